This design comes from an exercise in tuning for small area on the open sky130 flow, not from production work.
Only simulation tests tie the RTL to the original design; equivalence was not proved.
Runs are listed by start time; runs that overlapped did not see each other's results, and the first one shown may already differ from the original design.
Not every run is shown, and edits may drop behaviour that the tests do not exercise.
Power figures rest on the tool's default switching activity, not on a simulated workload.

File: config.mk
export PLATFORM = sky130hd
export DESIGN_NAME = stable_priority_queue
export DESIGN_NICKNAME = stable_priority_queue
export VERILOG_FILES = /design/flow/design.v
export SDC_FILE = /design/flow/constraint.sdc
export NUM_CORES = 4
export LEC_CHECK = 0
export CAP_MARGIN = 20
export CORE_MARGIN = 2
export CORE_UTILIZATION = 40
export SLEW_MARGIN = 20
File: constraint.sdc
create_clock -name core_clock -period 5.0 [get_ports {clk}]
set_input_delay 1.0000 -clock core_clock [delete_from_list [all_inputs] [get_ports {clk}]]
set_output_delay 1.0000 -clock core_clock [all_outputs]
set_load 0.01 [all_outputs]
File: design.v
`timescale 1ns / 1ps
package spq_pkg;
    localparam int VALUE_W     = 32;
    localparam int IN_PRIO_W   = 8;
    localparam int TOTAL_W     = 36;
    localparam int COUNT_OUT_W = 5;
    typedef enum logic [2:0] {
        ACT_APPEND = 3'd0,
        ACT_INSERT = 3'd1,
        ACT_REMOVE = 3'd2,
        ACT_CLEAR  = 3'd3,
        ACT_STATUS = 3'd4
    } action_t;
    typedef enum logic [1:0] {
        ST_OK           = 2'd0,
        ST_DROPPED_FULL = 2'd1,
        ST_REMOVE_EMPTY = 2'd2
    } status_t;
    typedef struct packed {
        logic [2:0]                 action;
        logic signed [VALUE_W-1:0]  item_value;
        logic [IN_PRIO_W-1:0]       item_priority;
    } item_t;
    typedef struct packed {
        logic signed [VALUE_W-1:0]  out_value;
        logic                       had_item;
        logic [COUNT_OUT_W-1:0]     entry_count;
        logic signed [TOTAL_W-1:0]  total;
        logic                       is_empty;
        logic                       is_full;
        logic [1:0]                 status;
    } result_t;
    typedef struct packed {
        logic write_en;   
        logic by_prio;    
        logic remove;     
    } cell_ctl_t;
endpackage
`timescale 1ns / 1ps
module spq_cell #(
    parameter int IDX           = 0,
    parameter int PRIORITY_BITS = 8,
    parameter int COUNT_W       = 5
) (
    input  logic                                 clk,
    input  spq_pkg::cell_ctl_t                   ctl,
    input  logic [COUNT_W-1:0]                   count,
    input  logic signed [spq_pkg::VALUE_W-1:0]   new_value,
    input  logic [PRIORITY_BITS-1:0]             new_prio,
    input  logic signed [spq_pkg::VALUE_W-1:0]   left_value,
    input  logic [PRIORITY_BITS-1:0]             left_prio,
    input  logic signed [spq_pkg::VALUE_W-1:0]   right_value,
    input  logic [PRIORITY_BITS-1:0]             right_prio,
    input  logic                                 found_in,
    output logic                                 found_out,
    output logic signed [spq_pkg::VALUE_W-1:0]   value,
    output logic [PRIORITY_BITS-1:0]             prio,
    output logic signed [spq_pkg::VALUE_W-1:0]   value_next
);
    logic signed [spq_pkg::VALUE_W-1:0] value_reg;
    logic [PRIORITY_BITS-1:0]           prio_reg;
    logic [PRIORITY_BITS-1:0]           prio_next;
    logic                               occupied;
    logic                               candidate;
    logic                               hit;
    assign occupied  = count > COUNT_W'(IDX);
    assign candidate = ctl.write_en &&
                       (!occupied || (ctl.by_prio && (prio_reg < new_prio)));
    assign hit       = candidate && !found_in;
    assign found_out = found_in || candidate;
    always_comb
    begin
        value_next = value_reg;
        prio_next  = prio_reg;
        if (ctl.remove)
        begin
            value_next = right_value;
            prio_next  = right_prio;
        end
        else if (found_in && ctl.write_en)
        begin
            value_next = left_value;
            prio_next  = left_prio;
        end
        else if (hit)
        begin
            value_next = new_value;
            prio_next  = new_prio;
        end
    end
    always_ff @(posedge clk)
    begin
        value_reg <= value_next;
        prio_reg  <= prio_next;
    end
    assign value = value_reg;
    assign prio  = prio_reg;
endmodule
`timescale 1ns / 1ps
module stable_priority_queue #(
    parameter int DEPTH         = 16,
    parameter int PRIORITY_BITS = 8
) (
    input  logic             clk,
    input  logic             rst_n,
    input  logic             item_valid,
    output logic             item_stall,
    input  logic [42:0]      item_bits,
    output logic             result_valid,
    input  logic             result_stall,
    output logic [77:0]      result_bits
);
    spq_pkg::item_t                      item;
    spq_pkg::result_t                    result;
    assign item        = item_bits;
    assign result_bits = result;
    localparam int CW = $clog2(DEPTH + 1);
    logic [CW-1:0]                       count_reg;
    logic [CW-1:0]                       count_next;
    logic signed [spq_pkg::TOTAL_W-1:0]  sum_reg;
    logic signed [spq_pkg::TOTAL_W-1:0]  sum_next;
    logic                                result_valid_reg;
    logic                                result_valid_next;
    spq_pkg::result_t                    result_reg;
    spq_pkg::result_t                    result_next;
    logic                                accept;
    logic                                full;
    logic                                empty;
    logic                                add_act;
    logic                                removed;
    logic [1:0]                          status;
    logic [PRIORITY_BITS-1:0]            new_prio;
    spq_pkg::cell_ctl_t                  ctl;
    logic signed [spq_pkg::VALUE_W-1:0]  cell_value [DEPTH];
    logic signed [spq_pkg::VALUE_W-1:0]  cell_value_next [DEPTH];
    logic [PRIORITY_BITS-1:0]            cell_prio [DEPTH];
    logic                                found [DEPTH+1];
    assign item_stall = result_valid_reg && result_stall;
    assign accept     = item_valid && !item_stall;
    assign full     = count_reg == CW'(DEPTH);
    assign empty    = count_reg == '0;
    assign new_prio = PRIORITY_BITS'(item.item_priority);
    assign add_act  = (item.action == spq_pkg::ACT_APPEND) ||
                      (item.action == spq_pkg::ACT_INSERT);
    always_comb
    begin
        ctl.write_en = accept && !full && add_act;
        ctl.by_prio  = item.action == spq_pkg::ACT_INSERT;
        ctl.remove   = accept && !empty && (item.action == spq_pkg::ACT_REMOVE);
    end
    assign removed = ctl.remove;
    always_comb
    begin
        count_next = count_reg;
        sum_next   = sum_reg;
        status     = spq_pkg::ST_OK;
        unique case (item.action)
            spq_pkg::ACT_APPEND, spq_pkg::ACT_INSERT:
            begin
                if (full)
                begin
                    status = spq_pkg::ST_DROPPED_FULL;
                end
                else
                begin
                    count_next = count_reg + 1'b1;
                    sum_next   = sum_reg + spq_pkg::TOTAL_W'(item.item_value);
                end
            end
            spq_pkg::ACT_REMOVE:
            begin
                if (empty)
                begin
                    status = spq_pkg::ST_REMOVE_EMPTY;
                end
                else
                begin
                    count_next = count_reg - 1'b1;
                    sum_next   = sum_reg - spq_pkg::TOTAL_W'(cell_value[0]);
                end
            end
            spq_pkg::ACT_CLEAR:
            begin
                count_next = '0;
                sum_next   = '0;
            end
            default:
            begin
                count_next = count_reg;
            end
        endcase
    end
    always_comb
    begin
        result_next.out_value   = '0;
        result_next.had_item    = 1'b0;
        if (removed)
        begin
            result_next.out_value = cell_value[0];
            result_next.had_item  = 1'b1;
        end
        else if (count_next != '0)
        begin
            result_next.out_value = cell_value_next[0];
            result_next.had_item  = 1'b1;
        end
        result_next.entry_count = spq_pkg::COUNT_OUT_W'(count_next);
        result_next.total       = sum_next;
        result_next.is_empty    = count_next == '0;
        result_next.is_full     = count_next == CW'(DEPTH);
        result_next.status      = status;
    end
    always_comb
    begin
        result_valid_next = result_valid_reg;
        if (accept)
        begin
            result_valid_next = 1'b1;
        end
        else if (!result_stall)
        begin
            result_valid_next = 1'b0;
        end
    end
    always_ff @(posedge clk or negedge rst_n)
    begin
        if (!rst_n)
        begin
            count_reg        <= '0;
            sum_reg          <= '0;
            result_valid_reg <= 1'b0;
        end
        else
        begin
            result_valid_reg <= result_valid_next;
            if (accept)
            begin
                count_reg <= count_next;
                sum_reg   <= sum_next;
            end
        end
    end
    always_ff @(posedge clk)
    begin
        if (accept)
        begin
            result_reg <= result_next;
        end
    end
    assign result_valid = result_valid_reg;
    assign result       = result_reg;
    assign found[0] = 1'b0;
    for (genvar i = 0; i < DEPTH; i++)
    begin : g_cell
        logic signed [spq_pkg::VALUE_W-1:0] left_value;
        logic [PRIORITY_BITS-1:0]           left_prio;
        logic signed [spq_pkg::VALUE_W-1:0] right_value;
        logic [PRIORITY_BITS-1:0]           right_prio;
        if (i == 0)
        begin : g_head
            assign left_value = item.item_value;
            assign left_prio  = new_prio;
        end
        else
        begin : g_body
            assign left_value = cell_value[i-1];
            assign left_prio  = cell_prio[i-1];
        end
        if (i == DEPTH - 1)
        begin : g_tail
            assign right_value = item.item_value;
            assign right_prio  = new_prio;
        end
        else
        begin : g_inner
            assign right_value = cell_value[i+1];
            assign right_prio  = cell_prio[i+1];
        end
        spq_cell #(
            .IDX           (i),
            .PRIORITY_BITS (PRIORITY_BITS),
            .COUNT_W       (CW)
        ) u_cell (
            .clk         (clk),
            .ctl         (ctl),
            .count       (count_reg),
            .new_value   (item.item_value),
            .new_prio    (new_prio),
            .left_value  (left_value),
            .left_prio   (left_prio),
            .right_value (right_value),
            .right_prio  (right_prio),
            .found_in    (found[i]),
            .found_out   (found[i+1]),
            .value       (cell_value[i]),
            .prio        (cell_prio[i]),
            .value_next  (cell_value_next[i])
        );
    end
endmodule
File: run.sh
#!/bin/bash
# synth_recipe.tcl (not shown) runs the flow's synth.tcl, then flattens the netlist and writes it again
# the make line also repeats each setting of config.mk as NAME=value (left out here)
make -C /OpenROAD-flow-scripts/flow DESIGN_CONFIG=/design/flow/config.mk WORK_HOME=/design/flow/orfs CLKGATE_MAP_FILE= SYNTH_SCRIPT=/design/flow/synth_recipe.tcl finish
==> results.rst, run 1 <==
.. list-table::
   :header-rows: 1

   * - Metric
     - Value
   * - VDD IR max
     - ~350 uV
   * - Average size of a mapped cell
     - about 10 um^2
   * - Vias in the first global route
     - 33100
   * - Outcome
     - no timing/DRC/antenna violations
   * - Data arrival at the endpoint of the critical path
     - approximately 4.9 ns
   * - Leakage
     - about 19 nW
   * - Buffer levels on the longest clock path
     - 3
   * - Worst endpoint required time
     - around 5.4 ns
   * - Count of flip-flops with a built-in enable after synthesis
     - around 690
   * - Area overhead of the layout relative to synthesis
     - 14.6%
   * - Number of distinct library cells after synthesis
     - 79
   * - Max reg flops
     - approximately 510
   * - Initial standard-cell utilization of the core
     - 0.403
   * - Via count
     - about 34000
   * - DRC violation count after routing
     - 0
   * - Async S/R FF share, synth
     - 0.0553
   * - Post-detail-place hpwl
     - roughly 96000 um
   * - Worst Clk Skew
     - 0.0245 ns
   * - Cell type with the largest total area after synthesis
     - edfxtp_1
   * - First-pass GRT wire length
     - around 210000 um
   * - Detailed-route vias per instance
     - between 5 and 6
   * - Normalized max-slew margin
     - 0.224
   * - Compound-cell area share of the yosys netlist
     - 0.182
   * - Setup repair after global routing missed its margin
     - false
   * - Ratio of cells with drive above 1 in the final layout
     - 0.0877
   * - Boundary pin count
     - approximately 130
   * - Setup crit end kind
     - register
   * - Max capacitance violation total
     - 0
   * - Most frequently used flop master after synthesis
     - edfxtp_1
   * - Kind of critical path
     - reg -> reg
   * - Largest cells by area after synthesis
     - edfxtp_1 48%, nand2_1 7.4%, mux2i_1 6.4%
   * - Setup fix buffers added after clock tree synthesis
     - 0
   * - Worst setup SP type
     - register
   * - Number of inserted filler cells in the final layout
     - slightly below 10000
   * - Global route overflow
     - 0
   * - Multi-input combinational cell area
     - roughly 0.019 mm^2
   * - Worst-path maximum fanout
     - 3
   * - Number of levels in the clock H-tree
     - 3
   * - Class of the most critical hold timing path
     - in -> async
   * - Core area
     - 0.107 mm^2
   * - Most congested layer reported by global routing
     - met2
   * - Combinational family with the most area after synthesis
     - compound AO/OA/AOI/OAI gates
   * - Least-Margin Pin Slew
     - approximately 1.2 ns
   * - Final hold violation count
     - 0
   * - Detailed router's first-iteration violation count
     - ~3600
   * - Endpoints failing setup
     - 0
   * - Ys Warns
     - 22
   * - Hold buffers post-CTS
     - 0
   * - Row count
     - 120
   * - Max frequency
     - around 0.23 GHz
   * - Post-synthesis sequential area ratio
     - 0.516
   * - Fraction of synthesized cell area taken by the top area cell type
     - 0.477
   * - Share of synthesized cell area in full adder, half adder and majority cells
     - 0.0554
   * - PD cells
     - 560 mW/mm^2
   * - Number of clock buffers inserted by TritonCTS
     - 84
   * - Worst slack after detailed placement
     - about 0.12 ns
   * - Antenna violations before repair
     - 0
   * - Final critical-path required period
     - roughly 4.4 ns
   * - Clk Tree Root Cell
     - clkbuf_16
   * - Gr usage total
     - 0.239
   * - Simple logic cell fraction of the synthesized area
     - 0.119
   * - Met1 demand-to-capacity share in global routing
     - 0.338
   * - Met3 Use GR
     - 0.0359
   * - Setup slack of the critical path after layout
     - slightly below 0.6 ns
   * - Storage element area
     - 0.0223 mm^2
   * - Post-Syn Area
     - between 0.04 and 0.05 mm^2
   * - DRT Wirelength
     - ~140000 um
   * - Met2 Track Usage GR
     - 0.370
   * - Count of instances resized after the clock tree is built
     - 0
   * - Gate count after technology mapping
     - ~4200
   * - Post-synthesis sequential element count
     - 760
   * - Number of clock sinks
     - 760
   * - Share of cell area taken by muxes after synthesis
     - 0.0775
   * - Die outline area
     - 0.111 mm^2
   * - Clock latency at the later pin of the worst-skew pair
     - 0.65 ns
   * - Post-DR wirelength/cell
     - approximately 23 um
   * - Synthesized Nets
     - 4453
   * - Placer congestion estimate
     - approximately 0.92
   * - Port Buffer Count
     - around 130
   * - Ant diodes
     - 0
   * - Worst-path clk slew
     - ~0.07 ns
   * - Post-layout nets
     - about 4500
   * - Post-detailed-route count of antenna-violating nets
     - 0
   * - Pin count of the biggest net entering global routing
     - between 100 and 150
   * - Ratio of final minimum period to clock period
     - 0.882
   * - Drt pass-1 iters
     - 6
   * - Chip Height
     - between 300 and 400 um
   * - CTS tree
     - done
   * - Floorplan die width
     - roughly 330 um
   * - Final hold slack
     - around 0.47 ns
   * - Pins over their slew limit
     - 0
   * - XOR/XNOR share of the synthesized area
     - 0.0122
[layout by cell type, fill, tap and decap left out, drive strengths merged, types with 8 or more instances in the layout]
cell type / count
nor3: 39
o21a: 16
a22oi: 13
o21ai: 533
or3: 9
nor2b: 10
nand4: 52
o21bai: 20
o31ai: 49
nand2b: 40
and2: 8
or2: 8
a211o: 10
inv: 76
a21oi: 134
xnor2: 45
buf: 182
a22o: 35
clkdlybuf4s50: 125
nand3: 20
nor2: 152
clkbuf: 106
clkinv: 42
dfxtp: 32
mux2: 51
ha: 188
nand2: 855
mux2i: 277
a221o: 14
o211ai: 252
xor2: 15
a21o: 55
edfxtp: 686
a211oi: 30
dfrtp: 42
a31oi: 54
[path summary, 6_finish.rpt]
check,cells after the start,end,startpoint,slack [ns]
worst max-delay path,14,result_reg[28],sum_reg[0],0.59
worst min-delay path,2,sum_reg[10],rst_n,0.47
worst max register to register,14,result_reg[28],sum_reg[0],0.59
worst min register to register,2,g_cell[0].u_cell.value_reg[27],g_cell[1].u_cell.value_reg[27],0.47
max in group asynchronous,2,result_valid_reg,rst_n,4.01
min in group core_clock,2,g_cell[0].u_cell.value_reg[27],g_cell[1].u_cell.value_reg[27],0.47
[cell usage after synthesis, types with 49 or more instances]
cell,number
o21ai_0,525
o31ai_1,49
nand4_1,52
clkbuf_1,265
a21o_1,55
nor2_1,151
a31oi_1,54
ha_1,188
mux2i_1,277
a21oi_1,134
inv_1,70
edfxtp_1,686
nand2_1,852
o211ai_1,252
[metrics by stage]
step	utilization	std cells	power, mW	instance area [um^2]	setup TNS (ns)
5_1_grt	0.462	5759	29.2	49500	0
3_3_place_gp	0.438	5602	21.5	46900	0
4_1_cts	0.462	5759	27.7	49500	0
3_5_place_dp	0.438	5602	21.6	46900	0
2_1_floorplan	-	4216	17.5	43200	-4.47
6_report	0.462	5759	27.7	49500	0
[cell families after synthesis]
| logic type | Yosys count |
|---|---|
| compound gates | 1260 |
| xor+xnor | 60 |
| fa+ha+maj | 190 |
| buf+inv | 398 |
| flops | 760 |
| mux | 328 |
| simple gates | 1220 |
[per-layer routing]
layer,wire length (um),share of wire
met4,4680,0.035
met1,60200,0.45
met5,0,0
met3,9770,0.072
met2,60500,0.45
[worst max-delay path, cell delays in order, from the launching register on]
cell and delay (ns):
dfrtp_1 0.41, inv_1 0.09, ha_1 0.16, inv_1 0.05, fa_1 0.42, a211oi_1 0.40
o211ai_1 0.34, and3_1 0.28, nor2_1 0.23, o21bai_1 0.18, a311o_1 0.43, a31oi_1 0.25
mux2i_1 0.47, a211oi_1 0.18, a21oi_1 0.29
[final cells by class]
cell class / instances / share of cell area
clock buffers: 106 / 0.0463
clock inverters: 51 / 0.00660
inverters: 74 / 0.00577
multi-input cells: 3058 / 0.393
flip-flops and latches: 760 / 0.451
well taps: 1403 / 0.0355
repair buffers: 307 / 0.0620
[report_power, final]
part / internal, mW / leakage (nW) / switching [mW] / total, mW
clock: 3.35 / 1.28 / 2.68 / 6.03
combinational: 4.16 / 10.1 / 6.61 / 10.8
sequential: 9.65 / 7.31 / 1.28 / 10.9
total: 17.2 / 18.7 / 10.6 / 27.7
==> run 2, diff against run 1 <==
==> design.v (replaced) <==
`timescale 1ns / 1ps
package spq_pkg;
    localparam int VALUE_W     = 32;
    localparam int IN_PRIO_W   = 8;
    localparam int TOTAL_W     = 36;
    localparam int COUNT_OUT_W = 5;
    localparam logic [2:0] ACT_APPEND = 3'd0;
    localparam logic [2:0] ACT_INSERT = 3'd1;
    localparam logic [2:0] ACT_REMOVE = 3'd2;
    localparam logic [2:0] ACT_CLEAR  = 3'd3;
    localparam logic [1:0] ST_OK           = 2'd0;
    localparam logic [1:0] ST_DROPPED_FULL = 2'd1;
    localparam logic [1:0] ST_REMOVE_EMPTY = 2'd2;
endpackage
`timescale 1ns / 1ps
`timescale 1ns / 1ps
module stable_priority_queue (
    input  logic             clk,
    input  logic             rst_n,
    input  logic             item_valid,
    output logic             item_stall,
    input  logic [42:0]      item_bits,
    output logic             result_valid,
    input  logic             result_stall,
    output logic [77:0]      result_bits
);
    localparam int D  = 16;
    localparam int W  = 40;    
    logic [2:0]  act;
    logic [31:0] new_value;
    logic [7:0]  new_prio;
    assign act       = item_bits[42:40];
    assign new_value = item_bits[39:8];
    assign new_prio  = item_bits[7:0];
    logic [D-1:0][W-1:0] slot;       
    logic [4:0]          cnt;
    logic [35:0]         sum;
    logic                pend;
    logic                rv;
    logic [1:0]          st;
    logic accept, full, empty;
    logic is_app, is_ins, is_rem, is_clr;
    logic add_ok, rem_ok, clr, other;
    logic shl_all, zero0;
    assign item_stall = rv & result_stall;
    assign accept     = item_valid & ~item_stall;
    assign full   = cnt[4];
    assign empty  = (cnt == 5'd0);
    assign is_app = (act == spq_pkg::ACT_APPEND);
    assign is_ins = (act == spq_pkg::ACT_INSERT);
    assign is_rem = (act == spq_pkg::ACT_REMOVE);
    assign is_clr = (act == spq_pkg::ACT_CLEAR);
    assign add_ok = accept & (is_app | is_ins) & ~full;
    assign rem_ok = accept & is_rem & ~empty;
    assign clr    = accept & is_clr;
    assign other  = accept & ~add_ok & ~rem_ok & ~is_clr;
    assign shl_all = pend & (rem_ok | (other & ~empty));
    assign zero0   = clr | (other & pend & empty);
    logic [D-1:0] below;     
    logic [D-1:0] occ;       
    logic [D-1:0] lt;
    logic [D:0]   cand;
    logic [D+1:0] f;         
    logic [D:0]   h;         
    for (genvar i = 0; i < D; i++)
    begin : g_occ
        assign below[i] = (cnt > 5'(i));
        if (i == 0)
        begin : g0
            assign occ[i] = below[i] | pend;
        end
        else
        begin : gn
            assign occ[i] = pend ? below[i-1] : below[i];
        end
        assign lt[i] = slot[i][7:0] < new_prio;
        if (i == 0)
        begin : c0
            assign cand[i] = ~pend & (occ[i] ? (is_ins & lt[i]) : 1'b1);
        end
        else
        begin : cn
            assign cand[i] = occ[i] ? (is_ins & lt[i]) : 1'b1;
        end
    end
    assign cand[D] = 1'b1;
    assign f[0] = 1'b0;
    for (genvar i = 1; i <= D + 1; i++)
    begin : g_f
        assign f[i] = |cand[i-1:0];
    end
    for (genvar i = 0; i <= D; i++)
    begin : g_h
        assign h[i] = cand[i] & ~f[i];
    end
    logic [D-1:0] s_l, s_r, s_n, s_h;
    for (genvar i = 0; i < D; i++)
    begin : g_sel
        assign s_n[i] = add_ok & (pend ? h[i+1] : h[i]);
        if (i == 0)
        begin : l0
            assign s_l[i] = 1'b0;
        end
        else
        begin : ln
            assign s_l[i] = add_ok & ~pend & f[i];
        end
        if (i == D - 1)
        begin : rl
            assign s_r[i] = 1'b0;
        end
        else
        begin : rn
            assign s_r[i] = shl_all | (add_ok & pend & ~f[i+2]);
        end
        if (i == 0)
        begin : h0
            assign s_h[i] = ~(s_n[i] | s_r[i] | zero0);
        end
        else
        begin : hn
            assign s_h[i] = ~(s_l[i] | s_n[i] | s_r[i]);
        end
    end
    logic [W-1:0] new_entry;
    assign new_entry = {new_value, new_prio};
    for (genvar i = 0; i < D; i++)
    begin : g_slot
        logic [W-1:0] left_e, right_e, d;
        if (i == 0)
        begin : a0
            assign left_e = '0;
        end
        else
        begin : an
            assign left_e = slot[i-1];
        end
        if (i == D - 1)
        begin : b0
            assign right_e = '0;
        end
        else
        begin : bn
            assign right_e = slot[i+1];
        end
        assign d = ({W{s_l[i]}} & left_e)   | ({W{s_r[i]}} & right_e) |
                   ({W{s_n[i]}} & new_entry) | ({W{s_h[i]}} & slot[i]);
        always_ff @(posedge clk)
        begin
            slot[i] <= d;
        end
    end
    logic [31:0] head_value;
    logic [31:0] opnd;
    logic [35:0] sum_next;
    assign head_value = pend ? slot[1][39:8] : slot[0][39:8];
    assign opnd = ({32{add_ok}} & new_value) | ({32{rem_ok}} & ~head_value);
    always_comb
    begin
        sum_next = sum + {{4{opnd[31]}}, opnd} + {35'd0, rem_ok};
        if (clr)
            sum_next = '0;
    end
    logic [4:0] cnt_next;
    always_comb
    begin
        cnt_next = cnt;
        if (clr)
            cnt_next = '0;
        else if (add_ok)
            cnt_next = cnt + 5'd1;
        else if (rem_ok)
            cnt_next = cnt - 5'd1;
    end
    always_ff @(posedge clk or negedge rst_n)
    begin
        if (!rst_n)
        begin
            cnt  <= '0;
            sum  <= '0;
            pend <= 1'b1;
            rv   <= 1'b0;
        end
        else
        begin
            cnt <= cnt_next;
            sum <= sum_next;
            rv  <= accept | (rv & result_stall);
            if (accept)
                pend <= rem_ok;
        end
    end
    always_ff @(posedge clk)
    begin
        if (accept)
        begin
            st <= (is_app | is_ins) & full ? spq_pkg::ST_DROPPED_FULL :
                  is_rem & empty           ? spq_pkg::ST_REMOVE_EMPTY :
                                             spq_pkg::ST_OK;
        end
    end
    assign result_valid = rv;
    assign result_bits  = {slot[0][39:8], pend | ~empty, cnt, sum, empty, full, st};
endmodule
==> results.rst, run 2 <==
.. list-table::
   :header-rows: 1

   * - Metric
     - Value
   * - Simple logic cell fraction of the synthesized area
     - 0.122
   * - Final critical-path required period
     - 4.53 ns
   * - Setup repair after global routing missed its margin
     - false
   * - Final hold violation count
     - 0
   * - Number of clock buffers inserted by TritonCTS
     - 77
   * - Average size of a mapped cell
     - about 9.3 um^2
   * - Most common cell after layout, fill and taps aside
     - dfxtp_1
   * - Fraction of synthesized cell area taken by the top area cell type
     - 0.369
   * - Clk Tree Root Cell
     - clkbuf_16
   * - Largest cells by area after synthesis
     - dfxtp_1 37%, a221o_1 10%, a22o_1 8.7%
   * - Most frequently used flop master after synthesis
     - dfxtp_1
   * - Post-DR wirelength/cell
     - between 20 and 30 um
   * - Worst-path clk slew
     - 0.06 ns
   * - Data arrival at the endpoint of the critical path
     - about 5.0 ns
   * - Share of cell area taken by muxes after synthesis
     - 0.0216
   * - Detailed-route vias per instance
     - 6.63
   * - Post-detail-place hpwl
     - 90600 um
   * - DRT Wirelength
     - about 130000 um
   * - Post-detailed-route count of antenna-violating nets
     - 0
   * - Pin count of the biggest net entering global routing
     - 73
   * - Endpoints failing setup
     - 0
   * - Class of the most critical hold timing path
     - reg -> reg
   * - Placer congestion estimate
     - between 0.9 and 1
   * - Ys Warns
     - 1
   * - Share of synthesized cell area in full adder, half adder and majority cells
     - 0.0560
   * - Port Buffer Count
     - 126
   * - Area after detailed placement
     - 0.0384 mm^2
   * - PD cells
     - roughly 550 mW/mm^2
   * - Final hold slack
     - about 0.45 ns
   * - Chip Height
     - approximately 300 um
   * - Net Sw Frac
     - 0.360
   * - Pins over their slew limit
     - 0
   * - CTS tree
     - done
   * - Number of distinct library cells after synthesis
     - slightly below 90
   * - Top cells by instance count after synthesis
     - 640 x dfxtp_1, 542 x nand2_1, 360 x a221o_1
   * - Max frequency
     - between 0.2 and 0.25 GHz
   * - Number of clock sinks
     - approximately 690
   * - Number of levels in the clock H-tree
     - 3
   * - Detailed router's first-iteration violation count
     - 4059
   * - Worst endpoint required time
     - 5.51 ns
   * - VDD IR max
     - between 300 and 400 uV
   * - Kind of critical path
     - in -> reg
   * - Setup slack of the critical path after layout
     - 0.470 ns
   * - Gate count after technology mapping
     - roughly 3700
   * - Worst Clk Skew
     - approximately 0.041 ns
   * - Compound-cell area share of the yosys netlist
     - 0.325
   * - Pwr Total
     - about 23 mW
   * - Leading cell types in the layout, fill and taps excluded
     - 640 x dfxtp_1, 542 x nand2_1, 360 x a221o_1
   * - Worst setup SP type
     - input port
   * - Area overhead of the layout relative to synthesis
     - 18.7%
   * - Drt pass-1 iters
     - 8
   * - Post-synthesis sequential area ratio
     - 0.402
   * - Ratio of final minimum period to clock period
     - 0.906
   * - Number of inserted filler cells in the final layout
     - 8019
   * - XOR/XNOR share of the synthesized area
     - 0.00682
   * - Setup crit end kind
     - register
   * - Least-Margin Pin Slew
     - roughly 0.97 ns
   * - Global route overflow
     - 0
   * - Setup fix buffers added after clock tree synthesis
     - 0
   * - Gr usage total
     - 0.289
   * - Leakage
     - between 15 and 20 nW
   * - Post-Syn Area
     - about 0.035 mm^2
   * - Boundary pin count
     - roughly 130
   * - Worst slack after detailed placement
     - -0.161 ns
   * - Count of instances resized after the clock tree is built
     - 0
   * - Max capacitance violation total
     - 0
   * - Worst-path maximum fanout
     - 31
   * - Buffer levels on the longest clock path
     - 3
   * - DRC violation count after routing
     - 0
   * - Ratio of cells with drive above 1 in the final layout
     - 0.115
   * - Post-synthesis sequential element count
     - between 600 and 700
   * - Post-route cell area
     - 0.0412 mm^2
   * - Internal portion of total power
     - 14.4 mW
   * - Proportion of power drawn by combinational gates
     - 0.295
   * - Via count
     - approximately 33000
   * - Die outline area
     - roughly 0.09 mm^2
   * - Clock network fraction of total power
     - 0.269
   * - Vias in the first global route
     - between 30000 and 40000
   * - Outcome
     - no timing/DRC/antenna violations
   * - Max reg flops
     - 640
   * - Antenna violations before repair
     - 2
   * - First-pass GRT wire length
     - 202000 um
   * - Floorplan die width
     - 299 um
   * - Count of flip-flops with a built-in enable after synthesis
     - 2
   * - Hold buffers post-CTS
     - 0
   * - Net switching power
     - about 8.1 mW
   * - Portion of total power attributed to sequential cells
     - 0.436
   * - Initial standard-cell utilization of the core
     - 0.402
   * - Row count
     - about 110
   * - Most used standard cell by instance count after synthesis
     - dfxtp_1
   * - Post-layout nets
     - 3914
   * - Cell type with the largest total area after synthesis
     - dfxtp_1
   * - Async S/R FF share, synth
     - 0.0628
   * - Clock latency at the later pin of the worst-skew pair
     - roughly 0.65 ns
   * - Synthesized Nets
     - between 3000 and 4000
   * - Core area
     - 0.0863 mm^2
   * - Normalized max-slew margin
     - 0.353
   * - Combinational family with the most area after synthesis
     - compound AO/OA/AOI/OAI gates
## run 2: path summary, 6_finish.rpt
kind	cells past startpoint	slack, ns	end	start
hold / removal	1	0.45	slot[624]	slot[624]
setup / recovery	18	0.47	sum[33]	item_bits[41]
min in group asynchronous	2	0.47	sum[26]	rst_n
setup reg to reg	20	0.49	sum[33]	cnt[1]
max in group asynchronous	2	4.04	sum[2]	rst_n
hold reg to reg	1	0.45	slot[624]	slot[624]
## run 2: stage by stage
stage | instances | utilization | TNS, ns
5_1_grt | 4927 | 0.477 | 0
6_report | 4928 | 0.477 | 0
2_1_floorplan | 3711 | - | 0
4_1_cts | 4927 | 0.477 | 0
3_3_place_gp | 4787 | 0.445 | -0.356
3_5_place_dp | 4789 | 0.445 | -0.280
## run 2: cells by family after synthesis
family,Yosys count
xor+xnor,27
simple gates,949
compound gates,1281
mux,75
buf+inv,540
fa+ha+maj,154
flops,685
## run 2: per-layer routing
metal | up-vias | share of wire | track usage | routed length, um
met1 | 16300 | 0.43 | 0.399 | 57700
met5 | - | 0.00011 | 0 | 15
li1 | 14500 | - | - | -
met3 | 303 | 0.073 | 0.0351 | 9670
met4 | 2 | 0.044 | 0.123 | 5910
met2 | 1523 | 0.45 | 0.456 | 59600
## run 2: layout make-up
class,count,area (um^2),share of cell area
clock buffers,114,2360,0.0573
multi-input cells,2486,19000,0.461
well taps,1155,1450,0.0351
diodes,1,2.50,0.0000608
clock inverters,24,365,0.00887
inverters,111,417,0.0101
repair buffers,352,3640,0.0885
flip-flops and latches,685,14000,0.339
## run 2: power groups by stage
stage | Clock, mW | Combinational [mW] | Sequential (mW)
finish | 6.07 | 6.64 | 9.82
global route | 6.35 | 7.28 | 10.0
CTS | 6.13 | 6.59 | 9.77
detailed placement | 0 | 6.56 | 9.85
global placement | 0 | 6.43 | 9.87
floorplan | 0 | 4.31 | 9.05
## run 2: critical path: stages
cell             delay [ns]
clkdlybuf4s50_1        0.48
nor2b_1                0.20
nand2b_1               0.11
nor3_2                 0.17
buf_4                  0.20
buf_12                 0.24
a22o_1                 0.19
ha_1                   0.28
a21oi_1                0.14
o21ai_0                0.17
or4_1                  0.42
o21ai_0                0.21
buf_4                  0.16
nor4b_1                0.38
o31ai_1                0.19
a21oi_1                0.23
mux2i_1                0.20
nor2_1                 0.06
==> run 3, diff against run 2 <==
--- a/design.v
+++ b/design.v
@@ -57,4 +57,17 @@
     assign shl_all = pend & (rem_ok | (other & ~empty));
     assign zero0   = clr | (other & pend & empty);
+    function automatic logic less8(input logic [7:0] a, input logic [7:0] b);
+        less8 = 1'b0;
+        for (int k = 0; k < 8; k++)
+            less8 = (~a[k] & b[k]) | (~a[k] & less8) | (b[k] & less8);
+    endfunction
+    function automatic logic gt_const(input logic [4:0] a, input int c);
+        gt_const = 1'b0;
+        for (int k = 0; k < 5; k++)
+            if (((c >> k) & 1) == 0)
+                gt_const = a[k] | gt_const;
+            else
+                gt_const = a[k] & gt_const;
+    endfunction
     logic [D-1:0] below;     
     logic [D-1:0] occ;       
@@ -65,5 +78,5 @@
     for (genvar i = 0; i < D; i++)
     begin : g_occ
-        assign below[i] = (cnt > 5'(i));
+        assign below[i] = gt_const(cnt, i);
         if (i == 0)
         begin : g0
@@ -74,5 +87,5 @@
             assign occ[i] = pend ? below[i-1] : below[i];
         end
-        assign lt[i] = slot[i][7:0] < new_prio;
+        assign lt[i] = less8(slot[i][7:0], new_prio);
         if (i == 0)
         begin : c0
--- a/config.mk
+++ b/config.mk
@@ -9,3 +9,4 @@
 export CORE_MARGIN = 2
 export CORE_UTILIZATION = 40
+export CTS_BUF_LIST = sky130_fd_sc_hd__clkbuf_4 sky130_fd_sc_hd__clkbuf_8
 export SLEW_MARGIN = 20
==> results.rst, run 3 <==
.. list-table::
   :header-rows: 1

   * - Metric
     - Value
   * - Number of distinct library cells after synthesis
     - 80
   * - Pins over their slew limit
     - 0
   * - Internal portion of total power
     - approximately 13 mW
   * - Clock network fraction of total power
     - 0.301
   * - Worst path bufs/invs
     - 3
   * - Ratio of final minimum period to clock period
     - 0.948
   * - Critical register-to-register path startpoint
     - cnt[4]
   * - Clock latency at the later pin of the worst-skew pair
     - between 0.7 and 0.8 ns
   * - Worst Clk Skew
     - 0.0392 ns
   * - Most frequently used flop master after synthesis
     - dfxtp_1
   * - Detailed router's first-iteration violation count
     - between 5000 and 6000
   * - Post-Syn Area
     - between 0.03 and 0.04 mm^2
   * - Number of cells traversed by the worst register-to-register path
     - 20
   * - Max frequency
     - between 0.2 and 0.25 GHz
   * - Count of flip-flops with a built-in enable after synthesis
     - 2
   * - Slack of the worst reg-to-reg path
     - around 0.40 ns
   * - Worst endpoint required time
     - roughly 5.6 ns
   * - Final critical-path required period
     - roughly 4.7 ns
   * - Sequence of cells on the critical path
     - clkdlybuf4s50_1 -> or3b_2 -> or3_1 -> buf_4 -> o21ai_0 -> ha_1 -> a21o_1 -> a21o_1 -> a21o_1 -> a2111oi_2 -> buf_4 -> or3_1 -> nand2_1 -> o211a_1 -> o31ai_1 -> and3_1 -> nor3_1
   * - Startpoint of the most critical setup path
     - item_bits[41]
   * - Async S/R FF share, synth
     - 0.0628
   * - Net switching power
     - around 6.8 mW
   * - Largest cells by area after synthesis
     - dfxtp_1 39%, a221o_1 8.5%, a22o_1 8.5%
   * - Kind of critical path
     - in -> reg
   * - Die outline area
     - around 0.085 mm^2
   * - Area overhead of the layout relative to synthesis
     - 23.5%
   * - Accumulated negative setup slack
     - 0 ns
   * - Chip Height
     - roughly 290 um
   * - Number of clock buffers inserted by TritonCTS
     - 115
   * - VDD IR max
     - about 330 uV
   * - Data arrival at the endpoint of the critical path
     - about 5.4 ns
   * - Number of levels in the clock H-tree
     - 3
   * - Detailed-route vias per instance
     - between 6 and 7
   * - Setup fix buffers added after clock tree synthesis
     - 0
   * - Ys Warns
     - 1
   * - XOR/XNOR share of the synthesized area
     - 0.00769
   * - Core area
     - 0.0820 mm^2
   * - Buffer levels on the longest clock path
     - 3
   * - Compound-cell area share of the yosys netlist
     - 0.354
   * - Final hold violation count
     - 0
   * - Floorplan die width
     - 291 um
   * - Share of synthesized cell area in full adder, half adder and majority cells
     - 0.0231
   * - Synthesized Nets
     - about 3700
   * - Gate count after technology mapping
     - about 3600
   * - Fraction of synthesized cell area taken by the top area cell type
     - 0.388
   * - PD cells
     - about 470 mW/mm^2
   * - Critical Path End
     - sum[35]
   * - Initial standard-cell utilization of the core
     - 0.403
   * - Most common cell after layout, fill and taps aside
     - dfxtp_1
   * - Setup repair after global routing missed its margin
     - false
   * - Port Buffer Count
     - roughly 130
   * - Leakage
     - around 17 nW
   * - Post-layout nets
     - about 3900
   * - Hold buffers post-CTS
     - 0
   * - Post-detail-place hpwl
     - around 95000 um
   * - First-pass GRT wire length
     - ~210000 um
   * - Top cells by instance count after synthesis
     - 640 x dfxtp_1, 579 x nand2_1, 340 x clkbuf_1
   * - DRC violation count after routing
     - 0
   * - Post-synthesis sequential area ratio
     - 0.422
   * - Number of inserted filler cells in the final layout
     - 7737
   * - Setup crit end kind
     - register
   * - Leading cell types in the layout, fill and taps excluded
     - 640 x dfxtp_1, 579 x nand2_1, 322 x a22o_1
   * - Least-Margin Pin Slew
     - slightly above 0.9 ns
   * - Vias in the first global route
     - 31400
   * - Gr usage total
     - 0.320
   * - Simple logic cell fraction of the synthesized area
     - 0.120
   * - Row count
     - about 110
   * - Portion of total power attributed to sequential cells
     - 0.414
   * - Boundary pin count
     - about 130
   * - Via count
     - ~33000
   * - Max capacitance violation total
     - 0
   * - Crit path max-delay family
     - compound AO/OA/AOI/OAI gates
   * - Post-detailed-route count of antenna-violating nets
     - 0
   * - Ratio of cells with drive above 1 in the final layout
     - 0.181
   * - Placer congestion estimate
     - around 1
   * - Average size of a mapped cell
     - about 9.2 um^2
   * - Clk Tree Root Cell
     - clkbuf_8
   * - Share of cell area taken by muxes after synthesis
     - 0.0118
   * - Drt pass-1 iters
     - 10
   * - Worst-path maximum fanout
     - 12
   * - Combinational family with the most area after synthesis
     - compound AO/OA/AOI/OAI gates
   * - Antenna violations before repair
     - 3
   * - Post-DR wirelength/cell
     - between 20 and 30 um
   * - CTS tree
     - done
   * - Share of the core filled with cells
     - 0.498
   * - Normalized max-slew margin
     - 0.387
   * - Endpoints failing setup
     - 0
   * - Pin count of the biggest net entering global routing
     - between 40 and 50
   * - Most used standard cell by instance count after synthesis
     - dfxtp_1
   * - Outcome
     - no timing/DRC/antenna violations
   * - R2R Path End
     - sum[30]
   * - Crit-path most repeated cell
     - a21o_1
   * - Worst-path clk slew
     - roughly 0.060 ns
   * - Cell type with the largest total area after synthesis
     - dfxtp_1
   * - Number of clock sinks
     - around 690
   * - Max reg flops
     - 640
   * - Proportion of power drawn by combinational gates
     - 0.285
   * - Slowest stage delay, CP
     - 0.55 ns
   * - Net Sw Frac
     - 0.351
   * - Class of the most critical hold timing path
     - in -> async
   * - Global route overflow
     - 0
   * - Slowest cell on crit path
     - or3b_2
   * - Post-synthesis sequential element count
     - between 600 and 700
   * - Worst setup SP type
     - input port
   * - DRT Wirelength
     - approximately 140000 um
   * - Stages on worst setup path
     - 17
[run 3: changes by cell type after synthesis, sizes merged, moves of 32 or more]
cell | before | now
clkbuf | 297 | 340
ha | 152 | 37
mux2i | 75 | 3
a222oi | 200 | 244
a32oi | 4 | 40
o211ai | 13 | 47
nand3 | 178 | 21
mux2 | 0 | 32
nand2 | 542 | 579
o2111ai | 41 | 8
buf | 132 | 59
a221o | 360 | 282
a22oi | 3 | 85
[run 3: worst min path at each step]
stage	startpoint	endpoint	slack [ns]	cells after the start
after floorplan	slot[608]	slot[608]	0.43	1
after global placement	slot[617]	slot[617]	0.43	1
after detailed placement	slot[639]	slot[639]	0.44	1
after CTS	rst_n	sum[28]	0.33	2
after global routing	rst_n	sum[27]	0.39	2
final	rst_n	sum[28]	0.35	2
[run 3: metal layers]
metal | vias up | share of wire | GRT usage | routed length [um]
li1 | 14500 | - | - | -
met1 | 16300 | 0.40 | 0.426 | 57000
met2 | 2169 | 0.44 | 0.492 | 61400
met3 | 439 | 0.11 | 0.0680 | 15100
met4 | 4 | 0.054 | 0.158 | 7570
met5 | - | 0.00022 | 0 | 31
[run 3: power by group through the flow]
stage / combinational, mW / clock (mW) / sequential, mW
3_5_place_dp: 5.38 / 0 / 8.01
6_report: 5.50 / 5.81 / 7.98
3_3_place_gp: 5.32 / 0 / 8.01
2_1_floorplan: 3.05 / 0 / 7.56
5_1_grt: 5.90 / 6.09 / 8.09
4_1_cts: 5.41 / 5.84 / 7.91
[run 3: repair_timing]
item,4_1_cts,5_1_grt
resized for setup,0,6
endpoints found under the setup margin,0,15
hold endpoints to repair,0,0
[run 3: cell families (layout without fill, tap and decap cells)]
kind of cell,count (synthesis),in the layout
buf+inv,501,815
compound gates,1361,1361
flops,685,685
mux,35,35
other cells,0,2
xor+xnor,29,29
simple gates,901,901
fa+ha+maj,64,64
[run 3: layout make-up]
type,count,area [um^2],area share
Antenna cell,2,5.00,0.000123
Clock buffer,189,2390,0.0585
Clock inverter,26,313,0.00767
Inverter,102,383,0.00939
Multi-Input combinational cell,2390,17600,0.431
Sequential cell,685,13900,0.342
Tap cell,1070,1340,0.0328
Timing Repair Buffer,498,4820,0.118
[run 3: per-stage QoR]
| step | setup slack [ns] | total power, mW | hold WS [ns] | std cells | cell area (um^2) |
|---|---|---|---|---|---|
| after floorplan | 0.0756 | 10.6 | 0.426 | 3576 | 33000 |
| after global placement | -0.685 | 13.3 | 0.432 | 4745 | 38100 |
| after detailed placement | -0.709 | 13.4 | 0.438 | 4745 | 38100 |
| after CTS | 0.0585 | 19.2 | 0.329 | 4960 | 40800 |
| after global routing | 0.00405 | 20.1 | 0.388 | 4961 | 40800 |
| final | 0.259 | 19.3 | 0.350 | 4962 | 40800 |
==> run 4, diff against run 3 <==
--- a/config.mk
+++ b/config.mk
@@ -6,7 +6,7 @@
 export NUM_CORES = 4
 export LEC_CHECK = 0
-export CAP_MARGIN = 20
+export CAP_MARGIN = 0
 export CORE_MARGIN = 2
 export CORE_UTILIZATION = 40
-export CTS_BUF_LIST = sky130_fd_sc_hd__clkbuf_4 sky130_fd_sc_hd__clkbuf_8
-export SLEW_MARGIN = 20
+export CTS_BUF_LIST = sky130_fd_sc_hd__clkbuf_2 sky130_fd_sc_hd__clkbuf_4
+export SLEW_MARGIN = 0
==> results.rst, run 4 <==
.. list-table::
   :header-rows: 1

   * - Metric
     - Value
   * - Final hold slack
     - around 0.014 ns
   * - Area overhead of the layout relative to synthesis
     - 22.6%
   * - Post-route cell area
     - a little over 0.04 mm^2
   * - Initial standard-cell utilization of the core
     - 0.403
   * - Via count
     - 33800
   * - Kind of critical path
     - reg -> reg
   * - Clock latency at the later pin of the worst-skew pair
     - 1.09 ns
   * - Leakage
     - 17.4 nW
   * - Most used standard cell by instance count after synthesis
     - dfxtp_1
   * - Post-synthesis sequential area ratio
     - 0.422
   * - Average size of a mapped cell
     - roughly 9.2 um^2
   * - Most frequently used flop master after synthesis
     - dfxtp_1
   * - Boundary pin count
     - between 100 and 150
   * - Slowest cell on crit path
     - or4_1
   * - DRT Wirelength
     - between 100000 and 150000 um
   * - Critical register-to-register path startpoint
     - cnt[4]
   * - DRC violation count after routing
     - 0
   * - Endpoints failing setup
     - 0
   * - Number of distinct library cells after synthesis
     - 80
   * - Final hold violation count
     - 0
   * - Final critical-path required period
     - around 4.7 ns
   * - CTS tree
     - done
   * - Pin count of the biggest net entering global routing
     - 44
   * - Worst setup SP type
     - register
   * - Top cells by instance count after synthesis
     - 640 x dfxtp_1, 579 x nand2_1, 340 x clkbuf_1
   * - Row count
     - between 100 and 150
   * - Cell type with the largest total area after synthesis
     - dfxtp_1
   * - Vias in the first global route
     - between 30000 and 40000
   * - Synthesized Nets
     - roughly 3700
   * - Setup slack of the critical path after layout
     - about 0.34 ns
   * - Max frequency
     - roughly 0.21 GHz
   * - Buffer levels on the longest clock path
     - 3
   * - Clk Tree Root Cell
     - clkbuf_4
   * - Pins over their slew limit
     - 0
   * - Setup repair after global routing missed its margin
     - false
   * - Number of clock sinks
     - ~690
   * - Worst slack after detailed placement
     - -0.709 ns
   * - Antenna violations before repair
     - 4
   * - Worst-path maximum fanout
     - 12
   * - Chip Height
     - ~290 um
   * - Ratio of final minimum period to clock period
     - 0.933
   * - Core area
     - ~0.082 mm^2
   * - Placer congestion estimate
     - around 1.0
   * - Least-Margin Pin Slew
     - a little under 0.9 ns
   * - Worst endpoint required time
     - around 6 ns
   * - Setup crit end kind
     - register
   * - Non-filler cells, final
     - 5070
   * - Sequence of cells on the critical path
     - or4_1 -> nor2_1 -> or3_1 -> buf_4 -> o21ai_0 -> buf_4 -> fa_1 -> a21o_1 -> a21o_1 -> a21oi_1 -> o21ai_0 -> o221ai_1 -> a41oi_1 -> buf_4 -> a31oi_1 -> buf_4 -> buf_4 -> o21ai_0 -> xnor2_1 -> nor2_1
   * - Global route overflow
     - 0
   * - Async S/R FF share, synth
     - 0.0628
   * - Accumulated negative setup slack
     - 0 ns
   * - Slowest stage delay, CP
     - around 0.54 ns
   * - Pwr Total
     - ~19 mW
   * - Normalized max-slew margin
     - 0.410
   * - Fraction of synthesized cell area taken by the top area cell type
     - 0.388
   * - Share of the core filled with cells
     - 0.494
   * - Drt pass-1 iters
     - 15
   * - Data arrival at the endpoint of the critical path
     - roughly 5.6 ns
   * - Floorplan die width
     - roughly 290 um
   * - Port Buffer Count
     - between 100 and 150
   * - Post-DR wirelength/cell
     - roughly 28 um
   * - Detailed router's first-iteration violation count
     - approximately 5400
   * - Number of clock buffers inserted by TritonCTS
     - roughly 180
   * - Post-detailed-route count of antenna-violating nets
     - 0
   * - Placed cells
     - 4745
   * - Area after detailed placement
     - 0.0381 mm^2
   * - Post-layout nets
     - between 3000 and 4000
   * - Gr usage total
     - 0.325
   * - VDD IR max
     - 259 uV
   * - Number of levels in the clock H-tree
     - 4
   * - Post-Syn Area
     - 0.0330 mm^2
   * - Startpoint of the most critical setup path
     - cnt[4]
   * - Largest cells by area after synthesis
     - dfxtp_1 39%, a221o_1 8.5%, a22o_1 8.5%
   * - Ratio of cells with drive above 1 in the final layout
     - 0.198
   * - Max capacitance violation total
     - 0
   * - Class of the most critical hold timing path
     - in -> async
   * - Post-synthesis sequential element count
     - about 690
   * - PD cells
     - approximately 460 mW/mm^2
   * - Gate count after technology mapping
     - approximately 3600
   * - Crit-path most repeated cell
     - buf_4
   * - Worst-path clk slew
     - ~0.070 ns
   * - Most common cell after layout, fill and taps aside
     - dfxtp_1
   * - Count of flip-flops with a built-in enable after synthesis
     - 2
   * - Leading cell types in the layout, fill and taps excluded
     - 640 x dfxtp_1, 579 x nand2_1, 322 x a22o_1
   * - Outcome
     - no timing/DRC/antenna violations
   * - Worst Clk Skew
     - 0.0602 ns
   * - Max reg flops
     - 640
   * - Post-detail-place hpwl
     - 94700 um
   * - Hold buffers post-CTS
     - 0
   * - First-pass GRT wire length
     - ~210000 um
   * - Detailed-route vias per instance
     - 6.67
   * - Ys Warns
     - 1
   * - Die outline area
     - ~0.085 mm^2
[run 4: final timing paths]
kind,end,slack (ns),cells after the start
max,sum[30],0.34,20
max reg2reg,sum[30],0.34,20
min,sum[26],0.01,2
max in group asynchronous,sum[8],4.41,2
min in group core_clock,slot[175],0.43,2
min reg2reg,slot[175],0.43,2
[run 4: final cells by class]
| class | instances | area (um^2) |
|---|---|---|
| flip-flops and latches | 685 | 13900 |
| inverters | 102 | 383 |
| multi-input cells | 2390 | 17600 |
| diodes | 6 | 15.0 |
| well taps | 1070 | 1340 |
| clock inverters | 36 | 274 |
| fillers | 7839 | 41500 |
| repair buffers | 498 | 4820 |
| clock buffers | 283 | 2120 |
[run 4: logic make-up (layout without fill, tap and decap cells)]
kind of cell | Yosys count | count (layout) | share of synthesized area
buf+inv | 501 | 919 | 0.0614
xor+xnor | 29 | 29 | 0.00769
compound gates | 1361 | 1361 | 0.354
other cells | 0 | 6 | 0
mux | 35 | 35 | 0.0118
flops | 685 | 685 | 0.422
simple gates | 901 | 901 | 0.120
fa+ha+maj | 64 | 64 | 0.0231
[run 4: routing by layer]
layer	vias to the layer above	part of all wire	GRT usage
met2	2263	0.43	0.496
met4	2	0.056	0.181
li1	14700	-	-
met5	-	0.000077	0.00170
met1	16400	0.40	0.426
met3	420	0.11	0.0689
[run 4: what timing repair did]
item,in CTS,in global routing
gates resized for setup,0,2
setup buffers,0,0
endpoints found under the setup margin,0,1
[run 4: worst max-delay path, delay by kind of cell (launching register included)]
kind	cells	cell delay [ns]
buffers and inverters	5	0.88
DFF	1	0.37
xor gates and xnor gates	1	0.17
adders and majority gates	1	0.39
AOI/OAI and AO/OA	9	1.58
and+or+nand+nor	4	1.13
[run 4: where the power goes]
| group | internal, mW | switching, mW | total, mW |
|---|---|---|---|
| clock | 2.73 | 2.52 | 5.25 |
| combinational | 2.53 | 2.98 | 5.50 |
| sequential | 6.65 | 1.34 | 7.98 |
| total | 11.9 | 6.84 | 18.7 |
==> run 5, diff against run 4 <==
==> flow/run.sh (new file) <==
#!/bin/bash
# Standard ORFS layout (standard.sh, standard synthesis unchanged), with the port
# buffers made of the smallest buffer cell instead of the resizer's default pick.
set -euo pipefail
bash standard.sh BUFFER_PORTS_ARGS="-buffer_cell sky130_fd_sc_hd__buf_1" finish > standard_flow.log 2>&1
==> standard.sh (new file) <==
#!/bin/bash
# synth_recipe.tcl (not shown) runs the flow's synth.tcl, then flattens the netlist and writes it again
# the make line also repeats each setting of config.mk as NAME=value (left out here)
make -C /OpenROAD-flow-scripts/flow DESIGN_CONFIG=/design/flow/config.mk WORK_HOME=/design/flow/orfs CLKGATE_MAP_FILE= SYNTH_SCRIPT=/design/flow/synth_recipe.tcl "${@:-finish}"
--- a/config.mk
+++ b/config.mk
@@ -6,7 +6,9 @@
 export NUM_CORES = 4
 export LEC_CHECK = 0
-export CAP_MARGIN = 0
+export CAP_MARGIN = 20
 export CORE_MARGIN = 2
 export CORE_UTILIZATION = 40
-export CTS_BUF_LIST = sky130_fd_sc_hd__clkbuf_2 sky130_fd_sc_hd__clkbuf_4
-export SLEW_MARGIN = 0
+export CTS_BUF_LIST = sky130_fd_sc_hd__clkbuf_8
+export CTS_CLUSTER_DIAMETER = 50
+export CTS_CLUSTER_SIZE = 16
+export SLEW_MARGIN = 20
removed: run.sh
==> results.rst, run 5 <==
.. list-table::
   :header-rows: 1

   * - Metric
     - Value
   * - Outcome
     - no timing/DRC/antenna violations
   * - Synthesized Nets
     - between 3000 and 4000
   * - Normalized max-slew margin
     - 0.266
   * - Share of synthesized cell area in full adder, half adder and majority cells
     - 0.0231
   * - Number of inserted filler cells in the final layout
     - approximately 7900
   * - Least-Margin Pin Slew
     - about 1.1 ns
   * - Final hold violation count
     - 0
   * - Compound-cell area share of the yosys netlist
     - 0.354
   * - Gr usage total
     - 0.308
   * - Most used standard cell by instance count after synthesis
     - dfxtp_1
   * - Drt pass-1 iters
     - 9
   * - Average size of a mapped cell
     - between 9 and 10 um^2
   * - Final critical-path required period
     - 4.73 ns
   * - Number of levels in the clock H-tree
     - 3
   * - Vias in the first global route
     - between 30000 and 40000
   * - Placer congestion estimate
     - around 0.97
   * - Top cells by instance count after synthesis
     - 640 x dfxtp_1, 579 x nand2_1, 340 x clkbuf_1
   * - Post-DR wirelength/cell
     - between 20 and 30 um
   * - Gate count after technology mapping
     - ~3600
   * - Multi-input combinational cell area
     - roughly 0.018 mm^2
   * - Detailed-route vias per instance
     - between 6 and 7
   * - Worst endpoint required time
     - ~5.6 ns
   * - Final hold slack
     - a little under 0.4 ns
   * - Share of cell area taken by muxes after synthesis
     - 0.0118
   * - Critical register-to-register path startpoint
     - cnt[4]
   * - Die outline area
     - 0.0849 mm^2
   * - First-pass GRT wire length
     - slightly above 200000 um
   * - Setup crit end kind
     - register
   * - Share of the core filled with cells
     - 0.470
   * - DRC violation count after routing
     - 0
   * - Via count
     - between 30000 and 40000
   * - Floorplan die width
     - around 290 um
   * - Clk Tree Root Cell
     - clkbuf_8
   * - Post-synthesis sequential area ratio
     - 0.422
   * - Worst-path maximum fanout
     - 6
   * - Startpoint of the most critical setup path
     - cnt[4]
   * - Pin count of the biggest net entering global routing
     - 44
   * - Number of clock buffers inserted by TritonCTS
     - 83
   * - Max reg flops
     - 640
   * - Post-synthesis sequential element count
     - slightly below 700
   * - Worst setup SP type
     - register
   * - Post-Syn Area
     - 0.0330 mm^2
   * - Detailed router's first-iteration violation count
     - between 5000 and 6000
   * - Setup fix buffers added after clock tree synthesis
     - 0
   * - Pwr Total
     - about 18 mW
   * - Fraction of synthesized cell area taken by the top area cell type
     - 0.388
   * - Antenna violations before repair
     - 4
   * - Count of flip-flops with a built-in enable after synthesis
     - 2
   * - DRT Wirelength
     - about 140000 um
   * - Leakage
     - roughly 16 nW
   * - Setup repair after global routing missed its margin
     - false
   * - Core area
     - about 0.082 mm^2
   * - Pins over their slew limit
     - 0
   * - Worst slack after detailed placement
     - -0.391 ns
   * - Post-layout nets
     - 3768
   * - Combinational family with the most area after synthesis
     - compound AO/OA/AOI/OAI gates
   * - Largest cells by area after synthesis
     - dfxtp_1 39%, a221o_1 8.5%, a22o_1 8.5%
   * - Leading cell types in the layout, fill and taps excluded
     - 640 x dfxtp_1, 578 x nand2_1, 322 x a22o_1
   * - Max frequency
     - about 0.21 GHz
   * - Data arrival at the endpoint of the critical path
     - between 5 and 6 ns
   * - Initial standard-cell utilization of the core
     - 0.403
   * - Port Buffer Count
     - 126
   * - Setup slack of the critical path after layout
     - about 0.27 ns
   * - Row count
     - 105
   * - Ratio of final minimum period to clock period
     - 0.946
   * - Async S/R FF share, synth
     - 0.0628
   * - Area overhead of the layout relative to synthesis
     - 16.7%
   * - Boundary pin count
     - around 130
   * - Class of the most critical hold timing path
     - in -> async
   * - Number of distinct library cells after synthesis
     - 80
   * - Post-detail-place hpwl
     - just over 90000 um
   * - Storage element area
     - between 0.01 and 0.015 mm^2
   * - Buffer levels on the longest clock path
     - 3
   * - Number of clock sinks
     - approximately 690
   * - Cell type with the largest total area after synthesis
     - dfxtp_1
   * - Kind of critical path
     - reg -> reg
   * - PD cells
     - roughly 460 mW/mm^2
   * - Global route overflow
     - 0
   * - XOR/XNOR share of the synthesized area
     - 0.00769
   * - Ys Warns
     - 1
   * - Worst Clk Skew
     - 0.0712 ns
   * - Clock latency at the later pin of the worst-skew pair
     - 0.75 ns
   * - Most common cell after layout, fill and taps aside
     - dfxtp_1
   * - VDD IR max
     - between 300 and 400 uV
   * - Endpoints failing setup
     - 0
   * - Post-detailed-route count of antenna-violating nets
     - 0
   * - Simple logic cell fraction of the synthesized area
     - 0.120
   * - Ratio of cells with drive above 1 in the final layout
     - 0.150
   * - CTS tree
     - done
   * - Worst-path clk slew
     - around 0.080 ns
   * - Max capacitance violation total
     - 0
   * - Most frequently used flop master after synthesis
     - dfxtp_1
   * - Chip Height
     - just under 300 um
   * - Accumulated negative setup slack
     - 0 ns
## run 5: cell types whose count changed in the layout (fill, tap and decap cells not counted), moves of 6 or more
cell / delta
buf_1: +125
buf_12: -8
buf_4: -71
clkbuf_4: -283
clkbuf_8: +90
clkdlybuf4s50_1: -125
clkinv_1: -18
clkinv_4: +7
clkinvlp_4: +8
inv_6: +6
inv_8: +8
## run 5: per-stage QoR
| stage | std cells | area, um^2 |
|---|---|---|
| global placement | 4666 | 36600 |
| detailed placement | 4666 | 36600 |
| floorplan | 3576 | 33000 |
| finish | 4826 | 38500 |
| CTS | 4821 | 38500 |
| global route | 4826 | 38500 |
## run 5: logic make-up (layout without fill, tap and decap cells)
kind of cell	Yosys count	count (layout)
muxes	35	35
DFF	685	685
adders and majority gates	64	64
buffers and inverters	501	676
and+or+nand+nor	901	901
AOI/OAI and AO/OA	1361	1361
xor gates and xnor gates	29	29
other	0	5
## run 5: path summary, 6_finish.rpt
check,to,slack [ns],depth (start not counted)
setup / recovery,sum[32],0.27,20
hold / removal,sum[28],0.39,2
setup reg to reg,sum[32],0.27,20
hold reg to reg,slot[171],0.44,2
max in group asynchronous,sum[4],4.11,2
min in group core_clock,slot[171],0.44,2
## run 5: final cells by class
| cell class | count | area share |
|---|---|---|
| multi-input cells | 2390 | 0.457 |
| flip-flops and latches | 685 | 0.362 |
| repair buffers | 419 | 0.0869 |
| well taps | 1070 | 0.0347 |
| clock buffers | 90 | 0.0321 |
| clock inverters | 65 | 0.0175 |
| inverters | 102 | 0.00993 |
| diodes | 5 | 0.000325 |
## run 5: critical path: stages (launching register included)
cell and delay (ns):
dfrtp_1 0.37, or4_1 0.57, nor2_1 0.33, or3_2 0.24, a211oi_1 0.06, nor2_1 0.15, fa_1 0.22, inv_1 0.06
fa_1 0.41, a21o_1 0.17, a21o_1 0.20, a21oi_1 0.20, o21ai_0 0.18, o221ai_1 0.33, a41oi_1 0.18, buf_4 0.18
a31oi_1 0.16, buf_4 0.20, o211ai_1 0.12, and3_1 0.19, nor3_1 0.13
## run 5: routing by layer
layer	part of all wire	routed length [um]	global-route usage
met4	0.049	6640	0.142
met2	0.43	58600	0.470
met5	0.000067	9	0
met1	0.42	56500	0.423
met3	0.098	13300	0.0545
## run 5: power by group
part | internal, mW | switching, mW | total, mW
registers | 6.64 | 1.29 | 7.93
logic | 2.06 | 2.93 | 4.99
clock network | 2.12 | 2.51 | 4.63
## run 5: what timing repair did
| action | 4_1_cts | 5_1_grt |
|---|---|---|
| setup endpoints to repair | 0 | 1 |
| gates resized for setup | 0 | 1 |
| hold buffers | 0 | 0 |
==> run 6, diff against run 5 <==
--- a/config.mk
+++ b/config.mk
@@ -8,5 +8,5 @@
 export CAP_MARGIN = 20
 export CORE_MARGIN = 2
-export CORE_UTILIZATION = 40
+export CORE_UTILIZATION = 55
 export CTS_BUF_LIST = sky130_fd_sc_hd__clkbuf_8
 export CTS_CLUSTER_DIAMETER = 50
==> results.rst, run 6 <==
.. list-table::
   :header-rows: 1

   * - Metric
     - Value
   * - Accumulated negative setup slack
     - 0 ns
   * - Normalized max-slew margin
     - 0.288
   * - Outcome
     - no timing/DRC/antenna violations
   * - Detailed router's first-iteration violation count
     - 5244
   * - Setup repair after global routing missed its margin
     - false
   * - Slowest stage delay, CP
     - between 0.5 and 0.6 ns
   * - Post-synthesis sequential area ratio
     - 0.422
   * - Clk Tree Root Cell
     - clkbuf_8
   * - Sequence of cells on the critical path
     - or4_1 -> nor2_1 -> or3_1 -> buf_4 -> fa_1 -> inv_1 -> fa_1 -> a21o_1 -> a21o_1 -> a21oi_1 -> o21ai_0 -> o221ai_1 -> a41oi_1 -> buf_4 -> a31oi_1 -> buf_4 -> o211ai_1 -> and3_1 -> nor3_1
   * - Post-detailed-route count of antenna-violating nets
     - 0
   * - Simple logic cell fraction of the synthesized area
     - 0.120
   * - VDD IR max
     - a little under 300 uV
   * - PD cells
     - 454 mW/mm^2
   * - Combinational family with the most area after synthesis
     - compound AO/OA/AOI/OAI gates
   * - Ys Warns
     - 1
   * - Ratio of cells with drive above 1 in the final layout
     - 0.135
   * - XOR/XNOR share of the synthesized area
     - 0.00769
   * - DRC violation count after routing
     - 0
   * - Hold buffers post-CTS
     - 0
   * - Critical register-to-register path startpoint
     - cnt[4]
   * - Number of levels in the clock H-tree
     - 3
   * - Boundary pin count
     - approximately 130
   * - CTS tree
     - done
   * - Initial standard-cell utilization of the core
     - 0.558
   * - Most used standard cell by instance count after synthesis
     - dfxtp_1
   * - Largest cells by area after synthesis
     - dfxtp_1 39%, a221o_1 8.5%, a22o_1 8.5%
   * - Number of cells traversed by the worst register-to-register path
     - 19
   * - Number of distinct library cells after synthesis
     - 80
   * - Placer congestion estimate
     - between 0.9 and 1
   * - Least-Margin Pin Slew
     - between 1 and 1.5 ns
   * - Most frequently used flop master after synthesis
     - dfxtp_1
   * - Number of clock buffers inserted by TritonCTS
     - 72
   * - Post-synthesis sequential element count
     - approximately 690
   * - Worst path bufs/invs
     - 4
   * - Via count
     - 33200
   * - Setup slack of the critical path after layout
     - 0.393 ns
   * - Area overhead of the layout relative to synthesis
     - 13.0%
   * - Global route overflow
     - 0
   * - Final hold violation count
     - 0
   * - DRT Wirelength
     - approximately 140000 um
   * - Floorplan die width
     - approximately 250 um
   * - Compound-cell area share of the yosys netlist
     - 0.354
   * - Ratio of final minimum period to clock period
     - 0.921
   * - Gr usage total
     - 0.424
   * - Detailed-route vias per instance
     - around 7.4
   * - Antenna violations before repair
     - 4
   * - Most common cell after layout, fill and taps aside
     - dfxtp_1
   * - Post-DR wirelength/cell
     - between 30 and 40 um
   * - Leakage
     - roughly 16 nW
   * - Endpoints failing setup
     - 0
   * - Pins over their slew limit
     - 0
   * - Leading cell types in the layout, fill and taps excluded
     - 640 x dfxtp_1, 578 x nand2_1, 322 x a22o_1
   * - Worst endpoint required time
     - 5.62 ns
   * - Slowest cell on crit path
     - or4_1
   * - Worst-path maximum fanout
     - 12
   * - Final critical-path required period
     - about 4.6 ns
   * - Crit-path most repeated cell
     - buf_4
   * - Cell type with the largest total area after synthesis
     - dfxtp_1
   * - Max capacitance violation total
     - 0
   * - Gate count after technology mapping
     - between 3000 and 4000
   * - Post-Syn Area
     - ~0.033 mm^2
   * - Setup fix buffers added after clock tree synthesis
     - 0
   * - Number of clock sinks
     - a little under 700
   * - Buffer levels on the longest clock path
     - 3
   * - Clock latency at the later pin of the worst-skew pair
     - between 0.7 and 0.8 ns
   * - First-pass GRT wire length
     - 203000 um
   * - Core area
     - 0.0592 mm^2
   * - Kind of critical path
     - reg -> reg
   * - Count of instances resized after the clock tree is built
     - 0
   * - Max frequency
     - ~0.22 GHz
   * - Row count
     - 89
   * - Max reg flops
     - 640
   * - Drt pass-1 iters
     - 10
   * - Async S/R FF share, synth
     - 0.0628
   * - Post-detail-place hpwl
     - a little under 90000 um
   * - Fraction of synthesized cell area taken by the top area cell type
     - 0.388
   * - Share of the core filled with cells
     - 0.630
   * - Pin count of the biggest net entering global routing
     - 44
   * - Worst Clk Skew
     - 0.0364 ns
   * - Chip Height
     - ~250 um
   * - R2R Path End
     - sum[32]
   * - Share of synthesized cell area in full adder, half adder and majority cells
     - 0.0231
   * - Port Buffer Count
     - 126
   * - Share of cell area taken by muxes after synthesis
     - 0.0118
   * - Post-layout nets
     - ~3700
   * - Top cells by instance count after synthesis
     - 640 x dfxtp_1, 579 x nand2_1, 340 x clkbuf_1
   * - Final hold slack
     - 0.383 ns
   * - Data arrival at the endpoint of the critical path
     - about 5.2 ns
   * - Setup crit end kind
     - register
   * - Class of the most critical hold timing path
     - in -> async
   * - Die outline area
     - a little over 0.06 mm^2
   * - Worst setup SP type
     - register
   * - Count of flip-flops with a built-in enable after synthesis
     - 2
   * - Vias in the first global route
     - approximately 32000
   * - Slack of the worst reg-to-reg path
     - around 0.39 ns
   * - Average size of a mapped cell
     - roughly 9.2 um^2
   * - Crit path max-delay family
     - compound AO/OA/AOI/OAI gates
   * - Worst slack after detailed placement
     - -0.232 ns
   * - Synthesized Nets
     - 3663
   * - Worst-path clk slew
     - approximately 0.090 ns
==> run 6: routing by layer <==
layer,track usage,vias up,share of wire
met5,0,-,0.000088
met2,0.666,2374,0.44
met3,0.0923,544,0.11
met1,0.537,16200,0.38
li1,-,14100,-
met4,0.255,2,0.065
==> run 6: how the worst max path moves through the flow <==
stage	from	slack [ns]	depth (start not counted)	end
finish	cnt[4]	0.39	19	sum[32]
global route	cnt[4]	0.03	20	sum[32]
CTS	cnt[4]	0.47	19	sum[32]
detailed placement	item_bits[42]	-0.23	20	sum[28]
global placement	item_bits[42]	-0.14	20	sum[28]
floorplan	result_stall	0.08	19	sum[19]
==> run 6: stage by stage <==
| step | total power, mW | instance area [um^2] | cells |
|---|---|---|---|
| after floorplan | 10.6 | 33000 | 3576 |
| after global placement | 12.6 | 35700 | 4331 |
| after detailed placement | 12.8 | 35700 | 4331 |
| after CTS | 16.8 | 37300 | 4460 |
| after global routing | 17.6 | 37300 | 4463 |
| final | 17.0 | 37300 | 4463 |
==> run 6: layout make-up <==
class | instances | area, um^2
fillers | 5049 | 21900
multi-input cells | 2390 | 17600
flip-flops and latches | 685 | 13900
repair buffers | 382 | 2870
clock buffers | 83 | 1140
well taps | 773 | 967
clock inverters | 46 | 417
inverters | 102 | 383
diodes | 2 | 5.00
==> run 6: where the power goes <==
group	switching [mW]	leakage, nW	internal (mW)
logic	2.96	9.19	1.98
clock network	2.28	0.809	1.77
registers	1.33	5.75	6.64
==> run 6: cell families (layout without fill, tap and decap cells) <==
kind of cell,count (synthesis),in the layout
adders and majority gates,64,64
xor gates and xnor gates,29,29
other,0,2
DFF,685,685
and+or+nand+nor,901,901
AOI/OAI and AO/OA,1361,1361
buffers and inverters,501,613
muxes,35,35
==> run 7, diff against run 6 <==
--- a/design.v
+++ b/design.v
@@ -57,8 +57,8 @@
     assign shl_all = pend & (rem_ok | (other & ~empty));
     assign zero0   = clr | (other & pend & empty);
-    function automatic logic less8(input logic [7:0] a, input logic [7:0] b);
-        less8 = 1'b0;
+    function automatic logic less8n(input logic [7:0] a_n, input logic [7:0] b);
+        less8n = 1'b0;
         for (int k = 0; k < 8; k++)
-            less8 = (~a[k] & b[k]) | (~a[k] & less8) | (b[k] & less8);
+            less8n = (a_n[k] & b[k]) | (a_n[k] & less8n) | (b[k] & less8n);
     endfunction
     function automatic logic gt_const(input logic [4:0] a, input int c);
@@ -87,5 +87,5 @@
             assign occ[i] = pend ? below[i-1] : below[i];
         end
-        assign lt[i] = less8(slot[i][7:0], new_prio);
+        assign lt[i] = less8n(slot[i][7:0], new_prio);
         if (i == 0)
         begin : c0
@@ -137,5 +137,5 @@
     end
     logic [W-1:0] new_entry;
-    assign new_entry = {new_value, new_prio};
+    assign new_entry = {new_value, ~new_prio};
     for (genvar i = 0; i < D; i++)
     begin : g_slot
==> results.rst, run 7 <==
.. list-table::
   :header-rows: 1

   * - Metric
     - Value
   * - Crit-path most repeated cell
     - buf_4
   * - Buffer levels on the longest clock path
     - 3
   * - Clock latency at the later pin of the worst-skew pair
     - 0.72 ns
   * - Core area
     - between 0.05 and 0.06 mm^2
   * - Internal portion of total power
     - 12.7 mW
   * - Die outline area
     - 0.0609 mm^2
   * - Slowest cell on crit path
     - or4b_2
   * - Ratio of cells with drive above 1 in the final layout
     - 0.125
   * - Endpoints failing setup
     - 0
   * - Proportion of power drawn by combinational gates
     - 0.315
   * - Placed cells
     - 4354
   * - Worst endpoint required time
     - approximately 5.6 ns
   * - Most common cell after layout, fill and taps aside
     - nand2_1
   * - Worst-path maximum fanout
     - 4
   * - Max frequency
     - between 0.2 and 0.25 GHz
   * - Kind of critical path
     - in -> reg
   * - Boundary pin count
     - 127
   * - DRC violation count after routing
     - 0
   * - Max reg flops
     - between 600 and 700
   * - Max capacitance violation total
     - 0
   * - Largest cells by area after synthesis
     - dfxtp_1 40%, a222oi_1 10%, nand2_1 7.5%
   * - Final hold violation count
     - 0
   * - Initial standard-cell utilization of the core
     - 0.558
   * - Number of levels in the clock H-tree
     - 3
   * - Leading cell types in the layout, fill and taps excluded
     - 648 x nand2_1, 640 x dfxtp_1, 331 x a222oi_1
   * - Post-synthesis sequential area ratio
     - 0.430
   * - Fraction of synthesized cell area taken by the top area cell type
     - 0.395
   * - Pin count of the biggest net entering global routing
     - 44
   * - Via count
     - about 33000
   * - Worst-path clk slew
     - approximately 0.090 ns
   * - Port Buffer Count
     - ~130
   * - CTS tree
     - done
   * - Post-DR wirelength/cell
     - around 29 um
   * - Number of cells traversed by the worst register-to-register path
     - 19
   * - Portion of total power attributed to sequential cells
     - 0.490
   * - Post-synthesis sequential element count
     - 685
   * - Data arrival at the endpoint of the critical path
     - around 5.3 ns
   * - Clk Tree Root Cell
     - clkbuf_8
   * - Post-detailed-route count of antenna-violating nets
     - 0
   * - Gr usage total
     - 0.420
   * - Ys Warns
     - 1
   * - Detailed router's first-iteration violation count
     - around 5700
   * - Number of clock sinks
     - about 690
   * - Leakage
     - approximately 15 nW
   * - DRT Wirelength
     - ~130000 um
   * - Worst setup SP type
     - input port
   * - Net switching power
     - 8.52 mW
   * - Synthesized Nets
     - 3707
   * - VDD IR max
     - approximately 360 uV
   * - Net Sw Frac
     - 0.401
   * - Most frequently used flop master after synthesis
     - dfxtp_1
   * - R2R Path End
     - sum[32]
   * - Post-Syn Area
     - around 0.032 mm^2
   * - Drt pass-1 iters
     - 10
   * - Crit path max-delay family
     - compound AO/OA/AOI/OAI gates
   * - Final critical-path required period
     - approximately 4.7 ns
   * - Cell type with the largest total area after synthesis
     - dfxtp_1
   * - Top cells by instance count after synthesis
     - 649 x nand2_1, 640 x dfxtp_1, 331 x a222oi_1
   * - Clock network fraction of total power
     - 0.195
   * - Chip Height
     - between 200 and 250 um
   * - Area overhead of the layout relative to synthesis
     - 11.7%
   * - Most used standard cell by instance count after synthesis
     - nand2_1
   * - Slack of the worst reg-to-reg path
     - approximately 0.29 ns
   * - First-pass GRT wire length
     - slightly below 200000 um
   * - Number of distinct library cells after synthesis
     - 85
   * - Global route overflow
     - 0
   * - Worst path bufs/invs
     - 6
   * - Least-Margin Pin Slew
     - roughly 1.2 ns
   * - Class of the most critical hold timing path
     - in -> async
   * - Setup crit end kind
     - register
   * - Post-layout nets
     - between 3000 and 4000
   * - Antenna violations before repair
     - 3
   * - Pins over their slew limit
     - 0
   * - Stages on worst setup path
     - 18
   * - Placer congestion estimate
     - about 0.98
   * - Floorplan die width
     - around 250 um
   * - Gate count after technology mapping
     - ~3600
   * - Row count
     - 88
   * - Critical register-to-register path startpoint
     - cnt[1]
   * - Setup repair after global routing missed its margin
     - false
   * - Number of clock buffers inserted by TritonCTS
     - 74
   * - Post-detail-place hpwl
     - ~87000 um
   * - Outcome
     - no timing/DRC/antenna violations
   * - Number of inserted filler cells in the final layout
     - slightly below 5000
   * - Final hold slack
     - around 0.38 ns
   * - Share of the core filled with cells
     - 0.624
   * - Slowest stage delay, CP
     - slightly below 0.7 ns
   * - Async S/R FF share, synth
     - 0.0628
   * - Worst Clk Skew
     - between 0.04 and 0.05 ns
   * - Count of flip-flops with a built-in enable after synthesis
     - 2
   * - Detailed-route vias per instance
     - 7.34
   * - Vias in the first global route
     - 31600
   * - Ratio of final minimum period to clock period
     - 0.949
   * - Normalized max-slew margin
     - 0.214
   * - Setup fix buffers added after clock tree synthesis
     - 0
   * - Pwr Total
     - about 21 mW
   * - Average size of a mapped cell
     - around 9.0 um^2
   * - Non-filler cells, final
     - about 4500
   * - Sequence of cells on the critical path
     - buf_1 -> buf_4 -> nor4_2 -> clkinv_1 -> buf_4 -> o22ai_1 -> ha_1 -> a21o_1 -> a211oi_1 -> buf_4 -> o211ai_1 -> buf_4 -> a221o_1 -> a21oi_1 -> a21oi_1 -> or4b_2 -> o21ai_0 -> nor3_1
   * - PD cells
     - between 500 and 600 mW/mm^2
run 7: final cells by class:
| class | instances | area, um^2 | area share |
|---|---|---|---|
| Multi-Input combinational cell | 2415 | 16700 | 0.461 |
| Sequential cell | 685 | 13900 | 0.385 |
| Timing Repair Buffer | 359 | 2480 | 0.0686 |
| Clock buffer | 85 | 1170 | 0.0323 |
| Tap cell | 765 | 957 | 0.0264 |
| Inverter | 130 | 488 | 0.0135 |
| Clock inverter | 49 | 453 | 0.0125 |
| Antenna cell | 2 | 5.00 | 0.000138 |
run 7: worst max path at each step:
| stage | from | endpoint |
|---|---|---|
| detailed placement | item_bits[41] | sum[32] |
| finish | item_bits[41] | sum[32] |
| global placement | item_bits[41] | sum[32] |
| floorplan | item_bits[42] | sum[32] |
| global route | cnt[4] | sum[32] |
| CTS | cnt[2] | sum[32] |
run 7: what timing repair did:
action                                  4_1_cts  5_1_grt
endpoints found under the setup margin        0        1
endpoints found under the hold margin         0        0
hold buffers                                  0        0
gates resized for setup                       0        1
run 7: logic make-up (layout without fill, tap and decap cells):
family,after synthesis,count (layout),synth area share
muxes,32,32,0.0110
other,0,2,0
buffers and inverters,520,623,0.0669
xor gates and xnor gates,28,28,0.00757
AOI/OAI and AO/OA,1394,1394,0.349
and+or+nand+nor,917,917,0.117
DFF,685,685,0.430
adders and majority gates,44,44,0.0174
run 7: worst register-to-register path: cells and delay by family (launching register included):
kind            cells  cell delay (ns)
compound gates      9             1.90
simple gates        6             1.40
fa+ha+maj           2             0.64
flops               1             0.39
buf+inv             2             0.23
run 7: stage by stage:
| step | cell area, um^2 | setup slack, ns | setup TNS, ns |
|---|---|---|---|
| after global placement | 34500 | -0.359 | -0.613 |
| final | 36200 | 0.256 | 0 |
| after global routing | 36200 | 0.00961 | 0 |
| after floorplan | 32400 | 0.0380 | 0 |
| after detailed placement | 34600 | -0.428 | -1.31 |
| after CTS | 36200 | 0.258 | 0 |
run 7: power groups by stage:
| stage | Sequential [mW] | Clock (mW) | Combinational [mW] |
|---|---|---|---|
| 2_1_floorplan | 9.60 | 0 | 4.54 |
| 3_3_place_gp | 10.3 | 0 | 6.33 |
| 3_5_place_dp | 10.4 | 0 | 6.50 |
| 4_1_cts | 10.3 | 4.15 | 6.54 |
| 5_1_grt | 10.7 | 4.38 | 7.23 |
| 6_report | 10.4 | 4.14 | 6.68 |
run 7: routing by layer:
| layer | global-route usage | vias up | part of all wire |
|---|---|---|---|
| met3 | 0.122 | 473 | 0.13 |
| met4 | 0.219 | 2 | 0.052 |
| met5 | 0 | - | 0.000076 |
| met2 | 0.639 | 2423 | 0.43 |
| li1 | - | 14200 | - |
| met1 | 0.539 | 15900 | 0.38 |
==> run 8, diff against run 7 <==
--- a/config.mk
+++ b/config.mk
@@ -8,5 +8,5 @@
 export CAP_MARGIN = 20
 export CORE_MARGIN = 2
-export CORE_UTILIZATION = 55
+export CORE_UTILIZATION = 65
 export CTS_BUF_LIST = sky130_fd_sc_hd__clkbuf_8
 export CTS_CLUSTER_DIAMETER = 50
==> results.rst, run 8 <==
.. list-table::
   :header-rows: 1

   * - Metric
     - Value
   * - Max reg flops
     - 640
   * - Final critical-path required period
     - 4.75 ns
   * - Sequence of cells on the critical path
     - nor2_1 -> nand2_1 -> nor2_2 -> nor3_2 -> a22oi_1 -> fa_1 -> inv_1 -> fa_1 -> a21o_1 -> a21o_1 -> a211oi_1 -> o211ai_1 -> a221o_1 -> a21oi_1 -> a21oi_1 -> or4b_2 -> o21ai_0 -> nor3_1
   * - Number of inserted filler cells in the final layout
     - between 3000 and 4000
   * - Hold buffers post-CTS
     - 0
   * - Gate count after technology mapping
     - 3620
   * - Worst slack after detailed placement
     - -0.242 ns
   * - Clock latency at the later pin of the worst-skew pair
     - between 0.7 and 0.8 ns
   * - Floorplan die width
     - roughly 230 um
   * - CTS tree
     - done
   * - Ratio of final minimum period to clock period
     - 0.950
   * - Gr usage total
     - 0.487
   * - Boundary pin count
     - about 130
   * - Worst setup SP type
     - register
   * - Final hold violation count
     - 0
   * - Critical register-to-register path startpoint
     - cnt[4]
   * - Share of the core filled with cells
     - 0.723
   * - Ys Warns
     - 1
   * - Buffer levels on the longest clock path
     - 3
   * - Fraction of synthesized cell area taken by the top area cell type
     - 0.395
   * - Kind of critical path
     - reg -> reg
   * - Core area
     - about 0.049 mm^2
   * - Post-synthesis sequential area ratio
     - 0.430
   * - Average size of a mapped cell
     - 8.95 um^2
   * - Max capacitance violation total
     - 0
   * - Data arrival at the endpoint of the critical path
     - about 5.4 ns
   * - Number of clock sinks
     - just under 700
   * - Synthesized Nets
     - between 3000 and 4000
   * - Placer congestion estimate
     - 1.00
   * - DRT Wirelength
     - 129000 um
   * - Top cells by instance count after synthesis
     - 649 x nand2_1, 640 x dfxtp_1, 331 x a222oi_1
   * - Outcome
     - no timing/DRC/antenna violations
   * - Async S/R FF share, synth
     - 0.0628
   * - Count of flip-flops with a built-in enable after synthesis
     - 2
   * - Ratio of cells with drive above 1 in the final layout
     - 0.109
   * - Accumulated negative setup slack
     - 0 ns
   * - Most common cell after layout, fill and taps aside
     - nand2_1
   * - Normalized max-slew margin
     - 0.223
   * - Setup fix buffers added after clock tree synthesis
     - 0
   * - Slowest cell on crit path
     - or4b_2
   * - DRC violation count after routing
     - 0
   * - Post-detailed-route count of antenna-violating nets
     - 0
   * - Post-layout nets
     - between 3000 and 4000
   * - Pwr Total
     - roughly 21 mW
   * - Setup slack of the critical path after layout
     - around 0.25 ns
   * - Worst endpoint required time
     - approximately 5.6 ns
   * - Max frequency
     - 0.211 GHz
   * - Number of levels in the clock H-tree
     - 2
   * - Setup crit end kind
     - register
   * - Worst-path clk slew
     - 0.10 ns
   * - Chip Height
     - roughly 230 um
   * - VDD IR max
     - roughly 420 uV
   * - PD cells
     - 579 mW/mm^2
   * - Pins over their slew limit
     - 0
   * - Post-synthesis sequential element count
     - just under 700
   * - Detailed router's first-iteration violation count
     - just under 7000
   * - Post-DR wirelength/cell
     - around 30 um
   * - Least-Margin Pin Slew
     - roughly 1.2 ns
   * - Number of clock buffers inserted by TritonCTS
     - 59
   * - Pin count of the biggest net entering global routing
     - 54
   * - Setup repair after global routing missed its margin
     - false
   * - Antenna violations before repair
     - 3
   * - Endpoints failing setup
     - 0
   * - Most frequently used flop master after synthesis
     - dfxtp_1
   * - Leakage
     - approximately 15 nW
   * - Number of cells traversed by the worst register-to-register path
     - 18
   * - Count of instances resized after the clock tree is built
     - 0
   * - Worst Clk Skew
     - between 0.03 and 0.04 ns
   * - R2R Path End
     - sum[32]
   * - Row count
     - 81
   * - Class of the most critical hold timing path
     - in -> async
   * - Die outline area
     - 0.0517 mm^2
   * - First-pass GRT wire length
     - slightly below 200000 um
   * - Cell type with the largest total area after synthesis
     - dfxtp_1
   * - Post-Syn Area
     - 0.0324 mm^2
   * - Slack of the worst reg-to-reg path
     - 0.25 ns
   * - Most used standard cell by instance count after synthesis
     - nand2_1
   * - Worst-path maximum fanout
     - 5
   * - Detailed-route vias per instance
     - roughly 7.8
   * - Drt pass-1 iters
     - 11
   * - Initial standard-cell utilization of the core
     - 0.661
   * - Number of distinct library cells after synthesis
     - 85
   * - Clk Tree Root Cell
     - clkbuf_8
   * - Vias in the first global route
     - roughly 32000
   * - Post-detail-place hpwl
     - between 80000 and 90000 um
   * - Area overhead of the layout relative to synthesis
     - 9.48%
   * - Global route overflow
     - 0
   * - Largest cells by area after synthesis
     - dfxtp_1 40%, a222oi_1 10%, nand2_1 7.5%
   * - Slowest stage delay, CP
     - approximately 0.69 ns
   * - Port Buffer Count
     - about 130
   * - Leading cell types in the layout, fill and taps excluded
     - 648 x nand2_1, 640 x dfxtp_1, 331 x a222oi_1
   * - Via count
     - around 34000
==> run 8: cell counts after synthesis <==
Identical to the previous run, type by type.
==> run 8: worst max path at each step <==
stage / cells after the start / endpoint / slack [ns] / from
final: 18 / sum[32] / 0.25 / cnt[4]
after detailed placement: 16 / sum[32] / -0.24 / item_bits[41]
after CTS: 18 / sum[32] / 0.25 / cnt[4]
after global placement: 16 / sum[32] / -0.07 / item_bits[41]
after floorplan: 16 / sum[32] / 0.04 / item_bits[42]
after global routing: 18 / sum[32] / 0.03 / cnt[4]
==> run 8: area by class of cell <==
type | count | area [um^2] | area share
inverter | 130 | 488 | 0.0138
tap | 664 | 831 | 0.0234
antenna | 2 | 5.00 | 0.000141
timing repair buffer | 326 | 2290 | 0.0646
clock buffer | 65 | 895 | 0.0252
clock inverter | 35 | 317 | 0.00892
multi-input combinational | 2415 | 16700 | 0.471
sequential | 685 | 13900 | 0.393
==> run 8: logic make-up (layout without fill, tap and decap cells) <==
group,after synthesis,count (layout),share of synthesized area
adders and majority gates,44,44,0.0174
xor gates and xnor gates,28,28,0.00757
and+or+nand+nor,917,917,0.117
buffers and inverters,520,556,0.0669
muxes,32,32,0.0110
AOI/OAI and AO/OA,1394,1394,0.349
other,0,2,0
DFF,685,685,0.430
==> run 8: where the power goes <==
| part | leakage, nW | switching (mW) | internal [mW] | total [mW] |
|---|---|---|---|---|
| combinational | 8.43 | 3.76 | 2.87 | 6.62 |
| sequential | 5.79 | 2.53 | 7.90 | 10.4 |
| clock | 0.653 | 2.08 | 1.40 | 3.48 |
| total | 14.9 | 8.36 | 12.2 | 20.5 |
==> run 8: metrics by stage <==
stage	area (um^2)	hold slack [ns]	instances
after floorplan	32400	0.427	3620
after global placement	34100	0.433	4211
after detailed placement	34200	0.439	4217
after CTS	35400	0.333	4317
after global routing	35500	0.403	4321
final	35500	0.342	4322
==> run 8: metal layers <==
metal | up-vias | wire length, um | track usage | part of all wire
met5 | - | 10 | 0.00380 | 0.000077
li1 | 14100 | - | - | -
met2 | 3146 | 54100 | 0.723 | 0.42
met3 | 762 | 20900 | 0.146 | 0.16
met4 | 2 | 9530 | 0.323 | 0.074
met1 | 15800 | 44600 | 0.615 | 0.35
==> run 8: critical path: cells and delay by family (launching register included) <==
family          cells  cell delay [ns]
compound gates      9             2.13
simple gates        6             1.38
fa+ha+maj           2             0.66
flops               1             0.39
buf+inv             1             0.06
==> run 9, diff against run 8 <==
--- a/config.mk
+++ b/config.mk
@@ -10,5 +10,5 @@
 export CORE_UTILIZATION = 65
 export CTS_BUF_LIST = sky130_fd_sc_hd__clkbuf_8
-export CTS_CLUSTER_DIAMETER = 50
-export CTS_CLUSTER_SIZE = 16
+export CTS_CLUSTER_DIAMETER = 40
+export CTS_CLUSTER_SIZE = 20
 export SLEW_MARGIN = 20
==> results.rst, run 9 <==
.. list-table::
   :header-rows: 1

   * - Metric
     - Value
   * - Vias in the first global route
     - about 33000
   * - Clock network fraction of total power
     - 0.225
   * - Portion of total power attributed to sequential cells
     - 0.474
   * - Placer congestion estimate
     - around 1
   * - Class of the most critical hold timing path
     - in -> async
   * - Synthesized Nets
     - ~3700
   * - Most frequently used flop master after synthesis
     - dfxtp_1
   * - Drt pass-1 iters
     - 12
   * - Net Sw Frac
     - 0.404
   * - Die outline area
     - about 0.052 mm^2
   * - Detailed router's first-iteration violation count
     - between 7000 and 8000
   * - Max frequency
     - 0.210 GHz
   * - Number of cells traversed by the worst register-to-register path
     - 15
   * - Number of clock buffers inserted by TritonCTS
     - 90
   * - Post-DR wirelength/cell
     - 29.9 um
   * - Worst endpoint required time
     - about 5.6 ns
   * - Number of levels in the clock H-tree
     - 3
   * - Proportion of power drawn by combinational gates
     - 0.301
   * - Non-filler cells, final
     - ~4400
   * - Global route overflow
     - 0
   * - Post-layout nets
     - between 3000 and 4000
   * - Area overhead of the layout relative to synthesis
     - 12.2%
   * - Async S/R FF share, synth
     - 0.0628
   * - Post-detailed-route count of antenna-violating nets
     - 0
   * - Leading cell types in the layout, fill and taps excluded
     - 648 x nand2_1, 640 x dfxtp_1, 331 x a222oi_1
   * - Average size of a mapped cell
     - 8.95 um^2
   * - Post-synthesis sequential element count
     - between 600 and 700
   * - Startpoint of the most critical setup path
     - cnt[4]
   * - Outcome
     - no timing/DRC/antenna violations
   * - Final hold violation count
     - 0
   * - Cell type with the largest total area after synthesis
     - dfxtp_1
   * - Most common cell after layout, fill and taps aside
     - nand2_1
   * - Pins over their slew limit
     - 0
   * - Gr usage total
     - 0.496
   * - Hold buffers post-CTS
     - 0
   * - Clk Tree Root Cell
     - clkbuf_8
   * - Setup fix buffers added after clock tree synthesis
     - 0
   * - Top cells by instance count after synthesis
     - 649 x nand2_1, 640 x dfxtp_1, 331 x a222oi_1
   * - Top routing layer in use
     - met5
   * - Max reg flops
     - 640
   * - Worst-path maximum fanout
     - 15
   * - Floorplan die width
     - ~230 um
   * - Pin count of the biggest net entering global routing
     - 54
   * - Normalized max-slew margin
     - 0.219
   * - Port Buffer Count
     - approximately 130
   * - Core area
     - a little under 0.05 mm^2
   * - Final critical-path required period
     - approximately 4.8 ns
   * - Setup repair after global routing missed its margin
     - false
   * - Routed metal-1 wirelength
     - between 40000 and 50000 um
   * - Number of distinct library cells after synthesis
     - 85
   * - Clock latency at the later pin of the worst-skew pair
     - 0.77 ns
   * - Antenna violations before repair
     - 2
   * - Final hold slack
     - approximately 0.33 ns
   * - Amount of wire on met3 after detailed routing
     - ~22000 um
   * - Least-Margin Pin Slew
     - 1.17 ns
   * - Slowest stage delay, CP
     - around 0.7 ns
   * - Share of the core filled with cells
     - 0.741
   * - Ratio of cells with drive above 1 in the final layout
     - 0.126
   * - Via count
     - 34200
   * - Most used standard cell by instance count after synthesis
     - nand2_1
   * - Buffer levels on the longest clock path
     - 3
   * - Worst path bufs/invs
     - 2
   * - Critical register-to-register path startpoint
     - cnt[4]
   * - Total met2 wirelength after detailed routing
     - around 54000 um
   * - Number of clock sinks
     - around 690
   * - Data arrival at the endpoint of the critical path
     - around 5.4 ns
   * - Number of inserted filler cells in the final layout
     - 3720
   * - Count of instances resized after the clock tree is built
     - 0
   * - Net switching power
     - approximately 8.9 mW
   * - Post-Syn Area
     - about 0.032 mm^2
   * - Endpoints failing setup
     - 0
   * - First-pass GRT wire length
     - 195000 um
   * - Post-synthesis sequential area ratio
     - 0.430
   * - Count of flip-flops with a built-in enable after synthesis
     - 2
   * - Initial standard-cell utilization of the core
     - 0.661
   * - Worst setup SP type
     - register
   * - Row count
     - 81
   * - Placed cells
     - 4217
   * - DRT Wirelength
     - about 130000 um
   * - Stages on worst setup path
     - 15
   * - Sequence of cells on the critical path
     - buf_4 -> nor4_2 -> clkinv_1 -> o22ai_1 -> ha_1 -> a21o_1 -> a21o_1 -> a211oi_1 -> o211ai_1 -> a221o_1 -> a21oi_1 -> a21oi_1 -> or4b_2 -> o21ai_0 -> nor3_1
   * - Ratio of final minimum period to clock period
     - 0.952
   * - Max capacitance violation total
     - 0
   * - Worst-path clk slew
     - around 0.09 ns
   * - Kind of critical path
     - reg -> reg
   * - DRC violation count after routing
     - 0
   * - Post-detail-place hpwl
     - about 84000 um
   * - PD cells
     - between 600 and 700 mW/mm^2
   * - CTS tree
     - done
   * - Detailed-route vias per instance
     - 7.79
   * - Internal portion of total power
     - about 13 mW
   * - Crit path max-delay family
     - compound AO/OA/AOI/OAI gates
   * - Worst Clk Skew
     - ~0.056 ns
   * - Leakage
     - roughly 15 nW
   * - VDD IR max
     - about 450 uV
   * - Largest cells by area after synthesis
     - dfxtp_1 40%, a222oi_1 10%, nand2_1 7.5%
   * - Setup crit end kind
     - register
   * - Fraction of synthesized cell area taken by the top area cell type
     - 0.395
   * - Slowest cell on crit path
     - or4b_2
   * - Ys Warns
     - 1
   * - Pwr Total
     - between 20 and 25 mW
   * - Gate count after technology mapping
     - between 3000 and 4000
   * - Chip Height
     - about 230 um
   * - Boundary pin count
     - roughly 130
-- run 9: cell count changes in the layout (fill, tap and decap cells not counted), sizes merged --
cell | previous run | this run
clkinvlp | 2 | 8
bufinv | 3 | 9
diode | 2 | 1
clkinv | 13 | 23
clkbuf | 69 | 98
inv | 147 | 163
-- run 9: logic make-up (layout without fill, tap and decap cells) --
| kind of cell | after synthesis | count (layout) | synth area share |
|---|---|---|---|
| AO/OA/AOI/OAI | 1394 | 1394 | 0.349 |
| AND/OR/NAND/NOR | 917 | 917 | 0.117 |
| flip-flops | 685 | 685 | 0.430 |
| buffers and inverters | 520 | 623 | 0.0669 |
| adder cells (fa/ha/maj) | 44 | 44 | 0.0174 |
| multiplexers | 32 | 32 | 0.0110 |
| XOR/XNOR | 28 | 28 | 0.00757 |
| other | 0 | 1 | 0 |
-- run 9: cell type report --
class	instances	area [um^2]	area share
Multi-Input combinational cell	2415	16700	0.459
Sequential cell	685	13900	0.384
Timing Repair Buffer	326	2300	0.0632
Clock buffer	94	1290	0.0356
Tap cell	664	831	0.0228
Clock inverter	73	816	0.0224
Inverter	130	488	0.0134
Antenna cell	1	2.50	0.0000688
-- run 9: path summary, 6_finish.rpt --
| check | to | slack (ns) |
|---|---|---|
| setup / recovery | sum[32] | 0.24 |
| min in group core_clock | slot[75] | 0.46 |
| max in group asynchronous | sum[24] | 4.22 |
| hold reg to reg | slot[75] | 0.46 |
| hold / removal | sum[0] | 0.33 |
| setup reg to reg | sum[32] | 0.24 |
-- run 9: worst reg2reg max path, stage by stage (launching register included) --
cell and delay, ns:
dfrtp_1 0.39, buf_4 0.20, nor4_2 0.54, clkinv_1 0.31
o22ai_1 0.31, ha_1 0.30, a21o_1 0.19, a21o_1 0.19
a211oi_1 0.39, o211ai_1 0.23, a221o_1 0.40, a21oi_1 0.18
a21oi_1 0.16, or4b_2 0.68, o21ai_0 0.10, nor3_1 0.07
-- run 9: per-stage QoR --
step	cell area, um^2	setup WS (ns)	TNS (ns)
3_5_place_dp	34200	-0.242	-0.690
3_3_place_gp	34100	-0.0719	-0.0719
6_report	36400	0.239	0
2_1_floorplan	32400	0.0380	0
4_1_cts	36300	0.301	0
5_1_grt	36400	0.0709	0
-- run 9: power by group through the flow --
stage,Clock [mW],Combinational (mW),Sequential (mW)
2_1_floorplan,0,4.54,9.60
3_3_place_gp,0,6.12,10.2
3_5_place_dp,0,6.38,10.4
4_1_cts,4.93,6.42,10.3
5_1_grt,5.15,7.17,10.7
6_report,4.96,6.65,10.5
-- run 9: metal layers --
| layer | vias to the layer above | global-route usage |
|---|---|---|
| met5 | - | 0 |
| met4 | 2 | 0.331 |
| met3 | 801 | 0.173 |
| met2 | 3239 | 0.729 |
| met1 | 16000 | 0.613 |
| li1 | 14200 | - |
==> run 10, diff against run 9 <==
--- a/config.mk
+++ b/config.mk
@@ -8,7 +8,7 @@
 export CAP_MARGIN = 20
 export CORE_MARGIN = 2
-export CORE_UTILIZATION = 65
+export CORE_UTILIZATION = 60
 export CTS_BUF_LIST = sky130_fd_sc_hd__clkbuf_8
-export CTS_CLUSTER_DIAMETER = 40
-export CTS_CLUSTER_SIZE = 20
+export CTS_CLUSTER_DIAMETER = 50
+export CTS_CLUSTER_SIZE = 16
 export SLEW_MARGIN = 20
==> results.rst, run 10 <==
.. list-table::
   :header-rows: 1

   * - Metric
     - Value
   * - Via count
     - 33300
   * - Placed cells
     - ~4300
   * - Pins over their slew limit
     - 0
   * - Crit path max-delay family
     - compound AO/OA/AOI/OAI gates
   * - Final critical-path required period
     - 4.78 ns
   * - Kind of critical path
     - reg -> reg
   * - Normalized max-slew margin
     - 0.182
   * - Combinational family with the most area after synthesis
     - compound AO/OA/AOI/OAI gates
   * - Synthesized Nets
     - approximately 3700
   * - Slowest stage delay, CP
     - between 0.6 and 0.7 ns
   * - Number of clock sinks
     - slightly below 700
   * - Ratio of final minimum period to clock period
     - 0.956
   * - Class of the most critical hold timing path
     - in -> async
   * - Antenna violations before repair
     - 4
   * - Most common cell after layout, fill and taps aside
     - nand2_1
   * - Simple logic cell fraction of the synthesized area
     - 0.117
   * - First-pass GRT wire length
     - 195000 um
   * - Global route overflow
     - 0
   * - Endpoints failing setup
     - 0
   * - Gr usage total
     - 0.451
   * - Ys Warns
     - 1
   * - Post-layout nets
     - 3734
   * - Share of synthesized cell area in full adder, half adder and majority cells
     - 0.0174
   * - PD cells
     - slightly below 600 mW/mm^2
   * - Leading cell types in the layout, fill and taps excluded
     - 648 x nand2_1, 640 x dfxtp_1, 331 x a222oi_1
   * - Number of distinct library cells after synthesis
     - 85
   * - Die outline area
     - 0.0559 mm^2
   * - Row count
     - 85
   * - Top routing layer in use
     - met4
   * - Number of clock buffers inserted by TritonCTS
     - between 70 and 80
   * - Average size of a mapped cell
     - between 8 and 9 um^2
   * - Setup slack of the critical path after layout
     - roughly 0.22 ns
   * - Stages on worst setup path
     - 18
   * - Final hold violation count
     - 0
   * - Max capacitance violation total
     - 0
   * - Setup fix buffers added after clock tree synthesis
     - 0
   * - XOR/XNOR share of the synthesized area
     - 0.00757
   * - Most used standard cell by instance count after synthesis
     - nand2_1
   * - DRT Wirelength
     - roughly 130000 um
   * - Worst setup SP type
     - register
   * - Pwr Total
     - between 20 and 25 mW
   * - CTS tree
     - done
   * - Detailed-route vias per instance
     - between 7 and 8
   * - Sequence of cells on the critical path
     - nor2_1 -> nand2_1 -> nor2_1 -> nor3_2 -> a22oi_1 -> fa_1 -> inv_1 -> fa_1 -> a21o_1 -> a21o_1 -> a211oi_1 -> o211ai_1 -> a221o_1 -> a21oi_1 -> a21oi_1 -> or4b_2 -> o21ai_0 -> nor3_1
   * - Count of instances resized after the clock tree is built
     - 0
   * - Setup crit end kind
     - register
   * - Total met2 wirelength after detailed routing
     - around 56000 um
   * - Clock latency at the later pin of the worst-skew pair
     - just over 0.7 ns
   * - Floorplan die width
     - 236 um
   * - Placer congestion estimate
     - slightly below 1
   * - Post-synthesis sequential area ratio
     - 0.430
   * - Number of levels in the clock H-tree
     - 3
   * - Number of cells traversed by the worst register-to-register path
     - 18
   * - Worst Clk Skew
     - 0.0513 ns
   * - Worst endpoint required time
     - roughly 5.6 ns
   * - Largest cells by area after synthesis
     - dfxtp_1 40%, a222oi_1 10%, nand2_1 7.5%
   * - Ratio of cells with drive above 1 in the final layout
     - 0.120
   * - DRC violation count after routing
     - 0
   * - Routed metal-1 wirelength
     - between 40000 and 50000 um
   * - Clk Tree Root Cell
     - clkbuf_8
   * - Detailed router's first-iteration violation count
     - roughly 6300
   * - Async S/R FF share, synth
     - 0.0628
   * - Core area
     - 0.0536 mm^2
   * - Port Buffer Count
     - about 130
   * - Setup repair after global routing missed its margin
     - false
   * - Max reg flops
     - 640
   * - Share of the core filled with cells
     - 0.672
   * - Count of flip-flops with a built-in enable after synthesis
     - 2
   * - Pin count of the biggest net entering global routing
     - 54
   * - Cell type with the largest total area after synthesis
     - dfxtp_1
   * - Drt pass-1 iters
     - 11
   * - Max frequency
     - between 0.2 and 0.25 GHz
   * - Buffer levels on the longest clock path
     - 3
   * - Area overhead of the layout relative to synthesis
     - 11.1%
   * - Initial standard-cell utilization of the core
     - 0.605
   * - Slowest cell on crit path
     - or4b_2
   * - Post-detail-place hpwl
     - between 80000 and 90000 um
   * - Outcome
     - no timing/DRC/antenna violations
   * - Compound-cell area share of the yosys netlist
     - 0.349
   * - Hold buffers post-CTS
     - 0
   * - Post-DR wirelength/cell
     - approximately 30 um
   * - VDD IR max
     - between 300 and 400 uV
   * - Chip Height
     - 236 um
   * - Worst-path maximum fanout
     - 3
   * - Top cells by instance count after synthesis
     - 649 x nand2_1, 640 x dfxtp_1, 331 x a222oi_1
   * - Non-filler cells, final
     - 4397
   * - Leakage
     - 15.1 nW
   * - Post-Syn Area
     - around 0.032 mm^2
   * - Worst slack after detailed placement
     - -0.211 ns
   * - Fraction of synthesized cell area taken by the top area cell type
     - 0.395
   * - Share of cell area taken by muxes after synthesis
     - 0.0110
   * - Vias in the first global route
     - approximately 32000
   * - Post-synthesis sequential element count
     - around 690
   * - Gate count after technology mapping
     - 3620
   * - Worst-path clk slew
     - 0.10 ns
   * - Data arrival at the endpoint of the critical path
     - 5.35 ns
   * - Slack of the worst reg-to-reg path
     - 0.22 ns
   * - Boundary pin count
     - roughly 130
   * - Number of inserted filler cells in the final layout
     - approximately 4400
   * - Most frequently used flop master after synthesis
     - dfxtp_1
   * - Least-Margin Pin Slew
     - roughly 1.2 ns
   * - Post-detailed-route count of antenna-violating nets
     - 0
   * - Amount of wire on met3 after detailed routing
     - between 15000 and 20000 um
   * - Worst path bufs/invs
     - 1
## run 10: per-stage QoR
step / hold slack [ns] / setup TNS (ns) / instance area (um^2)
after floorplan: 0.427 / 0 / 32400
after global placement: 0.433 / -0.189 / 34300
after detailed placement: 0.440 / -0.266 / 34400
after CTS: 0.364 / 0 / 36000
after global routing: 0.411 / 0 / 36000
final: 0.382 / 0 / 36000
## run 10: cell families after synthesis
| logic type | after synthesis |
|---|---|
| AOI/OAI and AO/OA | 1394 |
| and+or+nand+nor | 917 |
| DFF | 685 |
| adders and majority gates | 44 |
| muxes | 32 |
| buffers and inverters | 520 |
| xor gates and xnor gates | 28 |
## run 10: final timing paths
check	from	endpoint
max in group asynchronous	rst_n	sum[1]
min reg2reg	slot[211]	slot[171]
min	rst_n	sum[19]
min in group core_clock	slot[211]	slot[171]
max	cnt[4]	sum[32]
max reg2reg	cnt[4]	sum[32]
## run 10: cell type report
| cell class | count | area [um^2] | area share |
|---|---|---|---|
| clock buffer | 83 | 1140 | 0.0317 |
| inverter | 130 | 488 | 0.0136 |
| clock inverter | 43 | 470 | 0.0131 |
| sequential | 685 | 13900 | 0.387 |
| antenna | 3 | 7.51 | 0.000208 |
| tap | 696 | 871 | 0.0242 |
| timing repair buffer | 342 | 2390 | 0.0663 |
| multi-input combinational | 2415 | 16700 | 0.464 |
## run 10: power by group
part | switching, mW | leakage (nW) | total (mW) | internal (mW)
sequential | 2.45 | 5.79 | 10.4 | 7.90
combinational | 3.80 | 8.49 | 6.74 | 2.94
clock | 2.25 | 0.824 | 4.13 | 1.87
total | 8.50 | 15.1 | 21.2 | 12.7
## run 10: per-layer routing
layer	track usage	vias to the layer above
met2	0.688	2731
li1	-	14100
met4	0.270	0
met3	0.133	628
met1	0.565	15800
met5	0	-
==> run 11, diff against run 10 <==
--- a/config.mk
+++ b/config.mk
@@ -8,7 +8,8 @@
 export CAP_MARGIN = 20
 export CORE_MARGIN = 2
-export CORE_UTILIZATION = 60
+export CORE_UTILIZATION = 65
 export CTS_BUF_LIST = sky130_fd_sc_hd__clkbuf_8
 export CTS_CLUSTER_DIAMETER = 50
 export CTS_CLUSTER_SIZE = 16
+export GPL_ROUTABILITY_DRIVEN = 0
 export SLEW_MARGIN = 20
==> results.rst, run 11 <==
.. list-table::
   :header-rows: 1

   * - Metric
     - Value
   * - Sequence of cells on the critical path
     - nor2_1 -> nand2_1 -> nor2_1 -> nor3_2 -> a22oi_2 -> fa_1 -> inv_1 -> fa_1 -> a21o_1 -> a21o_1 -> a211oi_1 -> o211ai_1 -> a221o_1 -> a21oi_1 -> a21oi_1 -> or4b_2 -> o21ai_0 -> nor3_1
   * - Critical register-to-register path startpoint
     - cnt[1]
   * - XOR/XNOR share of the synthesized area
     - 0.00757
   * - Detailed router's first-iteration violation count
     - just under 7000
   * - Global route overflow
     - 0
   * - Leading cell types in the layout, fill and taps excluded
     - 648 x nand2_1, 640 x dfxtp_1, 331 x a222oi_1
   * - Leakage
     - approximately 15 nW
   * - Port Buffer Count
     - 126
   * - Post-detail-place hpwl
     - approximately 81000 um
   * - Ratio of cells with drive above 1 in the final layout
     - 0.107
   * - Number of distinct library cells after synthesis
     - 85
   * - Normalized max-slew margin
     - 0.182
   * - Number of cells traversed by the worst register-to-register path
     - 18
   * - Number of clock sinks
     - between 600 and 700
   * - Placed cells
     - 4206
   * - Worst endpoint required time
     - around 5.6 ns
   * - Worst path bufs/invs
     - 1
   * - Count of flip-flops with a built-in enable after synthesis
     - 2
   * - Most common cell after layout, fill and taps aside
     - nand2_1
   * - Post-Syn Area
     - ~0.032 mm^2
   * - Crit path max-delay family
     - compound AO/OA/AOI/OAI gates
   * - Clk Tree Root Cell
     - clkbuf_8
   * - Top cells by instance count after synthesis
     - 649 x nand2_1, 640 x dfxtp_1, 331 x a222oi_1
   * - Area overhead of the layout relative to synthesis
     - 9.82%
   * - Least-Margin Pin Slew
     - 1.22 ns
   * - Hold buffers post-CTS
     - 0
   * - Max capacitance violation total
     - 0
   * - Share of synthesized cell area in full adder, half adder and majority cells
     - 0.0174
   * - Data arrival at the endpoint of the critical path
     - about 5.4 ns
   * - Max reg flops
     - 640
   * - Worst-path maximum fanout
     - 5
   * - Pin count of the biggest net entering global routing
     - 54
   * - Outcome
     - no timing/DRC/antenna violations
   * - Synthesized Nets
     - 3707
   * - Slack of the worst reg-to-reg path
     - just over 0.2 ns
   * - Kind of critical path
     - reg -> reg
   * - Setup fix buffers added after clock tree synthesis
     - 0
   * - Worst slack after detailed placement
     - -0.0777 ns
   * - Number of inserted filler cells in the final layout
     - 3756
   * - Boundary pin count
     - ~130
   * - Slowest cell on crit path
     - or4b_2
   * - Max frequency
     - roughly 0.21 GHz
   * - Initial standard-cell utilization of the core
     - 0.661
   * - First-pass GRT wire length
     - about 190000 um
   * - Simple logic cell fraction of the synthesized area
     - 0.117
   * - Chip Height
     - between 200 and 250 um
   * - Setup repair after global routing missed its margin
     - false
   * - Final hold slack
     - 0.341 ns
   * - Gr usage total
     - 0.471
   * - Clock latency at the later pin of the worst-skew pair
     - about 0.76 ns
   * - Floorplan die width
     - between 200 and 250 um
   * - Accumulated negative setup slack
     - 0 ns
   * - Slowest stage delay, CP
     - between 0.6 and 0.7 ns
   * - PD cells
     - between 500 and 600 mW/mm^2
   * - Average size of a mapped cell
     - about 9.0 um^2
   * - Cell type with the largest total area after synthesis
     - dfxtp_1
   * - VDD IR max
     - 458 uV
   * - Setup crit end kind
     - register
   * - Setup slack of the critical path after layout
     - approximately 0.21 ns
   * - Vias in the first global route
     - around 32000
   * - Fraction of synthesized cell area taken by the top area cell type
     - 0.395
   * - Most frequently used flop master after synthesis
     - dfxtp_1
   * - Detailed-route vias per instance
     - between 7 and 8
   * - Post-DR wirelength/cell
     - between 20 and 30 um
   * - CTS tree
     - done
   * - Via count
     - between 30000 and 40000
   * - Ratio of final minimum period to clock period
     - 0.958
   * - Ys Warns
     - 1
   * - Drt pass-1 iters
     - 14
   * - DRT Wirelength
     - roughly 120000 um
   * - Largest cells by area after synthesis
     - dfxtp_1 40%, a222oi_1 10%, nand2_1 7.5%
   * - Area after detailed placement
     - around 0.034 mm^2
   * - Gate count after technology mapping
     - roughly 3600
   * - Worst-path clk slew
     - 0.11 ns
   * - Post-synthesis sequential area ratio
     - 0.430
   * - Class of the most critical hold timing path
     - in -> async
   * - R2R Path End
     - sum[32]
   * - Post-layout nets
     - around 3700
   * - Final critical-path required period
     - about 4.8 ns
   * - Final hold violation count
     - 0
   * - Buffer levels on the longest clock path
     - 3
   * - Core area
     - around 0.049 mm^2
   * - Row count
     - just over 80
   * - Post-detailed-route count of antenna-violating nets
     - 0
   * - Pins over their slew limit
     - 0
   * - Worst Clk Skew
     - roughly 0.061 ns
   * - Endpoints failing setup
     - 0
   * - Most used standard cell by instance count after synthesis
     - nand2_1
   * - Die outline area
     - about 0.052 mm^2
   * - DRC violation count after routing
     - 0
   * - Number of clock buffers inserted by TritonCTS
     - 60
   * - Share of cell area taken by muxes after synthesis
     - 0.0110
   * - Number of levels in the clock H-tree
     - 2
   * - Post-route cell area
     - about 0.036 mm^2
   * - Combinational family with the most area after synthesis
     - compound AO/OA/AOI/OAI gates
   * - Worst setup SP type
     - register
   * - Post-synthesis sequential element count
     - around 690
   * - Non-filler cells, final
     - around 4300
   * - Async S/R FF share, synth
     - 0.0628
   * - Compound-cell area share of the yosys netlist
     - 0.349
   * - Antenna violations before repair
     - 1
-- run 11: cell type report --
cell class                 count  area, um^2  area share
clock inverter                36         543      0.0153
inverter                     130         488      0.0137
multi-input combinational   2415       16700       0.469
clock buffer                  64         881      0.0248
timing repair buffer         317        2200      0.0618
tap                          664         831      0.0233
antenna                        1        2.50   0.0000703
sequential                   685       13900       0.392
-- run 11: kinds of logic (layout without fill, tap and decap cells) --
group / count (synthesis) / after routing
buffers and inverters: 520 / 547
multiplexers: 32 / 32
AND/OR/NAND/NOR: 917 / 917
AO/OA/AOI/OAI: 1394 / 1394
adder cells (fa/ha/maj): 44 / 44
XOR/XNOR: 28 / 28
other: 0 / 1
flip-flops: 685 / 685
-- run 11: how the worst max path moves through the flow --
stage | slack (ns) | from | endpoint | depth (start not counted)
3_5_place_dp | -0.08 | item_bits[41] | sum[32] | 17
6_report | 0.21 | cnt[1] | sum[32] | 18
3_3_place_gp | 0.02 | item_bits[42] | sum[32] | 16
2_1_floorplan | 0.04 | item_bits[42] | sum[32] | 16
5_1_grt | 0.009 | cnt[1] | sum[32] | 18
4_1_cts | 0.20 | cnt[1] | sum[32] | 18
-- run 11: timing repair --
action | in CTS | in global routing
gates resized for setup | 0 | 1
setup endpoints to repair | 0 | 2
hold endpoints to repair | 0 | 0
-- run 11: report_power, final --
group / internal [mW] / leakage [nW] / switching [mW] / total [mW]
clock network: 1.81 / 0.734 / 2.11 / 3.92
logic: 2.87 / 8.37 / 3.71 / 6.58
registers: 7.90 / 5.79 / 2.46 / 10.4
-- run 11: per-stage QoR --
stage,power (mW),util
after floorplan,14.1,-
after global placement,16.2,0.694
after detailed placement,16.6,0.694
after CTS,20.5,0.723
after global routing,21.8,0.725
final,20.9,0.725
-- run 11: metal layers --
| metal | up-vias | routed length, um | GRT usage |
|---|---|---|---|
| li1 | 14000 | - | - |
| met1 | 15700 | 43300 | 0.576 |
| met2 | 2853 | 52900 | 0.708 |
| met3 | 694 | 18800 | 0.147 |
| met4 | 2 | 9700 | 0.328 |
| met5 | - | 46 | 0.00664 |
==> run 12, diff against run 11 <==
--- a/config.mk
+++ b/config.mk
@@ -8,8 +8,7 @@
 export CAP_MARGIN = 20
 export CORE_MARGIN = 2
-export CORE_UTILIZATION = 65
+export CORE_UTILIZATION = 70
 export CTS_BUF_LIST = sky130_fd_sc_hd__clkbuf_8
 export CTS_CLUSTER_DIAMETER = 50
 export CTS_CLUSTER_SIZE = 16
-export GPL_ROUTABILITY_DRIVEN = 0
 export SLEW_MARGIN = 20
==> results.rst, run 12 <==
.. list-table::
   :header-rows: 1

   * - Metric
     - Value
   * - Clock network fraction of total power
     - 0.163
   * - Number of levels in the clock H-tree
     - 2
   * - PD cells
     - 575 mW/mm^2
   * - Clock latency at the later pin of the worst-skew pair
     - roughly 0.78 ns
   * - Cell type with the largest total area after synthesis
     - dfxtp_1
   * - First-pass GRT wire length
     - 188000 um
   * - Count of flip-flops with a built-in enable after synthesis
     - 2
   * - Synthesized Nets
     - approximately 3700
   * - Worst-path maximum fanout
     - 15
   * - Buffer levels on the longest clock path
     - 3
   * - Setup repair after global routing missed its margin
     - false
   * - Core area
     - 0.0456 mm^2
   * - Ys Warns
     - 1
   * - Post-synthesis sequential element count
     - between 600 and 700
   * - Vias in the first global route
     - around 33000
   * - Met1 demand-to-capacity share in global routing
     - 0.608
   * - Pin count of the biggest net entering global routing
     - 44
   * - Gate count after technology mapping
     - 3620
   * - Fraction of synthesized cell area taken by the top area cell type
     - 0.395
   * - Ratio of cells with drive above 1 in the final layout
     - 0.108
   * - Final hold violation count
     - 0
   * - Met2 Track Usage GR
     - 0.751
   * - Worst setup SP type
     - register
   * - Placer congestion estimate
     - 1.03
   * - Port Buffer Count
     - between 100 and 150
   * - Global route overflow
     - 0
   * - Data arrival at the endpoint of the critical path
     - around 5.3 ns
   * - Most used standard cell by instance count after synthesis
     - nand2_1
   * - Worst-path clk slew
     - about 0.10 ns
   * - Detailed-route vias per instance
     - 7.92
   * - Net switching power
     - about 8.3 mW
   * - Max reg flops
     - 640
   * - Most common cell after layout, fill and taps aside
     - nand2_1
   * - Number of clock buffers inserted by TritonCTS
     - 57
   * - Least-Margin Pin Slew
     - 1.29 ns
   * - Non-filler cells, final
     - around 4300
   * - Die outline area
     - between 0.04 and 0.05 mm^2
   * - DRT Wirelength
     - 126000 um
   * - Setup fix buffers added after clock tree synthesis
     - 0
   * - Worst endpoint required time
     - ~5.6 ns
   * - Average size of a mapped cell
     - roughly 9.0 um^2
   * - Most frequently used flop master after synthesis
     - dfxtp_1
   * - Pins over their slew limit
     - 0
   * - Max capacitance violation total
     - 0
   * - VDD IR max
     - between 400 and 500 uV
   * - Area overhead of the layout relative to synthesis
     - 9.00%
   * - Share of the core filled with cells
     - 0.775
   * - Outcome
     - no timing/DRC/antenna violations
   * - Endpoints failing setup
     - 0
   * - Floorplan die width
     - 219 um
   * - Antenna violations before repair
     - 0
   * - Setup crit end kind
     - register
   * - Post-Syn Area
     - 0.0324 mm^2
   * - Area after detailed placement
     - around 0.034 mm^2
   * - Row count
     - slightly below 80
   * - Normalized max-slew margin
     - 0.141
   * - Post-synthesis sequential area ratio
     - 0.430
   * - Boundary pin count
     - between 100 and 150
   * - Most congested layer reported by global routing
     - met2
   * - Final critical-path required period
     - 4.65 ns
   * - Largest cells by area after synthesis
     - dfxtp_1 40%, a222oi_1 10%, nand2_1 7.5%
   * - Async S/R FF share, synth
     - 0.0628
   * - Class of the most critical hold timing path
     - in -> async
   * - Gr usage total
     - 0.507
   * - Pwr Total
     - 20.3 mW
   * - Count of instances resized after the clock tree is built
     - 0
   * - Post-detailed-route count of antenna-violating nets
     - 0
   * - Number of clock sinks
     - between 600 and 700
   * - Post-layout nets
     - between 3000 and 4000
   * - Leakage
     - 14.8 nW
   * - Post-DR wirelength/cell
     - 29.5 um
   * - Internal portion of total power
     - around 12 mW
   * - Proportion of power drawn by combinational gates
     - 0.327
   * - Detailed router's first-iteration violation count
     - 7422
   * - Portion of total power attributed to sequential cells
     - 0.510
   * - Post-detail-place hpwl
     - roughly 80000 um
   * - CTS tree
     - done
   * - Number of inserted filler cells in the final layout
     - around 3200
   * - Number of distinct library cells after synthesis
     - 85
   * - Leading cell types in the layout, fill and taps excluded
     - 648 x nand2_1, 640 x dfxtp_1, 331 x a222oi_1
   * - Via count
     - 33700
   * - Hold buffers post-CTS
     - 0
   * - Initial standard-cell utilization of the core
     - 0.711
   * - Kind of critical path
     - reg -> reg
   * - Net Sw Frac
     - 0.408
   * - Worst Clk Skew
     - ~0.051 ns
   * - Top cells by instance count after synthesis
     - 649 x nand2_1, 640 x dfxtp_1, 331 x a222oi_1
   * - Clk Tree Root Cell
     - clkbuf_8
   * - Placed cells
     - 4162
   * - Ratio of final minimum period to clock period
     - 0.930
   * - Post-route cell area
     - 0.0353 mm^2
   * - DRC violation count after routing
     - 0
   * - Drt pass-1 iters
     - 14
   * - Chip Height
     - 219 um
   * - Met3 Use GR
     - 0.190
   * - Max frequency
     - between 0.2 and 0.25 GHz
## run 12: critical path, stage by stage, from the launching register on
cell and delay, ns:
dfrtp_1 0.39, buf_4 0.20, nor4_2 0.53, clkinv_1 0.35
o22ai_1 0.26, ha_1 0.28, a21o_1 0.21, a21o_1 0.20
a211oi_1 0.36, o211ai_1 0.22, a221o_1 0.38, a21oi_1 0.17
a21oi_1 0.13, or4b_2 0.65, o21ai_0 0.11, nor3_1 0.08
## run 12: final cells by class
class,instances,area (um^2),share of cell area
Timing Repair Buffer,332,2320,0.0657
Clock buffer,60,826,0.0234
Multi-Input combinational cell,2415,16700,0.473
Sequential cell,685,13900,0.395
Clock inverter,33,284,0.00804
Inverter,130,488,0.0138
Antenna cell,1,2.50,0.0000708
Tap cell,600,751,0.0213
## run 12: kinds of logic after synthesis
logic type | count (synthesis) | synth area share
adders and majority gates | 44 | 0.0174
and+or+nand+nor | 917 | 0.117
DFF | 685 | 0.430
xor gates and xnor gates | 28 | 0.00757
buffers and inverters | 520 | 0.0669
AOI/OAI and AO/OA | 1394 | 0.349
muxes | 32 | 0.0110
## run 12: path summary, 6_finish.rpt
check,startpoint,slack (ns),depth (start not counted),endpoint
worst max-delay path,cnt[4],0.35,15,sum[32]
worst min-delay path,rst_n,0.33,2,sum[2]
worst max register to register,cnt[4],0.35,15,sum[32]
worst min register to register,slot[316],0.46,2,slot[316]
max in group asynchronous,rst_n,4.23,2,sum[34]
min in group core_clock,slot[316],0.46,2,slot[316]
## run 12: per-layer routing
metal  vias up  routed length [um]
met5         -                   0
met4         0               10500
met3       877               20800
met2      3189               52000
met1     15600               42300
li1      14100                   -
## run 12: power groups by stage
stage / Combinational, mW / Clock [mW] / Sequential (mW)
after floorplan: 4.54 / 0 / 9.60
after global placement: 6.06 / 0 / 10.2
after detailed placement: 6.38 / 0 / 10.3
after CTS: 6.41 / 3.26 / 10.2
after global routing: 7.11 / 3.46 / 10.6
final: 6.65 / 3.31 / 10.4
## run 12: through the flow
| step | hold slack [ns] | setup WS (ns) | TNS [ns] |
|---|---|---|---|
| after floorplan | 0.427 | 0.0380 | 0 |
| after global placement | 0.433 | -0.174 | -0.174 |
| after detailed placement | 0.439 | -0.227 | -0.344 |
| after CTS | 0.341 | 0.468 | 0 |
| after global routing | 0.415 | 0.165 | 0 |
| final | 0.329 | 0.348 | 0 |
==> run 13, diff against run 12 <==
--- a/config.mk
+++ b/config.mk
@@ -6,9 +6,9 @@
 export NUM_CORES = 4
 export LEC_CHECK = 0
-export CAP_MARGIN = 20
+export CAP_MARGIN = 10
 export CORE_MARGIN = 2
-export CORE_UTILIZATION = 70
+export CORE_UTILIZATION = 65
 export CTS_BUF_LIST = sky130_fd_sc_hd__clkbuf_8
 export CTS_CLUSTER_DIAMETER = 50
 export CTS_CLUSTER_SIZE = 16
-export SLEW_MARGIN = 20
+export SLEW_MARGIN = 10
==> results.rst, run 13 <==
.. list-table::
   :header-rows: 1

   * - Metric
     - Value
   * - Outcome
     - no timing/DRC/antenna violations
   * - Initial standard-cell utilization of the core
     - 0.661
   * - Gate count after technology mapping
     - roughly 3600
   * - Worst slack after detailed placement
     - -0.247 ns
   * - Post-layout nets
     - around 3700
   * - Leakage
     - ~15 nW
   * - Normalized max-slew margin
     - 0.155
   * - Ratio of cells with drive above 1 in the final layout
     - 0.108
   * - Average size of a mapped cell
     - between 8 and 9 um^2
   * - CTS tree
     - done
   * - Class of the most critical hold timing path
     - in -> async
   * - Async S/R FF share, synth
     - 0.0628
   * - Count of flip-flops with a built-in enable after synthesis
     - 2
   * - Post-synthesis sequential area ratio
     - 0.430
   * - Buffer levels on the longest clock path
     - 3
   * - Most frequently used flop master after synthesis
     - dfxtp_1
   * - Largest cells by area after synthesis
     - dfxtp_1 40%, a222oi_1 10%, nand2_1 7.5%
   * - Area after detailed placement
     - 0.0341 mm^2
   * - Max frequency
     - between 0.2 and 0.25 GHz
   * - Detailed-route vias per instance
     - between 7 and 8
   * - Setup slack of the critical path after layout
     - approximately 0.23 ns
   * - Number of clock sinks
     - just under 700
   * - Number of levels in the clock H-tree
     - 2
   * - Vias in the first global route
     - 31900
   * - Clk Tree Root Cell
     - clkbuf_8
   * - Data arrival at the endpoint of the critical path
     - roughly 5.4 ns
   * - Floorplan die width
     - 227 um
   * - Post-DR wirelength/cell
     - 29.9 um
   * - Drt pass-1 iters
     - 13
   * - Detailed router's first-iteration violation count
     - 7044
   * - Endpoints failing setup
     - 0
   * - Max reg flops
     - 640
   * - Hold buffers post-CTS
     - 0
   * - Gr usage total
     - 0.487
   * - Top cells by instance count after synthesis
     - 649 x nand2_1, 640 x dfxtp_1, 331 x a222oi_1
   * - Worst-path clk slew
     - roughly 0.1 ns
   * - Chip Height
     - 227 um
   * - Share of the core filled with cells
     - 0.721
   * - Cell type with the largest total area after synthesis
     - dfxtp_1
   * - First-pass GRT wire length
     - approximately 190000 um
   * - DRT Wirelength
     - between 100000 and 150000 um
   * - Count of instances resized after the clock tree is built
     - 0
   * - Number of inserted filler cells in the final layout
     - slightly below 4000
   * - Setup fix buffers added after clock tree synthesis
     - 0
   * - Ys Warns
     - 1
   * - Worst-path maximum fanout
     - 5
   * - Most used standard cell by instance count after synthesis
     - nand2_1
   * - PD cells
     - 579 mW/mm^2
   * - Clock latency at the later pin of the worst-skew pair
     - ~0.74 ns
   * - Least-Margin Pin Slew
     - ~1.3 ns
   * - Max capacitance violation total
     - 0
   * - Row count
     - around 80
   * - Area overhead of the layout relative to synthesis
     - 9.15%
   * - Port Buffer Count
     - around 130
   * - Post-Syn Area
     - approximately 0.032 mm^2
   * - Die outline area
     - slightly above 0.05 mm^2
   * - Leading cell types in the layout, fill and taps excluded
     - 648 x nand2_1, 640 x dfxtp_1, 331 x a222oi_1
   * - Final hold violation count
     - 0
   * - Ratio of final minimum period to clock period
     - 0.953
   * - Post-route cell area
     - approximately 0.035 mm^2
   * - Boundary pin count
     - about 130
   * - Number of clock buffers inserted by TritonCTS
     - 59
   * - Post-synthesis sequential element count
     - 685
   * - Worst setup SP type
     - register
   * - Kind of critical path
     - reg -> reg
   * - Synthesized Nets
     - 3707
   * - Setup crit end kind
     - register
   * - Setup repair after global routing missed its margin
     - false
   * - Pin count of the biggest net entering global routing
     - between 50 and 60
   * - Post-detail-place hpwl
     - ~84000 um
   * - Post-detailed-route count of antenna-violating nets
     - 0
   * - Antenna violations before repair
     - 4
   * - Worst endpoint required time
     - roughly 5.6 ns
   * - Fraction of synthesized cell area taken by the top area cell type
     - 0.395
   * - VDD IR max
     - approximately 400 uV
   * - DRC violation count after routing
     - 0
   * - Placer congestion estimate
     - 1.00
   * - Via count
     - 33900
   * - Number of distinct library cells after synthesis
     - 85
   * - Core area
     - ~0.049 mm^2
   * - Global route overflow
     - 0
   * - Pins over their slew limit
     - 0
   * - Most common cell after layout, fill and taps aside
     - nand2_1
   * - Worst Clk Skew
     - roughly 0.03 ns
   * - Final critical-path required period
     - approximately 4.8 ns
## run 13: layout make-up
class                           instances  area, um^2  area share
Inverter                              130         488      0.0138
Antenna cell                            4        10.0    0.000283
Sequential cell                       685       13900       0.394
Clock inverter                         36         313     0.00884
Multi-Input combinational cell       2415       16700       0.472
Clock buffer                           63         867      0.0245
Timing Repair Buffer                  323        2220      0.0628
Tap cell                              664         831      0.0235
## run 13: final timing paths
path                                 end  slack [ns]      start  cells past startpoint
min in group core_clock         slot[75]        0.46  slot[115]                      2
worst max register to register   sum[32]        0.23     cnt[4]                     18
worst min register to register  slot[75]        0.46  slot[115]                      2
max in group asynchronous        sum[14]        4.20      rst_n                      2
worst max-delay path             sum[32]        0.23     cnt[4]                     18
worst min-delay path              sum[3]        0.35      rst_n                      2
## run 13: report_power, final
group	leakage (nW)	switching, mW	internal, mW
clock network	0.632	2.04	1.36
logic	8.39	3.77	2.86
registers	5.79	2.53	7.90
## run 13: cell families after synthesis
logic type,synth area share
buf+inv,0.0669
simple gates,0.117
compound gates,0.349
fa+ha+maj,0.0174
mux,0.0110
xor+xnor,0.00757
flops,0.430
## run 13: through the flow
step / power [mW] / hold slack [ns] / TNS (ns) / cells
global route: 21.4 / 0.412 / 0 / 4316
global placement: 16.4 / 0.433 / -0.0719 / 4211
detailed placement: 16.7 / 0.439 / -0.489 / 4213
finish: 20.5 / 0.351 / 0 / 4320
CTS: 20.0 / 0.359 / 0 / 4312
floorplan: 14.1 / 0.427 / 0 / 3620
## run 13: worst max-delay path: stages (launching register included)
cell and delay [ns]:
dfrtp_1 0.39, nor2_1 0.17, nand2_1 0.09, nor2_1 0.30, nor3_2 0.17, a22oi_1 0.26
fa_1 0.25, inv_1 0.06, fa_1 0.43, a21o_1 0.19, a21o_1 0.20, a211oi_2 0.31
o211ai_1 0.19, a221o_1 0.39, a21oi_1 0.20, a21oi_1 0.18, or4b_2 0.68, o21ai_0 0.10
nor3_1 0.07
## run 13: routing by layer
| metal | track usage | up-vias | routed length (um) |
|---|---|---|---|
| met5 | 0 | - | 54 |
| met4 | 0.330 | 2 | 10200 |
| li1 | - | 14000 | - |
| met3 | 0.148 | 794 | 21100 |
| met1 | 0.615 | 15800 | 44300 |
| met2 | 0.715 | 3219 | 53400 |

-- static timing again, ports no longer ideal --
Ports are ideal in the flow. The routed layouts listed here were re-timed in OpenROAD.
Step 1 (the two cells are an assumption about what drives the block):
set clk [get_ports {clk}]
set_driving_cell -lib_cell sky130_fd_sc_hd__clkbuf_16 $clk
set_driving_cell -lib_cell sky130_fd_sc_hd__buf_2 [delete_from_list [all_inputs] $clk]
Step 2 moves the port delays by t, midway between the first and last clock arrival at a register: inputs arrive t later, outputs are due t later. That takes back most of the time a late clock gives input paths.
a / b / c = no drivers / after step 1 / after step 2; a / b = the first two.
run	shift t [ns]	setup WS [ns]	hold slack, ns	latest minus earliest clock arrival (ns)	slew at the worst register clock pin (ns)	worst data-port slew with drivers (ns)
run 1	0.713	0.588 / 0.588 / 0.112	0.473 / 0.428 / 0.473	0.026 / 0.026	0.07 / 0.07	0.07
run 2	0.699	0.470 / 0.487 / -0.189	0.453 / 0.426 / 0.453	0.041 / 0.040	0.07 / 0.07	0.12
run 3	0.811	0.259 / 0.298 / -0.513	0.350 / 0.307 / 0.451	0.040 / 0.040	0.07 / 0.07	0.18
run 4	1.123	0.337 / 0.337 / -0.670	0.014 / -0.030 / 0.429	0.061 / 0.060	0.08 / 0.08	0.21
run 5	0.784	0.268 / 0.268 / -0.412	0.387 / 0.344 / 0.441	0.072 / 0.072	0.10 / 0.10	0.16
run 6	0.768	0.393 / 0.393 / -0.314	0.383 / 0.343 / 0.460	0.040 / 0.040	0.10 / 0.10	0.06
run 7	0.768	0.256 / 0.286 / -0.476	0.379 / 0.349 / 0.449	0.046 / 0.047	0.10 / 0.10	0.07
run 8	0.799	0.251 / 0.251 / -0.414	0.342 / 0.303 / 0.461	0.038 / 0.038	0.11 / 0.11	0.05
run 9	0.800	0.239 / 0.239 / -0.469	0.334 / 0.297 / 0.458	0.057 / 0.057	0.10 / 0.10	0.05
run 10	0.755	0.221 / 0.221 / -0.348	0.382 / 0.344 / 0.458	0.058 / 0.058	0.11 / 0.11	0.05
run 11	0.792	0.208 / 0.208 / -0.281	0.341 / 0.304 / 0.449	0.061 / 0.061	0.11 / 0.11	0.12
run 12	0.817	0.348 / 0.348 / -0.357	0.329 / 0.293 / 0.461	0.050 / 0.051	0.11 / 0.11	0.06
run 13	0.787	0.235 / 0.235 / -0.394	0.351 / 0.315 / 0.461	0.031 / 0.032	0.11 / 0.11	0.05
With both steps, setup timing fails in 12 of these runs, where it was met with ideal ports. For run 4, which loses most, drivers alone change the setup slack by 0.000 ns; drivers and shift together by -1.007 ns.
